Context: an optimization exercise on an open-source flow, tuned for small area. The choices shown serve that exercise and are no tape-out recipe.
The RTL was checked by simulation tests, not by an equivalence proof against the original design.
Order is by start time. A run may have started before the one above it ended, and the first run may already hold edits.
Some runs may be left out. An edit can pass the tests and still lose a function that they never use.
Power is estimated from default activity; no workload was simulated.

==> design/flow/design.v <==
package ram_pkg;
    localparam int DATA_WIDTH_DEFAULT = 16;
    typedef logic [DATA_WIDTH_DEFAULT-1:0] word_t;
    localparam int RAM8_DEPTH   = 8;
    localparam int RAM64_DEPTH  = 64;
    localparam int RAM8_ADDR_W  = $clog2(RAM8_DEPTH);
    localparam int RAM64_ADDR_W = $clog2(RAM64_DEPTH);
    localparam int RAM64_BANKS  = RAM64_DEPTH / RAM8_DEPTH;
endpackage
import ram_pkg::*;
module ram8
#(
    parameter int DATA_WIDTH = DATA_WIDTH_DEFAULT
) (
    input  logic                   clk,
    input  logic                   reset,
    input  logic                   load,
    input  logic [RAM8_ADDR_W-1:0] address,
    input  logic [DATA_WIDTH-1:0]  in,
    output logic [DATA_WIDTH-1:0]  out
);
    logic [DATA_WIDTH-1:0] word_reg [RAM8_DEPTH];
    generate
        for (genvar gi = 0; gi < RAM8_DEPTH; gi++) begin : g_word
            logic word_we;
            assign word_we = load && (address == RAM8_ADDR_W'(gi));
            always_ff @(posedge clk or posedge reset) begin
                if (reset) begin
                    word_reg[gi] <= '0;
                end else if (word_we) begin
                    word_reg[gi] <= in;
                end
            end
        end
    endgenerate
    assign out = word_reg[address];
endmodule
import ram_pkg::*;
module ram64
#(
    parameter int DATA_WIDTH = DATA_WIDTH_DEFAULT
) (
    input  logic                    clk,
    input  logic                    reset,
    input  logic                    load,
    input  logic [RAM64_ADDR_W-1:0] address,
    input  logic [DATA_WIDTH-1:0]   in,
    output logic [DATA_WIDTH-1:0]   out
);
    localparam int BANK_W = RAM64_ADDR_W - RAM8_ADDR_W;
    logic [BANK_W-1:0]      bank_sel;
    logic [RAM8_ADDR_W-1:0] word_sel;
    logic [RAM64_BANKS-1:0] bank_load;
    logic [DATA_WIDTH-1:0]  bank_out [RAM64_BANKS];
    assign bank_sel = address[RAM64_ADDR_W-1:RAM8_ADDR_W];
    assign word_sel = address[RAM8_ADDR_W-1:0];
    generate
        for (genvar gi = 0; gi < RAM64_BANKS; gi++) begin : g_bank
            assign bank_load[gi] = load && (bank_sel == BANK_W'(gi));
            ram8 #(
                .DATA_WIDTH (DATA_WIDTH)
            ) u_ram8 (
                .clk     (clk),
                .reset   (reset),
                .load    (bank_load[gi]),
                .address (word_sel),
                .in      (in),
                .out     (bank_out[gi])
            );
        end
    endgenerate
    assign out = bank_out[bank_sel];
endmodule
==> design/flow/run.sh <==
#!/bin/bash
# synth_recipe.tcl (not shown) runs the flow's synth.tcl, then flattens the netlist and writes it again
# the make line also repeats each setting of config.mk as NAME=value (left out here)
make -C /OpenROAD-flow-scripts/flow DESIGN_CONFIG=/design/flow/config.mk WORK_HOME=/design/flow/orfs CLKGATE_MAP_FILE= SYNTH_SCRIPT=/design/flow/synth_recipe.tcl finish
==> design/flow/config.mk <==
export PLATFORM = sky130hd
export DESIGN_NAME = ram64
export DESIGN_NICKNAME = ram64
export VERILOG_FILES = /design/flow/design.v
export SDC_FILE = /design/flow/constraint.sdc
export NUM_CORES = 4
export LEC_CHECK = 0
export CAP_MARGIN = 20
export CORE_MARGIN = 2
export CORE_UTILIZATION = 40
export SLEW_MARGIN = 20
==> design/flow/constraint.sdc <==
create_clock -name core_clock -period 7.0 [get_ports {clk}]
set_input_delay 1.4000 -clock core_clock [delete_from_list [all_inputs] [get_ports {clk}]]
set_output_delay 1.4000 -clock core_clock [all_outputs]
set_load 0.01 [all_outputs]
==> results of run 1 <==
## cells by family after synthesis
family / share of synthesized area
flip-flops: 0.5447
AND/OR/NAND/NOR: 0.03207
buffers and inverters: 0.03721
AO/OA/AOI/OAI: 0.08159
multiplexers: 0.3045
## per-stage QoR
stage | TNS (ns) | util | instances | hold WS, ns | setup WS, ns
5_1_grt | 0 | 0.4537 | 5058 | 0.5076 | 0.1741
6_report | 0 | 0.4538 | 5060 | 0.4926 | 0.3145
3_5_place_dp | 0 | 0.4215 | 4855 | 0.4811 | 0.4713
3_3_place_gp | 0 | 0.4213 | 4854 | 0.4721 | 0.4353
2_1_floorplan | -8718.27 | - | 3476 | 0.4588 | -8.514
4_1_cts | 0 | 0.4531 | 5055 | 0.4950 | 0.4546
## placed cells by master, fill, tap and decap left out, types with 61 or more instances in the layout
cell type  netlist  layout
mux2_2        1034    1034
dfrtp_1       1024    1024
o21ai_0        157     157
buf_4           44     127
nand2_1        119     119
mux2i_1        117     117
clkbuf_16        0     110
nor2_1          82      78
a21oi_1         77      77
mux4_2          64      64
a221oi_1        61      61
## power by group through the flow
stage / Clock, mW / Combinational [mW] / Sequential (mW)
2_1_floorplan: 0 / 1.40 / 7.10
3_3_place_gp: 0 / 1.93 / 7.17
3_5_place_dp: 0 / 1.96 / 7.19
4_1_cts: 6.01 / 1.97 / 7.09
5_1_grt: 6.24 / 2.11 / 7.18
6_report: 5.93 / 1.97 / 7.09
## metal layers
metal  vias up  share of wire  track usage  wire, microns
li1      12740              -            -              -
met1     16490           0.45       0.3645          67280
met2      1120           0.44       0.3668          65530
met3       258          0.074      0.04757          11020
met4         6          0.034      0.07844           5070
met5         -        0.00027            0             40
## critical path, stage by stage
cell             delay (ns)
clkdlybuf4s50_1        0.74
nor3b_2                0.73
o21ai_0                0.29
or3_1                  0.43
a21oi_1                0.20
nor3_1                 0.09
a31oi_1                0.70
clkdlybuf4s50_1        0.68
## worst paths after layout
check	slack, ns	startpoint	endpoint	cells after the start
hold reg to reg	0.49	g_bank[0].u_ram8.word_reg[0][0]	g_bank[0].u_ram8.word_reg[0][0]	1
max in group asynchronous	4.30	reset	g_bank[6].u_ram8.word_reg[7][10]	4
setup reg to reg	6.19	g_bank[5].u_ram8.word_reg[6][8]	g_bank[5].u_ram8.word_reg[6][8]	1
setup / recovery	0.31	address[4]	out[10]	8
hold / removal	0.49	g_bank[0].u_ram8.word_reg[0][0]	g_bank[0].u_ram8.word_reg[0][0]	1
min in group asynchronous	1.10	reset	g_bank[3].u_ram8.word_reg[7][15]	2
## final cells by class
cell class                 count  share of cell area
clock inverter                32            0.006730
sequential                  1024              0.4853
multi-input combinational   2090              0.3743
inverter                      30            0.002204
antenna                        2          0.00009479
clock buffer                 168             0.06270
tap                         1524             0.03611
timing repair buffer         190             0.03258
==> flow_summary.yaml, run 1 <==
synth:
  yosysMostFrequentCell: "mux2_2"
  syn-instance-count: 3476
  synth_cell_types: 64
  synth_largest_area_cell: "dfrtp_1"
  yosysWarningCount: 4
  syn_avg_cell_area_sq_um: 13.53
  syn_area_sq_um: 47050
  ys.flop_type: "dfrtp_1"
  yosys-top-cells-count: "mux2_2, dfrtp_1, o21ai_0"
  synth-seq-area-share: 0.5447
  yosysTopAreaCellShare: 0.5447
  async_flop_share: 1.000
  synth-seq-cells: 1024
  synth_edf_count: 0
  synth_fp_nets: 3501
  synth.area.top_cells: "dfrtp_1, mux2_2, mux4_2"
detailed_routing:
  wl_per_cell_microns: 29.43
  via_per_inst: 6.049
  drcViolationCount: 0
  vias: 30610
  dr.pass1.iters: 6
  wirelength_mm: 148.9
  drtIter0Drc: 2966
  drtAntennaViolNets: 0
die:
  ios: 41
  placementRows: 125
  die_area_sq_um: 120400
  core_sq_um: 116400
  start_util: 0.4043
  die_w_microns: 347.0
  die_height_microns: 347.0
sta:
  finalHoldViolCount: 0
  grt_setup_unrepaired: "false"
  post-route-period-util: 0.9551
  slew_violations: 0
  max_slew.worst_pin.slew_ns: 1.152
  min_period_ns: 6.686
  setup_viol: 0
  max-slew-margin-rel: 0.2314
  fmax_mhz: 149.6
  fin_skew_ns: 0
cts:
  cts_buffers: 108
  clock-sinks: 1024
  cts_setup_buffers: 0
  h-tree-depth: 3
  insertion_delay_ns: 0.70
  ctsHoldBuffers: 0
  clkTransAtPathRegs_ns: 0.06
  clk_path_buf_depth: 3
  cts-resized-gates: 0
  cts_tree: "built"
  cts_root_buf: "clkbuf_16"
place:
  numPortBuffers: 40
  placed_cell_area_sq_um: 49050
  place_hpwl_mm: 91.09
  globalplace.congestion: 0.8467
pwr:
  power_frac_comb: 0.132
  p_total_mw: 14.99
  power_switching_mw: 3.855
  p_leak_nw: 24.26
  p_int_mw: 11.14
  clkPwrFrac: 0.395
  p_seq_frac: 0.473
  sw_frac_of_total: 0.2571
  p_per_area_nw_per_um2: 283.9
  peakVddDrop_mv: 0.2322
worst_setup_path:
  crit_path_start_kind: "primary input"
  worstSetupPathType: "primary input to output pin"
  arrival_ns: 5.29
  crit_required_ns: 5.60
  endpoint_kind: "output pin"
  crit_path_max_fanout: 9
layout:
  final_cell_area_sq_um: 52800
  fillers: 10520
  seq_area_sq_um: 25620
  drive_gt1_frac: 0.4304
  fin_nets: 3469
  area_growth_pct: 12.23
  multi_input_area_sq_um: 19760
  largest_reg_flops: 1024
global_route:
  grt_pass1_vias: 30410
  grt_usage: 0.2473
  antenna_found_initial: 4
  grt_first_pass_wirelength_mm: 220.3
  overflow: 0
  grt_max_degree: 159
worst_hold_path:
  hold_class: "flip-flop to flip-flop"
flow_run:
  cap_viol_max_count: 0
run_status:
  status: "finished clean"
==> run 2: changes to the inputs <==
==> design/flow/design.v (replaced) <==
package ram_pkg;
    localparam int DATA_WIDTH_DEFAULT = 16;
    typedef logic [DATA_WIDTH_DEFAULT-1:0] word_t;
    localparam int RAM8_DEPTH   = 8;
    localparam int RAM64_DEPTH  = 64;
    localparam int RAM8_ADDR_W  = $clog2(RAM8_DEPTH);
    localparam int RAM64_ADDR_W = $clog2(RAM64_DEPTH);
    localparam int RAM64_BANKS  = RAM64_DEPTH / RAM8_DEPTH;
endpackage
module ram64_hold (
    input  logic we,
    input  logic hold,
    input  logic d,
    input  logic q,
    output logic nxt
);
    assign nxt = (we & d) | (hold & q);
endmodule
module ram64_ao3 (
    input  logic s0,
    input  logic d0,
    input  logic s1,
    input  logic d1,
    input  logic s2,
    input  logic d2,
    output logic y_n
);
    assign y_n = ~((s0 & d0) | (s1 & d1) | (s2 & d2));
endmodule
import ram_pkg::*;
module ram64_rdbit (
    input  logic [RAM64_DEPTH-1:0] sel,
    input  logic [RAM64_DEPTH-1:0] d,
    output logic                   y
);
    localparam int N3 = RAM64_DEPTH / 3;
    logic [N3-1:0] t_n;
    generate
        for (genvar gi = 0; gi < N3; gi++) begin : g_ao
            ram64_ao3 u_ao (
                .s0  (sel[3*gi]),
                .d0  (d[3*gi]),
                .s1  (sel[3*gi+1]),
                .d1  (d[3*gi+1]),
                .s2  (sel[3*gi+2]),
                .d2  (d[3*gi+2]),
                .y_n (t_n[gi])
            );
        end
    endgenerate
    logic rest;
    always_comb begin
        rest = 1'b0;
        for (int i = 3 * N3; i < RAM64_DEPTH; i++) begin
            rest |= sel[i] & d[i];
        end
    end
    assign y = rest | ~(&t_n);
endmodule
import ram_pkg::*;
module ram64
#(
    parameter int DATA_WIDTH = DATA_WIDTH_DEFAULT
) (
    input  logic                    clk,
    input  logic                    reset,
    input  logic                    load,
    input  logic [RAM64_ADDR_W-1:0] address,
    input  logic [DATA_WIDTH-1:0]   in,
    output logic [DATA_WIDTH-1:0]   out
);
    localparam int HI_W = RAM64_ADDR_W - RAM8_ADDR_W;
    logic [RAM8_DEPTH-1:0]  hi_dec;      
    logic [RAM8_DEPTH-1:0]  hi_ld;       
    logic [RAM8_DEPTH-1:0]  lo_dec;      
    logic [RAM64_DEPTH-1:0] word_we;
    logic [RAM64_DEPTH-1:0] word_sel;
    logic [RAM64_DEPTH-1:0] valid;
    logic [DATA_WIDTH-1:0]  word_q   [RAM64_DEPTH];
    logic [DATA_WIDTH-1:0]  word_nxt [RAM64_DEPTH];
    always_comb begin
        for (int i = 0; i < RAM8_DEPTH; i++) begin
            hi_dec[i] = (address[RAM64_ADDR_W-1:RAM8_ADDR_W] == HI_W'(i));
            lo_dec[i] = (address[RAM8_ADDR_W-1:0] == RAM8_ADDR_W'(i));
        end
    end
    assign hi_ld = load ? hi_dec : '0;
    generate
        for (genvar gi = 0; gi < RAM64_DEPTH; gi++) begin : g_word
            assign word_we[gi]  = hi_ld[gi / RAM8_DEPTH] & lo_dec[gi % RAM8_DEPTH];
            assign word_sel[gi] = hi_dec[gi / RAM8_DEPTH] & lo_dec[gi % RAM8_DEPTH] & valid[gi];
            for (genvar bi = 0; bi < DATA_WIDTH; bi++) begin : g_bit
                ram64_hold u_hold (
                    .we   (word_we[gi]),
                    .hold (~word_we[gi]),
                    .d    (in[bi]),
                    .q    (word_q[gi][bi]),
                    .nxt  (word_nxt[gi][bi])
                );
            end
            always_ff @(posedge clk) begin
                word_q[gi] <= word_nxt[gi];
            end
        end
    endgenerate
    always_ff @(posedge clk or posedge reset) begin
        if (reset) begin
            valid <= '0;
        end else begin
            valid <= valid | word_we;
        end
    end
    generate
        for (genvar bi = 0; bi < DATA_WIDTH; bi++) begin : g_rd
            logic [RAM64_DEPTH-1:0] d;
            for (genvar wi = 0; wi < RAM64_DEPTH; wi++) begin : g_d
                assign d[wi] = word_q[wi][bi];
            end
            ram64_rdbit u_rd (
                .sel (word_sel),
                .d   (d),
                .y   (out[bi])
            );
        end
    endgenerate
endmodule
--- a/design/flow/config.mk
+++ b/design/flow/config.mk
@@ -6,6 +6,9 @@
 export NUM_CORES = 4
 export LEC_CHECK = 0
-export CAP_MARGIN = 20
+export CAP_MARGIN = 5
 export CORE_MARGIN = 2
-export CORE_UTILIZATION = 40
-export SLEW_MARGIN = 20
+export CORE_UTILIZATION = 60
+export CTS_BUF_LIST = sky130_fd_sc_hd__clkbuf_8
+export SETUP_SLACK_MARGIN = 0.2
+export SLEW_MARGIN = 5
+export SYNTH_HIERARCHICAL = 1
==> run 2 against run 1 <==
Total power is 6.4% lower. Utilization up 24 points. Cell count shrank 17%. Still clean on timing, DRC and antenna.
==> flow_summary.yaml, run 2 <==
layout:
  final_core_util: 0.6969
  largest_reg_flops: 1024
  drive_gt1_frac: 0.1248
  fillers: 4534
  fin_nets: 3259
  area_growth_pct: 15.02
  layout_common_cells: "a22o_1, dfxtp_1, a222oi_1, clkbuf_8, buf_4"
flow_run:
  cap_viol_max_count: 0
die:
  ios: 41
  die_w_microns: 253.4
  start_util: 0.6059
  core_sq_um: 61600
  die_height_microns: 253.4
  die_area_sq_um: 64220
  placementRows: 91
worst_setup_path:
  crit_path_start_kind: "primary input"
  path_common_cell: "buf_4"
  worst-path-buf-inv: 5
  crit_path_max_fanout: 17
  cp_slowest_cell: "a222oi_1"
  crit_family: "buffers and inverters"
  arrival_ns: 5.23
  crit_required_ns: 5.60
  crit_chain: "clkdlybuf4s50_1 > buf_4 > buf_4 > nor3b_2 > and3_1 > a222oi_1 > nand4_1 > nor4_1 > buf_4 > nand2_1 > clkdlybuf4s50_1"
  slowest_delay_ns: 0.62
  endpoint_kind: "output pin"
  worstSetupPathType: "primary input to output pin"
run_status:
  status: "finished clean"
detailed_routing:
  wl_per_cell_microns: 31.47
  wirelength_mm: 132.1
  via_per_inst: 7.609
  drtIter0Drc: 5649
  dr.pass1.iters: 10
  vias: 31930
  drtAntennaViolNets: 0
  drcViolationCount: 0
place:
  numPortBuffers: 40
  place_hpwl_mm: 80.09
  globalplace.congestion: 0.9632
synth:
  synth.area.top_cells: "dfxtp_1, a22o_1, a222oi_1"
  async_flop_share: 0.05882
  synth-simple-area-share: 0.05357
  synth_cell_types: 33
  yosysTopAreaCellShare: 0.5492
  synth_fp_nets: 2967
  synth_fa_ha_area_frac: 0
  synth_comb_area_leader: "compound AO/OA/AOI/OAI gates"
  syn-instance-count: 2942
  synth_largest_area_cell: "dfxtp_1"
  syn_avg_cell_area_sq_um: 12.69
  yosysWarningCount: 11
  yosys-top-cells-count: "a22o_1, dfxtp_1, a222oi_1"
  muxShareOfSynthArea: 0
  ys.flop_type: "dfxtp_1"
  synth-seq-cells: 1088
  syn_area_sq_um: 37320
  synth_edf_count: 0
  synth-seq-area-share: 0.5922
  synth_xor_xnor_area_share: 0
  synth-compound-area-share: 0.3465
cts:
  insertion_delay_ns: 0.81
  cts_root_buf: "clkbuf_8"
  cts_tree: "built"
  cts_buffers: 170
  clk_path_buf_depth: 3
  cts-resized-gates: 0
  clkTransAtPathRegs_ns: 0.06
  cts_setup_buffers: 0
  ctsHoldBuffers: 0
  clock-sinks: 1088
  h-tree-depth: 4
sta:
  finalHoldViolCount: 0
  max-slew-margin-rel: 0.09991
  min_period_ns: 6.630
  fin_skew_ns: 0
  setup_viol: 0
  grt_setup_unrepaired: "false"
  post-route-period-util: 0.9471
  fmax_mhz: 150.8
  slew_violations: 0
  tns_ns: 0
  max_slew.worst_pin.slew_ns: 1.345
global_route:
  grt_pass1_vias: 30420
  overflow: 0
  antenna_found_initial: 4
  grt_first_pass_wirelength_mm: 194.7
  grt_usage: 0.4021
  grt_max_degree: 65
worst_hold_path:
  hold_class: "flip-flop to flip-flop"
pwr:
  power_frac_comb: 0.079
  power_switching_mw: 3.420
  clkPwrFrac: 0.380
  p_total_mw: 14.03
  p_per_area_nw_per_um2: 326.8
  p_leak_nw: 18.41
  peakVddDrop_mv: 0.2100
  p_seq_frac: 0.541
  p_int_mw: 10.61
  sw_frac_of_total: 0.2438
## run 2: power groups by stage
stage	Combinational [mW]	Clock [mW]	Sequential, mW
after floorplan	0.749	0	7.53
after global placement	1.03	0	7.65
after detailed placement	1.08	0	7.68
after CTS	1.08	5.36	7.57
after global routing	1.19	5.65	7.67
final	1.11	5.33	7.59
## run 2: metrics by stage
stage	instance area [sq um]	setup slack [ns]	hold WS (ns)	std cells
after CTS	42870	0.2247	0.4487	4193
after detailed placement	39430	0.2347	0.4354	3897
after floorplan	37320	2.491	0.4198	2942
after global placement	39430	0.3118	0.4294	3897
after global routing	42930	0.2678	0.4579	4197
final	42930	0.3704	0.4465	4197
## run 2: path summary, 6_finish.rpt
| path | from | end | slack, ns | cells after the start |
|---|---|---|---|---|
| worst max-delay path | address[4] | out[14] | 0.37 | 11 |
| worst min-delay path | valid[4] | valid[4] | 0.45 | 1 |
| worst max register to register | word_q[23][9] | word_q[23][9] | 6.32 | 1 |
| worst min register to register | valid[4] | valid[4] | 0.45 | 1 |
| max in group asynchronous | reset | valid[56] | 5.11 | 3 |
| min in group asynchronous | reset | valid[43] | 1.30 | 3 |
## run 2: cell families (layout without fill, tap and decap cells)
group,count (synthesis),count (layout)
buffers and inverters,54,470
other,0,2
and+or+nand+nor,360,360
DFF,1088,1088
AOI/OAI and AO/OA,1440,1440
## run 2: final cells by class
cell class | count | area, sq um | share of cell area
Tap cell | 837 | 1047 | 0.02440
Timing Repair Buffer | 173 | 1341 | 0.03125
Multi-Input combinational cell | 1800 | 14990 | 0.3493
Inverter | 1 | 3.754 | 0.00008744
Sequential cell | 1088 | 22100 | 0.5149
Clock buffer | 223 | 3069 | 0.07150
Clock inverter | 73 | 365.4 | 0.008511
Antenna cell | 2 | 5.005 | 0.0001166
## run 2: modules after synthesis (local to each module, per instance)
module / cells / cell area (sq um) / flops+latches / times used
ram64: 1438 / 24170 / 1088 / 1
ram64_rdbit: 9 / 51.30 / 0 / 16
ram64_ao3: 1 / 10.01 / 0 / 336
ram64_hold: 1 / 8.758 / 0 / 1024
## run 2: layer usage
metal / share of wire / vias to the layer above / track usage
met1: 0.39 / 15780 / 0.5389
met4: 0.065 / 2 / 0.2561
li1: - / 13360 / -
met5: 0.00014 / - / 0
met3: 0.12 / 448 / 0.1096
met2: 0.43 / 2347 / 0.5729
==> run 3: changes to the inputs <==
==> design/flow/config.mk (replaced) <==
export PLATFORM = sky130hd
export DESIGN_NAME = ram64
export DESIGN_NICKNAME = ram64
export VERILOG_FILES = /design/flow/design.v
export SDC_FILE = /design/flow/constraint.sdc
export NUM_CORES = 4
export LEC_CHECK = 0
export CAP_MARGIN = 20
export CORE_MARGIN = 2
export CORE_UTILIZATION = 40
export CTS_BUF_LIST = sky130_fd_sc_hd__clkbuf_4 sky130_fd_sc_hd__clkbuf_8
export SETUP_SLACK_MARGIN = 0.2
export SLEW_MARGIN = 20
export SYNTH_HIERARCHICAL = 1
==> run 3 against run 2 <==
Clock skew unchanged. Die area rose by 49%. Clock power up 11%. Still clean on timing, DRC and antenna. Combinational power about the same. Highest routed layer unchanged. Synthesized area unchanged.
==> flow_summary.yaml, run 3 <==
synth:
  synth.area.top_cells: "dfxtp_1, a22o_1, a222oi_1"
  yosysTopAreaCellShare: 0.5492
  syn_avg_cell_area_sq_um: 12.69
  ys.flop_type: "dfxtp_1"
  synth_cell_types: 33
  yosysWarningCount: 11
  yosys-top-cells-count: "a22o_1, dfxtp_1, a222oi_1"
  syn-instance-count: 2942
  synth_fp_nets: 2967
  synth-seq-area-share: 0.5922
  synth-seq-cells: 1088
  syn_area_sq_um: 37320
  async_flop_share: 0.05882
  synth_largest_area_cell: "dfxtp_1"
  synth_edf_count: 0
worst_hold_path:
  hold_class: "flip-flop to flip-flop"
  hp-start: "valid[41]"
  worstHoldPathCells: 1
  min_to: "valid[41]"
layout:
  fin_nets: 3273
  multi_input_area_sq_um: 15110
  seq_area_sq_um: 22100
  area_growth_pct: 18.01
  layout_common_cells: "a22o_1, dfxtp_1, a222oi_1, clkbuf_8, buf_4"
  fillers: 8299
  drive_gt1_frac: 0.1622
  largest_reg_flops: 1024
  final_cells: 4647
run_status:
  status: "finished clean"
die:
  die_w_microns: 309.5
  die_area_sq_um: 95770
  placementRows: 112
  core_sq_um: 92910
  die_height_microns: 309.5
  ios: 41
  start_util: 0.4017
sta:
  setup_viol: 0
  fmax_mhz: 145.6
  slew_violations: 0
  max_slew.worst_pin.slew_ns: 1.192
  grt_setup_unrepaired: "false"
  tns_ns: 0
  max-slew-margin-rel: 0.2022
  finalHoldViolCount: 0
  min_period_ns: 6.868
  finalWorstSetupSlack_ns: 0.1321
  post-route-period-util: 0.9811
  fin_skew_ns: 0
worst_setup_path:
  cp_slowest_cell: "nor4_2"
  rrSetupSlack_ns: 6.33
  crit_path_start_kind: "primary input"
  crit_family: "simple AND/OR/NAND/NOR gates"
  r2r_start: "valid[14]"
  reg2reg_depth: 1
  timing.rr.end: "valid[14]"
  arrival_ns: 5.47
  slowest_delay_ns: 0.64
  crit_path_max_fanout: 24
  endpoint_kind: "output pin"
  worst-path-buf-inv: 4
  crit_chain: "clkdlybuf4s50_1 > buf_4 > and3b_1 > and3_2 > a222oi_1 > nand4_1 > nor4_2 > buf_4 > nand2_1 > clkdlybuf4s50_1"
  crit_required_ns: 5.60
  worstSetupPathType: "primary input to output pin"
cts:
  clkTransAtPathRegs_ns: 0.06
  clk_path_buf_depth: 3
  h-tree-depth: 4
  cts_setup_buffers: 0
  cts_buffers: 178
  cts_root_buf: "clkbuf_8"
  insertion_delay_ns: 0.87
  ctsHoldBuffers: 0
  clock-sinks: 1088
  cts_tree: "built"
global_route:
  grt_usage: 0.2892
  overflow: 0
  grt_pass1_vias: 31250
  antenna_found_initial: 7
  grt_first_pass_wirelength_mm: 210.2
  grt_max_degree: 65
pwr:
  p_leak_nw: 18.50
  p_per_area_nw_per_um2: 332.3
  peakVddDrop_mv: 0.2149
  p_total_mw: 14.64
detailed_routing:
  dr.pass1.iters: 9
  wl_per_cell_microns: 30.55
  via_per_inst: 6.871
  wirelength_mm: 141.9
  drtIter0Drc: 5562
  vias: 31930
  drcViolationCount: 0
  drtAntennaViolNets: 0
place:
  globalplace.congestion: 0.9173
  dp_cells: 4322
  numPortBuffers: 40
  place_hpwl_mm: 86.24
  pre_cts_slack_ns: 0.02382
flow_run:
  cap_viol_max_count: 0
## run 3: how the worst max path moves through the flow
stage / depth (start not counted) / end / slack (ns) / startpoint
after global routing: 11 / out[15] / 0.20 / address[3]
final: 10 / out[1] / 0.13 / address[3]
after detailed placement: 11 / out[7] / 0.02 / address[1]
after CTS: 11 / out[2] / 0.20 / address[1]
after global placement: 10 / out[9] / 0.01 / address[3]
after floorplan: 8 / out[0] / 2.49 / address[4]
## run 3: what timing repair did
item / 4_1_cts / 5_1_grt
pin swaps: 2 / 8
setup endpoints to repair: 6 / 11
endpoints found under the hold margin: 0 / 0
resized for setup: 7 / 18
## run 3: cells by family after synthesis
| group | after synthesis | synth area share |
|---|---|---|
| AO/OA/AOI/OAI | 1440 | 0.3465 |
| buffers and inverters | 54 | 0.007777 |
| flip-flops | 1088 | 0.5922 |
| AND/OR/NAND/NOR | 360 | 0.05357 |
## run 3: stage by stage
step / util / hold slack (ns) / area, sq um
finish: 0.4741 / 0.4477 / 44040
global route: 0.4740 / 0.4568 / 44040
CTS: 0.4734 / 0.4493 / 43980
detailed placement: 0.4315 / 0.4357 / 40090
global placement: 0.4306 / 0.4294 / 40010
floorplan: - / 0.4198 / 37320
## run 3: routing by layer
metal,vias up,share of wire,global-route usage
li1,13380,-,-
met1,16190,0.42,0.3995
met2,2038,0.44,0.4330
met3,313,0.11,0.07173
met4,10,0.036,0.1141
met5,-,0.00046,0
## run 3: where the power goes
group	switching (mW)	internal [mW]	total [mW]
combinational	0.501	0.623	1.12
sequential	0.513	7.09	7.60
clock	2.62	3.29	5.91
## run 3: cell type report
type                       count  share of cell area
tap                         1254             0.03562
timing repair buffer         179             0.03182
clock buffer                 286             0.08113
inverter                       1          0.00008522
multi-input combinational   1800              0.3430
sequential                  1088              0.5018
antenna                        3           0.0001704
clock inverter                36            0.006420
## run 3: per-module statistics from Yosys, one instance, submodules excluded
module	flops+latches	cells inside	copies in the design	cell area [sq um]
ram64_rdbit	0	9	16	51.30
ram64_hold	0	1	1024	8.758
ram64	1088	1438	1	24170
ram64_ao3	0	1	336	10.01
==> run 4: changes to the inputs <==
==> design/flow/config.mk (replaced) <==
export PLATFORM = sky130hd
export DESIGN_NAME = ram64
export DESIGN_NICKNAME = ram64
export VERILOG_FILES = /design/flow/design.v
export SDC_FILE = /design/flow/constraint.sdc
export NUM_CORES = 4
export LEC_CHECK = 0
export CAP_MARGIN = 5
export CORE_MARGIN = 2
export CORE_UTILIZATION = 60
export CTS_BUF_LIST = sky130_fd_sc_hd__clkbuf_8
export CTS_CLUSTER_DIAMETER = 50
export CTS_CLUSTER_SIZE = 16
export SETUP_SLACK_MARGIN = 0.2
export SLEW_MARGIN = 5
export SYNTH_HIERARCHICAL = 1
==> run 4 against run 3 <==
Still clean on timing, DRC and antenna. Maximum frequency is 3.6% higher. Worst setup slack better by 0.24 ns. Synthesized area stayed put. Register-to-register slack worse by 0.02 ns. First-iteration DRC count is 1.8% higher. Hold slack better by 0.0065 ns. Non-clock buffer count is 6 lower. Flip-flop and latch count stayed put. Sequential power hardly changed.
==> flow_summary.yaml, run 4 <==
run_status:
  status: "finished clean"
detailed_routing:
  wirelength_mm: 130.6
  wl_per_cell_microns: 32.08
  drtAntennaViolNets: 0
  wl_met1_mm: 51.07
  dr.pass1.iters: 13
  drtIter0Drc: 5662
  routed.top_layer: "met4"
  drcViolationCount: 0
  via_per_inst: 7.711
  met2_length_mm: 55.86
  wl_met3_mm: 15.80
  vias: 31400
die:
  ios: 41
  start_util: 0.6059
  die_height_microns: 253.4
  die_area_sq_um: 64220
  die_w_microns: 253.4
  core_sq_um: 61600
  placementRows: 91
layout:
  layout_common_cells: "a22o_1, dfxtp_1, a222oi_1, buf_4, clkbuf_8"
  drive_gt1_frac: 0.1027
  fin_nets: 3184
  fillers: 4650
  largest_reg_flops: 1024
  area_growth_pct: 11.35
worst_setup_path:
  crit_required_ns: 5.60
  crit_path_max_fanout: 17
  rrSetupSlack_ns: 6.31
  worstSetupPathType: "primary input to output pin"
  endpoint_kind: "output pin"
  reg2reg_depth: 1
  r2r_start: "word_q[22][9]"
  arrival_ns: 5.23
  crit_path_start_kind: "primary input"
  timing.rr.end: "word_q[22][9]"
sta:
  post-route-period-util: 0.9469
  finalWorstSetupSlack_ns: 0.3719
  grt_setup_unrepaired: "false"
  fin_skew_ns: 0
  setup_viol: 0
  fmax_mhz: 150.9
  max-slew-margin-rel: 0.1221
  finalHoldViolCount: 0
  min_period_ns: 6.628
  slew_violations: 0
  tns_ns: 0
  max_slew.worst_pin.slew_ns: 1.312
global_route:
  grt_pass1_vias: 29360
  grt_usage: 0.3955
  antenna_found_initial: 4
  overflow: 0
  grt_first_pass_wirelength_mm: 192.4
  grt_max_degree: 65
cts:
  cts_tree: "built"
  clkTransAtPathRegs_ns: 0.08
  cts_setup_buffers: 0
  clock-sinks: 1088
  cts_buffers: 95
  h-tree-depth: 3
  cts_root_buf: "clkbuf_8"
  insertion_delay_ns: 0.75
  clk_path_buf_depth: 3
synth:
  muxShareOfSynthArea: 0
  synth-compound-area-share: 0.3465
  syn_area_sq_um: 37320
  synth-seq-area-share: 0.5922
  yosysWarningCount: 11
  yosys-top-cells-count: "a22o_1, dfxtp_1, a222oi_1"
  synth-simple-area-share: 0.05357
  synth.area.top_cells: "dfxtp_1, a22o_1, a222oi_1"
  yosysTopAreaCellShare: 0.5492
  synth_fa_ha_area_frac: 0
  synth_largest_area_cell: "dfxtp_1"
  synth-seq-cells: 1088
  ys.flop_type: "dfxtp_1"
  syn-instance-count: 2942
  async_flop_share: 0.05882
  syn_avg_cell_area_sq_um: 12.69
  synth_cell_types: 33
  synth_fp_nets: 2967
  synth_edf_count: 0
  synth_xor_xnor_area_share: 0
  synth_comb_area_leader: "compound AO/OA/AOI/OAI gates"
place:
  globalplace.congestion: 0.9632
  numPortBuffers: 40
  place_hpwl_mm: 80.09
  pre_cts_slack_ns: 0.2347
worst_hold_path:
  worstHoldPathCells: 1
  hold_class: "flip-flop to flip-flop"
  min_to: "valid[17]"
  hp-start: "valid[17]"
pwr:
  p_leak_nw: 17.52
  peakVddDrop_mv: 0.2255
  p_per_area_nw_per_um2: 304.0
  p_total_mw: 12.63
flow_run:
  cap_viol_max_count: 0
==> run 4: cell types whose count changed in the layout (fill, tap and decap cells not counted), moves of 7 or more <==
cell,change
nor2_2,-27
buf_4,-9
nor2_1,+27
inv_6,+7
clkinv_4,+10
and3_1,+13
clkbuf_4,-58
inv_1,+18
clkbuf_8,-122
and3_2,-11
clkinv_2,-17
==> run 4: layout make-up <==
cell class	count	area [sq um]	area share
tap	837	1047	0.02520
sequential	1088	22100	0.5318
inverter	1	3.754	0.00009032
clock inverter	64	598.1	0.01439
multi-input combinational	1800	15000	0.3609
clock buffer	106	1459	0.03510
antenna	3	7.507	0.0001806
timing repair buffer	173	1345	0.03236
==> run 4: worst max path at each step <==
stage          startpoint  endpoint  slack, ns  cells past startpoint
2_1_floorplan  address[4]    out[0]       2.49                      8
3_3_place_gp   address[2]   out[15]       0.31                      9
5_1_grt        address[4]    out[3]       0.26                     11
6_report       address[4]   out[12]       0.37                     11
4_1_cts        address[3]   out[11]       0.23                     11
3_5_place_dp   address[2]   out[11]       0.23                     10
==> run 4: cell families after synthesis <==
family	Yosys count
AND/OR/NAND/NOR	360
buffers and inverters	54
AO/OA/AOI/OAI	1440
flip-flops	1088
==> run 4: per-stage QoR <==
step / utilization / hold WS (ns) / cell area, sq um / instances
finish: 0.6747 / 0.4542 / 41560 / 4072
global route: 0.6747 / 0.4657 / 41560 / 4071
CTS: 0.6735 / 0.4562 / 41490 / 4067
detailed placement: 0.6401 / 0.4354 / 39430 / 3897
global placement: 0.6401 / 0.4294 / 39430 / 3897
floorplan: - / 0.4198 / 37320 / 2942
==> run 4: modules after synthesis, one instance, submodules excluded <==
module,cell area [sq um],cells
ram64,24170,1438
ram64_ao3,10.01,1
ram64_hold,8.758,1
ram64_rdbit,51.30,9
==> run 4: worst max-delay path, stage by stage <==
cell             delay [ns]
clkdlybuf4s50_1        0.45
buf_4                  0.24
and3b_1                0.32
and3_1                 0.36
buf_4                  0.23
a222oi_1               0.48
nand4_1                0.41
nor4_1                 0.55
buf_4                  0.23
nand2_1                0.06
clkdlybuf4s50_1        0.49
==> run 4: timing repair <==
action,CTS,global route
gates resized for setup,0,9
hold buffers,0,0
setup endpoints to repair,0,12
==> run 4: layer usage <==
layer  global-route usage  vias to the layer above
met5                    0                        -
met4               0.2073                        0
met2               0.5765                     2238
li1                     -                    13150
met1               0.5463                    15610
met3              0.09303                      405
==> run 4: report_power, final <==
group          switching [mW]  internal [mW]  total [mW]
clock                    2.26           1.69        3.95
sequential              0.507           7.07        7.58
combinational           0.487          0.619        1.11
total                    3.26           9.38        12.6
==> run 5: changes to the inputs <==
==> design/flow/flow/run.sh (new file) <==
#!/bin/bash
set -euo pipefail
bash standard.sh \
  "CTS_ARGS=-sink_clustering_enable -repair_clock_nets -dont_use_dummy_load -sink_clustering_size 24 -sink_clustering_max_diameter 60 -buf_list sky130_fd_sc_hd__clkbuf_16" \
  finish > flow_make.log 2>&1
==> design/flow/standard.sh (new file) <==
#!/bin/bash
# synth_recipe.tcl (not shown) runs the flow's synth.tcl, then flattens the netlist and writes it again
# the make line also repeats each setting of config.mk as NAME=value (left out here)
make -C /OpenROAD-flow-scripts/flow DESIGN_CONFIG=/design/flow/config.mk WORK_HOME=/design/flow/orfs CLKGATE_MAP_FILE= SYNTH_SCRIPT=/design/flow/synth_recipe.tcl "${@:-finish}"
==> design/flow/config.mk (replaced) <==
export PLATFORM = sky130hd
export DESIGN_NAME = ram64
export DESIGN_NICKNAME = ram64
export VERILOG_FILES = /design/flow/design.v
export SDC_FILE = /design/flow/constraint.sdc
export NUM_CORES = 4
export LEC_CHECK = 0
export CAP_MARGIN = 20
export CORE_MARGIN = 2
export CORE_UTILIZATION = 50
export CTS_BUF_LIST = sky130_fd_sc_hd__clkbuf_16
export CTS_CLUSTER_DIAMETER = 60
export CTS_CLUSTER_SIZE = 24
export SETUP_SLACK_MARGIN = 0.2
export SLEW_MARGIN = 20
export SYNTH_HIERARCHICAL = 1
removed: design/flow/run.sh
==> run 5 against run 4 <==
Synthesized area is the same. Hold slack lost 0.0074 ns. Maximum frequency shrank 2.7%. Clock skew is the same. Register-to-register slack is essentially flat. Wire length grew 6.6%. Synthesized cell count is the same. Cell area grew 0.71%. Via count shrank 0.33%. Sequential share of layout area shrank 0.38 points.
==> flow_summary.yaml, run 5 <==
pwr:
  p_total_mw: 12.60
  p_seq_frac: 0.601
  power_switching_mw: 3.050
  sw_frac_of_total: 0.2422
  p_int_mw: 9.545
  peakVddDrop_mv: 0.2173
  p_leak_nw: 17.51
  clkPwrFrac: 0.311
  p_per_area_nw_per_um2: 300.9
  power_frac_comb: 0.088
worst_setup_path:
  crit_required_ns: 5.60
  rrSetupSlack_ns: 6.31
  r2r_start: "valid[43]"
  endpoint_kind: "output pin"
  arrival_ns: 5.42
  worstSetupPathType: "primary input to output pin"
  timing.rr.end: "valid[43]"
  reg2reg_depth: 1
  crit_path_start_kind: "primary input"
  crit_path_max_fanout: 13
global_route:
  grt_first_pass_wirelength_mm: 204.3
  grt_usage: 0.3491
  met1_usage: 0.4969
  grtUsageMet3: 0.08116
  grt_pass1_vias: 29990
  antenna_found_initial: 2
  grt_use_met2: 0.5177
  top_usage_layer: "met2"
  grt_max_degree: 65
  overflow: 0
layout:
  area_growth_pct: 12.15
  largest_reg_flops: 1024
  final_core_util: 0.5641
  final_cell_area_sq_um: 41860
  layout_common_cells: "a22o_1, dfxtp_1, a222oi_1, buf_4, nand2_1"
  fin_nets: 3201
  final_cells: 4143
  drive_gt1_frac: 0.09861
  diodes: 0
detailed_routing:
  drtAntennaViolNets: 0
  dr.pass1.iters: 7
  drcViolationCount: 0
  wirelength_mm: 139.3
  vias: 31300
  via_per_inst: 7.554
  drtIter0Drc: 5751
  wl_per_cell_microns: 33.62
worst_hold_path:
  worstHoldPathCells: 1
  hp-start: "valid[59]"
  hold_class: "flip-flop to flip-flop"
  min_to: "valid[59]"
sta:
  post-route-period-util: 0.9736
  hold_slack_ns: 0.4468
  max_slew.worst_pin.slew_ns: 1.147
  grt_setup_unrepaired: "true"
  fin_skew_ns: 0
  tns_ns: 0
  fmax_mhz: 146.7
  max-slew-margin-rel: 0.2342
  finalHoldViolCount: 0
  finalWorstSetupSlack_ns: 0.1849
  setup_viol: 0
  slew_violations: 0
  min_period_ns: 6.815
cts:
  clk_path_buf_depth: 3
  cts_buffers: 73
  cts_setup_buffers: 0
  insertion_delay_ns: 0.64
  clock-sinks: 1088
  clkTransAtPathRegs_ns: 0.06
  ctsHoldBuffers: 0
  cts_root_buf: "clkbuf_16"
  h-tree-depth: 3
  cts_tree: "built"
synth:
  async_flop_share: 0.05882
  synth_edf_count: 0
  synth.area.top_cells: "dfxtp_1, a22o_1, a222oi_1"
  synth-seq-cells: 1088
  syn-instance-count: 2942
  synth_largest_area_cell: "dfxtp_1"
  yosysWarningCount: 11
  ys.flop_type: "dfxtp_1"
  yosysTopAreaCellShare: 0.5492
  syn_avg_cell_area_sq_um: 12.69
  syn_area_sq_um: 37320
  yosys-top-cells-count: "a22o_1, dfxtp_1, a222oi_1"
  synth_cell_types: 33
  synth-seq-area-share: 0.5922
  synth_fp_nets: 2967
place:
  numPortBuffers: 40
  globalplace.congestion: 0.9052
  dp_cells: 4070
  pre_cts_slack_ns: 0.2062
  placed_cell_area_sq_um: 40000
  place_hpwl_mm: 85.56
die:
  die_w_microns: 277.2
  placementRows: 100
  die_height_microns: 277.2
  ios: 41
  start_util: 0.5030
  die_area_sq_um: 76850
  core_sq_um: 74200
run_status:
  status: "finished clean"
flow_run:
  cap_viol_max_count: 0
==> run 5: modules after synthesis, one instance, submodules excluded <==
module       flops+latches  copies in the design  cells inside  cell area [sq um]
ram64_ao3                0                   336             1              10.01
ram64                 1088                     1          1438              24170
ram64_hold               0                  1024             1              8.758
ram64_rdbit              0                    16             9              51.30
==> run 5: power by group through the flow <==
stage / clock network (mW) / registers, mW / logic [mW]
6_report: 3.91 / 7.57 / 1.11
5_1_grt: 4.16 / 7.66 / 1.19
4_1_cts: 3.94 / 7.55 / 1.09
3_5_place_dp: 0 / 7.67 / 1.09
3_3_place_gp: 0 / 7.65 / 1.04
2_1_floorplan: 0 / 7.53 / 0.749
==> run 5: kinds of logic (layout without fill, tap and decap cells) <==
family	after synthesis	in the layout	share of synthesized area
buffers and inverters	54	286	0.007777
DFF	1088	1088	0.5922
AOI/OAI and AO/OA	1440	1440	0.3465
and+or+nand+nor	360	360	0.05357
==> run 5: repair_timing <==
| action | in CTS | in global routing |
|---|---|---|
| pin swaps | 0 | 3 |
| gates resized for setup | 1 | 8 |
| endpoints found under the setup margin | 1 | 10 |
==> run 5: cell type report <==
class                   instances  area, sq um
repair buffers                212         1675
clock buffers                  73         1827
multi-input cells            1800        15040
fillers                      6242        32340
inverters                       1        3.754
flip-flops and latches       1088        22100
well taps                     969         1212
==> run 5: worst max-delay path by stage <==
| stage | slack [ns] | end | cells past startpoint | from |
|---|---|---|---|---|
| after floorplan | 2.49 | out[0] | 8 | address[4] |
| after global placement | 0.23 | out[4] | 10 | address[0] |
| after detailed placement | 0.21 | out[4] | 10 | address[1] |
| after CTS | 0.26 | out[7] | 9 | address[1] |
| after global routing | 0.17 | out[14] | 10 | address[5] |
| final | 0.18 | out[11] | 11 | address[1] |
==> run 5: layer usage <==
metal / vias to the layer above / wire length (microns)
li1: 13110 / -
met1: 15960 / 58990
met2: 1960 / 59840
met3: 261 / 15110
met4: 4 / 5304
met5: - / 27
==> run 5: worst max-delay path, stage by stage <==
cell and delay (ns):
clkdlybuf4s50_1 0.69, buf_4 0.23, nor3_4 0.10, buf_4 0.21
and3_1 0.39, buf_4 0.28, a222oi_1 0.29, nand2_1 0.26
a211oi_1 0.81, nand2_1 0.21, clkdlybuf4s50_1 0.53
==> run 6: changes to the inputs <==
--- a/design/flow/config.mk
+++ b/design/flow/config.mk
@@ -8,5 +8,5 @@
 export CAP_MARGIN = 20
 export CORE_MARGIN = 2
-export CORE_UTILIZATION = 50
+export CORE_UTILIZATION = 40
 export CTS_BUF_LIST = sky130_fd_sc_hd__clkbuf_16
 export CTS_CLUSTER_DIAMETER = 60
==> run 6 against run 5 <==
Still clean on timing, DRC and antenna. Synthesized cell count did not move. Critical path depth did not move. Clock skew did not move. Sequential power barely moved. Non-clock buffer count fell by 33. Hold slack got worse by 0.0038 ns. Critical path type unchanged. Largest power group unchanged.
==> flow_summary.yaml, run 6 <==
run_status:
  status: "finished clean"
worst_setup_path:
  crit_path_start_kind: "primary input"
  rrSetupSlack_ns: 6.33
  crit_path_max_fanout: 16
  slowest_delay_ns: 0.67
  arrival_ns: 5.41
  endpoint_kind: "output pin"
  crit_required_ns: 5.60
  worstSetupPathType: "primary input to output pin"
  crit_chain: "clkdlybuf4s50_1 > buf_4 > nor3b_4 > buf_12 > and3_2 > a222oi_1 > nand4_1 > nor4_1 > buf_4 > nand2_1 > clkdlybuf4s50_1"
  cp_slowest_cell: "a222oi_1"
cts:
  cts_setup_buffers: 0
  ctsHoldBuffers: 0
  insertion_delay_ns: 0.63
  cts_root_buf: "clkbuf_16"
  h-tree-depth: 3
  clkTransAtPathRegs_ns: 0.04
  cts_tree: "built"
  clock-sinks: 1088
  clk_path_buf_depth: 3
  cts_buffers: 83
global_route:
  grt_max_degree: 65
  overflow: 0
  antenna_found_initial: 6
  grt_usage: 0.2823
  grt_pass1_vias: 29990
  grt_first_pass_wirelength_mm: 206.0
synth:
  syn_area_sq_um: 37320
  ys.flop_type: "dfxtp_1"
  syn_avg_cell_area_sq_um: 12.69
  synth_fp_nets: 2967
  yosysTopAreaCellShare: 0.5492
  synth.area.top_cells: "dfxtp_1, a22o_1, a222oi_1"
  yosys-top-cells-count: "a22o_1, dfxtp_1, a222oi_1"
  syn-instance-count: 2942
  synth-seq-cells: 1088
  synth-seq-area-share: 0.5922
  async_flop_share: 0.05882
  yosysWarningCount: 11
  synth_edf_count: 0
  synth_largest_area_cell: "dfxtp_1"
  synth_cell_types: 33
die:
  placementRows: 112
  core_sq_um: 92910
  start_util: 0.4017
  die_w_microns: 309.5
  die_height_microns: 309.5
  ios: 41
  die_area_sq_um: 95770
sta:
  grt_setup_unrepaired: "true"
  max_slew.worst_pin.slew_ns: 1.185
  post-route-period-util: 0.9728
  tns_ns: 0
  fin_skew_ns: 0
  fmax_mhz: 146.8
  max-slew-margin-rel: 0.2099
  slew_violations: 0
  setup_viol: 0
  finalHoldViolCount: 0
  hold_slack_ns: 0.4430
  min_period_ns: 6.810
  finalWorstSetupSlack_ns: 0.1902
pwr:
  power_frac_comb: 0.087
  p_total_mw: 12.91
  peakVddDrop_mv: 0.1783
  p_int_mw: 9.791
  sw_frac_of_total: 0.2415
  p_seq_frac: 0.588
  p_per_area_nw_per_um2: 305.3
  power_switching_mw: 3.118
  p_leak_nw: 17.46
  clkPwrFrac: 0.325
detailed_routing:
  dr.pass1.iters: 9
  wl_per_cell_microns: 31.65
  drcViolationCount: 0
  drtIter0Drc: 5346
  wirelength_mm: 139.4
  via_per_inst: 7.067
  drtAntennaViolNets: 0
  vias: 31140
place:
  dp_cells: 4322
  pre_cts_slack_ns: 0.02382
  globalplace.congestion: 0.9173
  place_hpwl_mm: 86.24
  numPortBuffers: 40
layout:
  area_growth_pct: 13.28
  fin_nets: 3178
  final_cells: 4406
  drive_gt1_frac: 0.09806
  layout_common_cells: "a22o_1, dfxtp_1, a222oi_1, buf_4, nand2_1"
  largest_reg_flops: 1024
worst_hold_path:
  hold_class: "flip-flop to flip-flop"
flow_run:
  cap_viol_max_count: 0
[run 6: cell count changes in the layout (fill, tap and decap cells not counted), sizes merged]
cell,before,now
clkbuf,73,83
buf,188,155
diode,0,1
clkdlybuf4s50,24,23
dlymetal6s2s,0,1
[run 6: path summary, 6_finish.rpt]
| check | cells after the start | from | endpoint |
|---|---|---|---|
| max in group asynchronous | 3 | reset | valid[14] |
| min in group asynchronous | 3 | reset | valid[44] |
| hold reg to reg | 1 | valid[45] | valid[45] |
| hold / removal | 1 | valid[45] | valid[45] |
| setup reg to reg | 1 | word_q[38][0] | word_q[38][0] |
| setup / recovery | 11 | address[1] | out[2] |
[run 6: power by group through the flow]
stage / logic [mW] / clock network [mW] / registers (mW)
after CTS: 1.11 / 4.24 / 7.56
after global placement: 1.04 / 0 / 7.66
after detailed placement: 1.10 / 0 / 7.68
after global routing: 1.21 / 4.47 / 7.67
after floorplan: 0.749 / 0 / 7.53
final: 1.12 / 4.19 / 7.59
[run 6: timing repair]
action	in CTS	in global routing
endpoints found under the hold margin	0	0
pin swaps	3	8
gates resized for setup	7	17
endpoints found under the setup margin	6	11
[run 6: layout make-up]
| type | count | area (sq um) |
|---|---|---|
| Sequential cell | 1088 | 22100 |
| Tap cell | 1254 | 1569 |
| Antenna cell | 1 | 2.502 |
| Multi-Input combinational cell | 1800 | 15130 |
| Clock buffer | 83 | 2077 |
| Fill cell | 8349 | 50630 |
| Timing Repair Buffer | 179 | 1396 |
| Inverter | 1 | 3.754 |
[run 6: through the flow]
step           instance area (sq um)  utilization
6_report                       42280       0.4551
2_1_floorplan                  37320            -
4_1_cts                        42200       0.4543
3_5_place_dp                   40090       0.4315
5_1_grt                        42280       0.4550
3_3_place_gp                   40010       0.4306
[run 6: cell families (layout without fill, tap and decap cells)]
logic type,after synthesis,after routing,synth area share
flip-flops,1088,1088,0.5922
AO/OA/AOI/OAI,1440,1440,0.3465
other,0,1,0
buffers and inverters,54,263,0.007777
AND/OR/NAND/NOR,360,360,0.05357
[run 6: layer usage]
| metal | vias to the layer above | share of wire | track usage |
|---|---|---|---|
| met4 | 8 | 0.038 | 0.1001 |
| met3 | 294 | 0.10 | 0.05902 |
| met2 | 1907 | 0.44 | 0.4263 |
| met5 | - | 0.00034 | 0 |
| met1 | 15880 | 0.42 | 0.3984 |
| li1 | 13050 | - | - |
[run 6: worst max-delay path, delay by kind of cell]
kind            cells  cell delay [ns]
simple gates        5             1.54
compound gates      1             0.67
buf+inv             5             1.77
[run 6: modules after synthesis (local to each module, per instance)]
module | cells | area (sq um)
ram64_ao3 | 1 | 10.01
ram64 | 1438 | 24170
ram64_rdbit | 9 | 51.30
ram64_hold | 1 | 8.758
==> run 7: changes to the inputs <==
==> design/flow/flow/run.sh (replaced) <==
#!/bin/bash
set -euo pipefail
bash standard.sh \
  "CTS_ARGS=-sink_clustering_enable -repair_clock_nets -dont_use_dummy_load -sink_clustering_size 30 -sink_clustering_max_diameter 60 -buf_list sky130_fd_sc_hd__clkbuf_16" \
  "BUFFER_PORTS_ARGS=-buffer_cell sky130_fd_sc_hd__buf_1" \
  finish > flow_make.log 2>&1
==> design/flow/config.mk (replaced) <==
export PLATFORM = sky130hd
export DESIGN_NAME = ram64
export DESIGN_NICKNAME = ram64
export VERILOG_FILES = /design/flow/design.v
export SDC_FILE = /design/flow/constraint.sdc
export NUM_CORES = 4
export LEC_CHECK = 0
export CAP_MARGIN = 10
export CORE_MARGIN = 2
export CORE_UTILIZATION = 50
export CTS_BUF_LIST = sky130_fd_sc_hd__clkbuf_16
export CTS_CLUSTER_DIAMETER = 60
export CTS_CLUSTER_SIZE = 30
export SETUP_SLACK_MARGIN = 0.2
export SLEW_MARGIN = 10
export SYNTH_HIERARCHICAL = 1
==> run 7 against run 6 <==
Die area is 20% lower. Combinational power hardly changed. Sequential power hardly changed. Highest routed layer unchanged.
==> flow_summary.yaml, run 7 <==
cts:
  cts_buffers: 71
  cts_tree: "built"
  clk_path_buf_depth: 3
  h-tree-depth: 3
  cts_root_buf: "clkbuf_16"
  insertion_delay_ns: 0.62
  ctsHoldBuffers: 0
  clkTransAtPathRegs_ns: 0.04
  clock-sinks: 1088
synth:
  yosys-top-cells-count: "a22o_1, dfxtp_1, a222oi_1"
  synth-seq-area-share: 0.5922
  syn_area_sq_um: 37320
  synth-seq-cells: 1088
  ys.flop_type: "dfxtp_1"
  synth_cell_types: 33
  yosysTopAreaCellShare: 0.5492
  yosysWarningCount: 11
  async_flop_share: 0.05882
  synth.area.top_cells: "dfxtp_1, a22o_1, a222oi_1"
  syn-instance-count: 2942
  synth_largest_area_cell: "dfxtp_1"
  synth_edf_count: 0
  synth_fp_nets: 2967
  syn_avg_cell_area_sq_um: 12.69
detailed_routing:
  drtAntennaViolNets: 0
  via_per_inst: 7.605
  vias: 30950
  drcViolationCount: 0
  dr.pass1.iters: 10
  wl_per_cell_microns: 33.67
  wirelength_mm: 137.0
  drtIter0Drc: 5786
worst_setup_path:
  endpoint_kind: "output pin"
  arrival_ns: 5.25
  crit_path_start_kind: "primary input"
  crit_path_max_fanout: 16
  worstSetupPathType: "primary input to output pin"
  crit_required_ns: 5.60
sta:
  grt_setup_unrepaired: "false"
  post-route-period-util: 0.9500
  tns_ns: 0
  fin_skew_ns: 0
  slew_violations: 0
  max-slew-margin-rel: 0.09913
  setup_viol: 0
  hold_slack_ns: 0.4438
  min_period_ns: 6.650
  finalHoldViolCount: 0
  fmax_mhz: 150.4
  max_slew.worst_pin.slew_ns: 1.346
global_route:
  grt_first_pass_wirelength_mm: 199.9
  overflow: 0
  grt_usage: 0.3420
  grt_pass1_vias: 28650
  grt_max_degree: 65
  antenna_found_initial: 9
pwr:
  p_seq_frac: 0.605
  power_switching_mw: 3.027
  clkPwrFrac: 0.307
  sw_frac_of_total: 0.2421
  p_leak_nw: 17.05
  p_per_area_nw_per_um2: 304.7
  power_frac_comb: 0.088
  p_int_mw: 9.477
  peakVddDrop_mv: 0.1975
layout:
  fin_nets: 3127
  drive_gt1_frac: 0.07258
  area_growth_pct: 9.957
  largest_reg_flops: 1024
  seq_area_sq_um: 22100
  fillers: 6264
  final_core_util: 0.5531
  layout_common_cells: "a22o_1, dfxtp_1, a222oi_1, buf_4, nand2_1"
  multi_input_area_sq_um: 14990
die:
  start_util: 0.5030
  ios: 41
  placementRows: 100
  die_w_microns: 277.2
  die_height_microns: 277.2
  core_sq_um: 74200
  die_area_sq_um: 76850
place:
  numPortBuffers: 40
  globalplace.congestion: 0.9120
  place_hpwl_mm: 84.25
worst_hold_path:
  hold_class: "flip-flop to flip-flop"
run_status:
  status: "finished clean"
flow_run:
  cap_viol_max_count: 0
[run 7: power groups by stage]
stage                     clock network [mW]  registers, mW  logic (mW)
final                                   3.83           7.57        1.10
after global placement                     0           7.65        1.03
after floorplan                            0           7.53       0.749
after CTS                               3.88           7.54        1.08
after global routing                    4.10           7.65        1.18
after detailed placement                   0           7.67        1.08
[run 7: critical path, cell delays in order]
cell      delay, ns
buf_1          0.30
buf_4          0.25
and3b_1        0.49
buf_4          0.37
and3_1         0.46
a222oi_1       0.45
nand4_1        0.39
nor4_1         0.73
nand2_1        0.22
buf_1          0.18
[run 7: cell families (layout without fill, tap and decap cells)]
logic type             Yosys count  after routing  share of synthesized area
AO/OA/AOI/OAI                 1440           1440                     0.3465
flip-flops                    1088           1088                     0.5922
AND/OR/NAND/NOR                360            360                    0.05357
buffers and inverters           54            212                   0.007777
other                            0              1                          0
[run 7: metrics by stage]
step | power [mW] | std cells | area, sq um | setup slack [ns]
CTS | 12.51 | 4066 | 40990 | 0.3844
global route | 12.94 | 4070 | 41040 | 0.2953
floorplan | 8.277 | 2942 | 37320 | 2.491
global placement | 8.684 | 3995 | 39210 | 0.4066
detailed placement | 8.747 | 3995 | 39220 | 0.3777
finish | 12.50 | 4070 | 41040 | 0.3498
[run 7: repair_timing]
| item | CTS | global route |
|---|---|---|
| setup buffers | 0 | 0 |
| gates resized for setup | 0 | 4 |
| setup endpoints to repair | 0 | 1 |
[run 7: final timing paths]
| kind | start | endpoint | slack (ns) | depth (start not counted) |
|---|---|---|---|---|
| max in group asynchronous | reset | valid[51] | 5.24 | 3 |
| max reg2reg | valid[38] | valid[38] | 6.32 | 1 |
| min in group asynchronous | reset | valid[5] | 1.08 | 3 |
| max | address[1] | out[14] | 0.35 | 10 |
| min | valid[31] | valid[31] | 0.44 | 1 |
| min reg2reg | valid[31] | valid[31] | 0.44 | 1 |
[run 7: layout make-up]
cell class / instances / area share
multi-input combinational: 1800 / 0.3652
tap: 969 / 0.02954
antenna: 1 / 0.00006098
inverter: 1 / 0.00009146
clock buffer: 71 / 0.04329
timing repair buffer: 140 / 0.02326
sequential: 1088 / 0.5385
[run 7: Yosys stat by module, one instance, submodules excluded]
module / area [sq um] / times used / flip-flops and latches
ram64_rdbit: 51.30 / 16 / 0
ram64_ao3: 10.01 / 336 / 0
ram64: 24170 / 1 / 1088
ram64_hold: 8.758 / 1024 / 0
[run 7: routing by layer]
metal / global-route usage / vias to the layer above / wire length [microns]
li1: - / 12980 / -
met1: 0.5077 / 15640 / 58140
met2: 0.4887 / 2096 / 58010
met3: 0.08091 / 227 / 16380
met4: 0.1077 / 12 / 4426
met5: 0 / - / 80
==> run 8: changes to the inputs <==
==> design/flow/flow/run.sh (replaced) <==
#!/bin/bash
set -euo pipefail
bash standard.sh \
  "CTS_ARGS=-sink_clustering_enable -repair_clock_nets -dont_use_dummy_load -sink_clustering_size 24 -sink_clustering_max_diameter 60 -buf_list sky130_fd_sc_hd__clkbuf_16" \
  "BUFFER_PORTS_ARGS=-buffer_cell sky130_fd_sc_hd__buf_1" \
  finish > flow_make.log 2>&1
--- a/design/flow/config.mk
+++ b/design/flow/config.mk
@@ -11,5 +11,5 @@
 export CTS_BUF_LIST = sky130_fd_sc_hd__clkbuf_16
 export CTS_CLUSTER_DIAMETER = 60
-export CTS_CLUSTER_SIZE = 30
+export CTS_CLUSTER_SIZE = 24
 export SETUP_SLACK_MARGIN = 0.2
 export SLEW_MARGIN = 10
==> run 8 against run 7 <==
First-iteration DRC count decreased by 2.2%. Hold slack improved by 0.00051 ns. Worst setup slack improved by 0.016 ns. Critical path depth unchanged. Wire length decreased by 0.15%. Largest power group unchanged. Highest routed layer unchanged.
==> flow_summary.yaml, run 8 <==
synth:
  synth-seq-area-share: 0.5922
  synth_fp_nets: 2967
  synth_largest_area_cell: "dfxtp_1"
  syn-instance-count: 2942
  yosysWarningCount: 11
  syn_area_sq_um: 37320
  yosysTopAreaCellShare: 0.5492
  synth_edf_count: 0
  yosys-top-cells-count: "a22o_1, dfxtp_1, a222oi_1"
  synth-seq-cells: 1088
  syn_avg_cell_area_sq_um: 12.69
  ys.flop_type: "dfxtp_1"
  synth.area.top_cells: "dfxtp_1, a22o_1, a222oi_1"
  synth_cell_types: 33
  async_flop_share: 0.05882
pwr:
  sw_frac_of_total: 0.2423
  p_total_mw: 12.54
  peakVddDrop_mv: 0.1958
  p_int_mw: 9.501
  p_per_area_nw_per_um2: 305.4
  p_seq_frac: 0.604
  power_switching_mw: 3.039
  clkPwrFrac: 0.309
  power_frac_comb: 0.088
  p_leak_nw: 17.06
cts:
  cts_root_buf: "clkbuf_16"
  clkTransAtPathRegs_ns: 0.04
  clk_path_buf_depth: 3
  clock-sinks: 1088
  h-tree-depth: 3
  cts_buffers: 72
  cts_tree: "built"
  insertion_delay_ns: 0.62
flow_run:
  cap_viol_max_count: 0
layout:
  drive_gt1_frac: 0.07288
  fin_nets: 3128
  area_growth_pct: 10.02
  final_cells: 4071
  fillers: 6268
  largest_reg_flops: 1024
  final_cell_area_sq_um: 41060
  final_core_util: 0.5535
  layout_common_cells: "a22o_1, dfxtp_1, a222oi_1, buf_4, nand2_1"
global_route:
  grt_first_pass_wirelength_mm: 199.7
  grt_usage: 0.3417
  overflow: 0
  antenna_found_initial: 8
  grt_pass1_vias: 28630
  grt_max_degree: 65
detailed_routing:
  via_per_inst: 7.623
  drtIter0Drc: 5661
  wirelength_mm: 136.8
  dr.pass1.iters: 10
  wl_per_cell_microns: 33.61
  vias: 31030
  drcViolationCount: 0
  drtAntennaViolNets: 0
place:
  dp_cells: 3995
  place_hpwl_mm: 84.25
  globalplace.congestion: 0.9120
  numPortBuffers: 40
  placed_cell_area_sq_um: 39220
worst_setup_path:
  worst-path-buf-inv: 4
  cp_slowest_cell: "nor4_1"
  crit_path_start_kind: "primary input"
  arrival_ns: 5.23
  crit_path_max_fanout: 16
  endpoint_kind: "output pin"
  crit_required_ns: 5.60
  crit_family: "simple AND/OR/NAND/NOR gates"
  crit_chain: "buf_1 > buf_4 > and3b_1 > buf_4 > and3_1 > a222oi_1 > nand4_1 > nor4_1 > nand2_1 > buf_1"
  slowest_delay_ns: 0.72
  worstSetupPathType: "primary input to output pin"
sta:
  fin_skew_ns: 0
  min_period_ns: 6.634
  finalHoldViolCount: 0
  slew_violations: 0
  setup_viol: 0
  tns_ns: 0
  max_slew.worst_pin.slew_ns: 1.315
  max-slew-margin-rel: 0.1202
  post-route-period-util: 0.9477
  grt_setup_unrepaired: "false"
  fmax_mhz: 150.7
die:
  die_area_sq_um: 76850
  die_w_microns: 277.2
  ios: 41
  placementRows: 100
  core_sq_um: 74200
  start_util: 0.5030
  die_height_microns: 277.2
run_status:
  status: "finished clean"
worst_hold_path:
  hold_class: "flip-flop to flip-flop"
[run 8: cells by family (layout without fill, tap and decap cells)]
| family | count (synthesis) | in the layout | share of synthesized area |
|---|---|---|---|
| flip-flops | 1088 | 1088 | 0.5922 |
| AND/OR/NAND/NOR | 360 | 360 | 0.05357 |
| other | 0 | 1 | 0 |
| AO/OA/AOI/OAI | 1440 | 1440 | 0.3465 |
| buffers and inverters | 54 | 213 | 0.007777 |
[run 8: timing repair]
item | CTS | global route
hold buffers | 0 | 0
resized for setup | 0 | 4
setup endpoints to repair | 0 | 1
setup buffers | 0 | 0
[run 8: cell type report]
type,instances,area [sq um],share of cell area
inverters,1,3.754,0.00009141
clock buffers,72,1802,0.04388
well taps,969,1212,0.02952
repair buffers,140,954.7,0.02325
multi-input cells,1800,14990,0.3650
diodes,1,2.502,0.00006094
flip-flops and latches,1088,22100,0.5382
[run 8: power by group through the flow]
stage	registers, mW	clock network (mW)	logic (mW)
floorplan	7.53	0	0.749
global placement	7.65	0	1.03
detailed placement	7.67	0	1.08
CTS	7.54	3.91	1.08
global route	7.65	4.14	1.18
finish	7.57	3.87	1.10
[run 8: metal layers]
metal | vias to the layer above | GRT usage | wire [microns]
met4 | 10 | 0.1125 | 4995
met5 | - | 0 | 67
li1 | 12980 | - | -
met1 | 15700 | 0.5051 | 58330
met2 | 2084 | 0.4879 | 57210
met3 | 251 | 0.08184 | 16240
[run 8: path summary, 6_finish.rpt]
kind	startpoint	to	slack [ns]	depth (start not counted)
worst max register to register	valid[38]	valid[38]	6.32	1
worst max-delay path	address[1]	out[14]	0.37	10
worst min register to register	valid[31]	valid[31]	0.44	1
worst min-delay path	valid[31]	valid[31]	0.44	1
max in group asynchronous	reset	valid[51]	5.21	3
min in group asynchronous	reset	valid[0]	1.08	3
[run 8: metrics by stage]
step / hold WS [ns] / setup slack (ns)
global placement: 0.4292 / 0.4066
finish: 0.4443 / 0.3660
detailed placement: 0.4361 / 0.3777
CTS: 0.4460 / 0.3844
floorplan: 0.4198 / 2.491
global route: 0.4596 / 0.2953
[run 8: per-module statistics from Yosys (local to each module, per instance)]
module / copies in the design / flops+latches
ram64_ao3: 336 / 0
ram64_rdbit: 16 / 0
ram64_hold: 1024 / 0
ram64: 1 / 1088
==> run 9: changes to the inputs <==
==> design/flow/flow/run.sh (replaced) <==
#!/bin/bash
set -euo pipefail
bash standard.sh \
  "CTS_ARGS=-sink_clustering_enable -repair_clock_nets -dont_use_dummy_load -sink_clustering_size 24 -sink_clustering_max_diameter 90 -buf_list sky130_fd_sc_hd__clkbuf_16" \
  "BUFFER_PORTS_ARGS=-buffer_cell sky130_fd_sc_hd__buf_1" \
  finish > flow_make.log 2>&1
--- a/design/flow/config.mk
+++ b/design/flow/config.mk
@@ -10,5 +10,5 @@
 export CORE_UTILIZATION = 50
 export CTS_BUF_LIST = sky130_fd_sc_hd__clkbuf_16
-export CTS_CLUSTER_DIAMETER = 60
+export CTS_CLUSTER_DIAMETER = 90
 export CTS_CLUSTER_SIZE = 24
 export SETUP_SLACK_MARGIN = 0.2
==> run 9 against run 8 <==
Sequential power hardly changed. Synthesized area stayed put. Maximum frequency shrank 1.2%. Still clean on timing, DRC and antenna. Critical endpoint is now out[5]. Utilization is 0.73 points lower. Cell count down 0.56%. First-iteration DRC count is 6.2% higher. Sequential share of layout area is 0.72 points higher.
==> flow_summary.yaml, run 9 <==
global_route:
  grt_pass1_vias: 28520
  grt_max_degree: 65
  grt_usage: 0.3411
  overflow: 0
  grt_first_pass_wirelength_mm: 199.5
  antenna_found_initial: 9
sta:
  setup_viol: 0
  fin_skew_ns: 0
  grt_setup_unrepaired: "false"
  min_period_ns: 6.716
  max-slew-margin-rel: 0.1182
  tns_ns: 0
  post-route-period-util: 0.9594
  slew_violations: 0
  max_slew.worst_pin.slew_ns: 1.318
  finalHoldViolCount: 0
  fmax_mhz: 148.9
synth:
  yosysWarningCount: 11
  synth_edf_count: 0
  yosysTopAreaCellShare: 0.5492
  ys.flop_type: "dfxtp_1"
  syn_avg_cell_area_sq_um: 12.69
  yosys-top-cells-count: "a22o_1, dfxtp_1, a222oi_1"
  synth_cell_types: 33
  async_flop_share: 0.05882
  synth.area.top_cells: "dfxtp_1, a22o_1, a222oi_1"
  syn_area_sq_um: 37320
  synth-seq-area-share: 0.5922
  syn-instance-count: 2942
  synth_fp_nets: 2967
  synth-seq-cells: 1088
  synth_largest_area_cell: "dfxtp_1"
detailed_routing:
  via_per_inst: 7.638
  dr.pass1.iters: 7
  vias: 30920
  wl_met1_mm: 58.15
  wirelength_mm: 136.9
  met2_length_mm: 57.63
  drcViolationCount: 0
  wl_per_cell_microns: 33.83
  drtAntennaViolNets: 0
  drtIter0Drc: 6013
  wl_met3_mm: 16.35
  routed.top_layer: "met5"
cts:
  cts-resized-gates: 0
  clkTransAtPathRegs_ns: 0.09
  clock-sinks: 1088
  cts_setup_buffers: 0
  cts_root_buf: "clkbuf_16"
  h-tree-depth: 2
  insertion_delay_ns: 0.64
  ctsHoldBuffers: 0
  clk_path_buf_depth: 3
  cts_tree: "built"
  cts_buffers: 51
die:
  placementRows: 100
  ios: 41
  start_util: 0.5030
  die_w_microns: 277.2
  die_area_sq_um: 76850
  die_height_microns: 277.2
  core_sq_um: 74200
worst_hold_path:
  hold_class: "flip-flop to flip-flop"
worst_setup_path:
  crit_chain: "buf_1 > and3b_1 > and3_1 > a222oi_1 > nand4_1 > nor4_1 > nand2_1 > buf_1"
  crit_family: "simple AND/OR/NAND/NOR gates"
  crit_path_max_fanout: 18
  worstSetupPathType: "primary input to output pin"
  endpoint_kind: "output pin"
  cp_slowest_cell: "a222oi_1"
  crit_path_start_kind: "primary input"
  slowest_delay_ns: 0.84
  worst-path-buf-inv: 2
  arrival_ns: 5.32
  path_common_cell: "buf_1"
  crit_required_ns: 5.60
pwr:
  p_per_area_nw_per_um2: 294.3
  power_switching_mw: 2.951
  p_int_mw: 8.974
  p_seq_frac: 0.635
  p_total_mw: 11.92
  power_frac_comb: 0.092
  p_leak_nw: 16.78
  clkPwrFrac: 0.273
  peakVddDrop_mv: 0.2031
  sw_frac_of_total: 0.2475
place:
  dp_cells: 3995
  place_hpwl_mm: 84.25
  numPortBuffers: 40
  globalplace.congestion: 0.9120
  placed_cell_area_sq_um: 39220
layout:
  largest_reg_flops: 1024
  final_cell_area_sq_um: 40520
  area_growth_pct: 8.572
  layout_common_cells: "a22o_1, dfxtp_1, a222oi_1, buf_4, nand2_1"
  fin_nets: 3105
  final_cells: 4048
  drive_gt1_frac: 0.06530
run_status:
  status: "finished clean"
flow_run:
  cap_viol_max_count: 0
==> run 9: cell type report <==
| cell class | instances | area, sq um |
|---|---|---|
| Fill cell | 6317 | 33670 |
| Antenna cell | 1 | 2.502 |
| Clock buffer | 51 | 1276 |
| Sequential cell | 1088 | 22100 |
| Timing Repair Buffer | 138 | 935.9 |
| Multi-Input combinational cell | 1800 | 14990 |
| Inverter | 1 | 3.754 |
| Tap cell | 969 | 1212 |
==> run 9: power by group through the flow <==
stage               Clock, mW  Combinational (mW)  Sequential, mW
floorplan                   0               0.749            7.53
global placement            0                1.03            7.65
detailed placement          0                1.08            7.67
CTS                      3.28                1.08            7.54
global route             3.50                1.18            7.65
finish                   3.25                1.10            7.57
==> run 9: worst paths after layout <==
kind,from,end,slack [ns],cells after the start
min in group asynchronous,reset,valid[2],1.07,3
setup reg to reg,valid[38],valid[38],6.32,1
hold reg to reg,valid[14],valid[14],0.45,1
max in group asynchronous,reset,valid[51],5.25,3
hold / removal,valid[14],valid[14],0.45,1
setup / recovery,address[5],out[5],0.28,8
==> run 9: Yosys stat by module (local to each module, per instance) <==
module	times used	flops+latches	cell area, sq um
ram64_rdbit	16	0	51.30
ram64_hold	1024	0	8.758
ram64_ao3	336	0	10.01
ram64	1	1088	24170
==> run 9: logic make-up after synthesis <==
group,after synthesis,synth area share
AND/OR/NAND/NOR,360,0.05357
AO/OA/AOI/OAI,1440,0.3465
buffers and inverters,54,0.007777
flip-flops,1088,0.5922
==> run 9: stage by stage <==
stage | utilization | worst slack (ns) | hold WS, ns
3_3_place_gp | 0.5284 | 0.4066 | 0.4292
5_1_grt | 0.5462 | 0.2022 | 0.4646
2_1_floorplan | - | 2.491 | 0.4198
6_report | 0.5462 | 0.2843 | 0.4544
4_1_cts | 0.5458 | 0.3844 | 0.4571
3_5_place_dp | 0.5286 | 0.3777 | 0.4361
==> run 9: metal layers <==
layer  GRT usage  up-vias
met5           0        -
met4      0.1112       14
met3     0.07441      222
met2      0.4890     2101
met1      0.5074    15660
li1            -    12920
==> run 10: changes to the inputs <==
==> design/flow/flow/run.sh (replaced) <==
#!/bin/bash
set -euo pipefail
bash standard.sh \
  "CTS_ARGS=-sink_clustering_enable -repair_clock_nets -dont_use_dummy_load -sink_clustering_size 28 -sink_clustering_max_diameter 100 -buf_list sky130_fd_sc_hd__clkbuf_16" \
  "BUFFER_PORTS_ARGS=-buffer_cell sky130_fd_sc_hd__buf_1" \
  finish > flow_make.log 2>&1
--- a/design/flow/config.mk
+++ b/design/flow/config.mk
@@ -10,6 +10,6 @@
 export CORE_UTILIZATION = 50
 export CTS_BUF_LIST = sky130_fd_sc_hd__clkbuf_16
-export CTS_CLUSTER_DIAMETER = 90
-export CTS_CLUSTER_SIZE = 24
+export CTS_CLUSTER_DIAMETER = 100
+export CTS_CLUSTER_SIZE = 28
 export SETUP_SLACK_MARGIN = 0.2
 export SLEW_MARGIN = 10
==> run 10 against run 9 <==
Via count decreased by 0.35%. Register-to-register slack hardly changed. Flip-flop and latch count stayed put. Cell area is 0.41% lower. Non-clock buffer count up 1. Wire length decreased by 0.23%. Sequential share of layout area increased by 0.23 points. Utilization is 0.23 points lower. Cell count shrank 0.12%. Combinational power about the same. Global-route usage down 0.081 points. Worst setup slack worse by 0.017 ns. Largest cell class unchanged. Largest power group unchanged.
==> flow_summary.yaml, run 10 <==
synth:
  syn_avg_cell_area_sq_um: 12.69
  synth-seq-area-share: 0.5922
  synth_largest_area_cell: "dfxtp_1"
  syn_area_sq_um: 37320
  yosys-top-cells-count: "a22o_1, dfxtp_1, a222oi_1"
  ys.flop_type: "dfxtp_1"
  yosysTopAreaCellShare: 0.5492
  synth_edf_count: 0
  yosysWarningCount: 11
  synth.area.top_cells: "dfxtp_1, a22o_1, a222oi_1"
  synth_fp_nets: 2967
  synth_cell_types: 33
  async_flop_share: 0.05882
  syn-instance-count: 2942
  synth-seq-cells: 1088
place:
  dp_cells: 3995
  numPortBuffers: 40
  place_hpwl_mm: 84.25
  globalplace.congestion: 0.9120
cts:
  cts-resized-gates: 0
  clock-sinks: 1088
  insertion_delay_ns: 0.61
  ctsHoldBuffers: 0
  clk_path_buf_depth: 3
  cts_root_buf: "clkbuf_16"
  cts_tree: "built"
  cts_setup_buffers: 0
  h-tree-depth: 2
  clkTransAtPathRegs_ns: 0.11
  cts_buffers: 44
sta:
  finalHoldViolCount: 0
  setup_viol: 0
  slew_violations: 0
  max-slew-margin-rel: 0.1003
  post-route-period-util: 0.9619
  max_slew.worst_pin.slew_ns: 1.345
  fin_skew_ns: 0
  tns_ns: 0
  min_period_ns: 6.733
  fmax_mhz: 148.5
  grt_setup_unrepaired: "false"
worst_hold_path:
  hold_class: "flip-flop to flip-flop"
  hp-start: "valid[14]"
  worstHoldPathCells: 1
pwr:
  peakVddDrop_mv: 0.1772
  p_total_mw: 11.70
  p_leak_nw: 16.70
  p_per_area_nw_per_um2: 290.0
worst_setup_path:
  endpoint_kind: "output pin"
  crit_path_max_fanout: 16
  reg2reg_depth: 1
  worstSetupPathType: "primary input to output pin"
  arrival_ns: 5.33
  cp-startpoint: "address[1]"
  crit_required_ns: 5.60
  r2r_start: "valid[38]"
  crit_path_start_kind: "primary input"
detailed_routing:
  drtIter0Drc: 5917
  dr.pass1.iters: 9
  wl_per_cell_microns: 33.79
  vias: 30810
  wl_met3_mm: 16.68
  drcViolationCount: 0
  wl_met1_mm: 57.89
  wirelength_mm: 136.6
  drtAntennaViolNets: 0
  via_per_inst: 7.620
  met2_length_mm: 57.39
  routed.top_layer: "met5"
die:
  start_util: 0.5030
  die_w_microns: 277.2
  die_area_sq_um: 76850
  die_height_microns: 277.2
  core_sq_um: 74200
  placementRows: 100
  ios: 41
global_route:
  grt_pass1_vias: 28490
  grt_max_degree: 65
  overflow: 0
  antenna_found_initial: 8
  grt_first_pass_wirelength_mm: 199.3
  grt_usage: 0.3403
layout:
  final_cells: 4043
  area_growth_pct: 8.123
  largest_reg_flops: 1024
  final_core_util: 0.5439
  fillers: 6304
  layout_common_cells: "a22o_1, dfxtp_1, a222oi_1, buf_4, nand2_1"
  fin_nets: 3099
  drive_gt1_frac: 0.06315
run_status:
  status: "finished clean"
flow_run:
  cap_viol_max_count: 0
[run 10: cell counts after synthesis]
No cell type changed its count.
[run 10: modules after synthesis, one instance, submodules excluded]
module | flip-flops and latches | cells inside | cell area (sq um)
ram64_hold | 0 | 1 | 8.758
ram64 | 1088 | 1438 | 24170
ram64_rdbit | 0 | 9 | 51.30
ram64_ao3 | 0 | 1 | 10.01
[run 10: path summary, 6_finish.rpt]
kind	to	slack (ns)
worst max register to register	valid[38]	6.31
worst min-delay path	valid[14]	0.46
min in group asynchronous	valid[61]	1.09
worst min register to register	valid[14]	0.46
max in group asynchronous	valid[37]	5.24
worst max-delay path	out[14]	0.27
[run 10: metal layers]
layer | up-vias | GRT usage
li1 | 12910 | -
met1 | 15640 | 0.5066
met2 | 2032 | 0.4853
met3 | 217 | 0.07779
met4 | 10 | 0.1095
met5 | - | 0
[run 10: cell type report]
cell class	count	area (sq um)	area share
sequential	1088	22100	0.5477
timing repair buffer	139	943.4	0.02338
tap	969	1212	0.03004
inverter	1	3.754	0.00009301
multi-input combinational	1800	14990	0.3714
antenna	2	5.005	0.0001240
clock buffer	44	1101	0.02728
[run 10: kinds of logic (layout without fill, tap and decap cells)]
family	after synthesis	after routing	synth area share
buffers and inverters	54	184	0.007777
AOI/OAI and AO/OA	1440	1440	0.3465
DFF	1088	1088	0.5922
and+or+nand+nor	360	360	0.05357
other	0	2	0
[run 10: stage by stage]
stage	setup slack [ns]	hold slack, ns	cell area [sq um]
2_1_floorplan	2.491	0.4198	37320
3_3_place_gp	0.4066	0.4292	39210
3_5_place_dp	0.3777	0.4361	39220
4_1_cts	0.3828	0.4590	40320
5_1_grt	0.2009	0.4680	40350
6_report	0.2670	0.4581	40360
[run 10: power breakdown]
part | switching, mW | total (mW) | internal, mW | leakage (nW)
Combinational | 0.505 | 1.10 | 0.598 | 6.92
Clock | 1.89 | 3.03 | 1.14 | 0.542
Sequential | 0.495 | 7.57 | 7.07 | 9.24
[run 10: critical path, cell delays in order]
cell and delay [ns]:
buf_1 0.30, buf_4 0.25, and3b_1 0.50, buf_4 0.38, and3_1 0.47, a222oi_1 0.47
nand4_1 0.40, nor4_1 0.75, nand2_1 0.22, buf_1 0.19
==> run 11: changes to the inputs <==
--- a/design/flow/design.v
+++ b/design/flow/design.v
@@ -16,4 +16,10 @@
 );
     assign nxt = (we & d) | (hold & q);
+endmodule
+module ram64_wen (
+    input  logic hold,
+    output logic we
+);
+    assign we = ~hold;
 endmodule
 module ram64_ao3 (
@@ -74,4 +80,5 @@
     logic [RAM8_DEPTH-1:0]  hi_ld;       
     logic [RAM8_DEPTH-1:0]  lo_dec;      
+    logic [RAM64_DEPTH-1:0] word_hold;
     logic [RAM64_DEPTH-1:0] word_we;
     logic [RAM64_DEPTH-1:0] word_sel;
@@ -88,10 +95,14 @@
     generate
         for (genvar gi = 0; gi < RAM64_DEPTH; gi++) begin : g_word
-            assign word_we[gi]  = hi_ld[gi / RAM8_DEPTH] & lo_dec[gi % RAM8_DEPTH];
+            assign word_hold[gi] = ~(hi_ld[gi / RAM8_DEPTH] & lo_dec[gi % RAM8_DEPTH]);
+            ram64_wen u_wen (
+                .hold (word_hold[gi]),
+                .we   (word_we[gi])
+            );
             assign word_sel[gi] = hi_dec[gi / RAM8_DEPTH] & lo_dec[gi % RAM8_DEPTH] & valid[gi];
             for (genvar bi = 0; bi < DATA_WIDTH; bi++) begin : g_bit
                 ram64_hold u_hold (
                     .we   (word_we[gi]),
-                    .hold (~word_we[gi]),
+                    .hold (word_hold[gi]),
                     .d    (in[bi]),
                     .q    (word_q[gi][bi]),
==> design/flow/flow/run.sh (replaced) <==
#!/bin/bash
set -euo pipefail
bash standard.sh \
  "CTS_ARGS=-sink_clustering_enable -repair_clock_nets -dont_use_dummy_load -sink_clustering_size 24 -sink_clustering_max_diameter 90 -buf_list sky130_fd_sc_hd__clkbuf_16" \
  "BUFFER_PORTS_ARGS=-buffer_cell sky130_fd_sc_hd__buf_1" \
  finish > flow_make.log 2>&1
--- a/design/flow/config.mk
+++ b/design/flow/config.mk
@@ -10,6 +10,6 @@
 export CORE_UTILIZATION = 50
 export CTS_BUF_LIST = sky130_fd_sc_hd__clkbuf_16
-export CTS_CLUSTER_DIAMETER = 100
-export CTS_CLUSTER_SIZE = 28
+export CTS_CLUSTER_DIAMETER = 90
+export CTS_CLUSTER_SIZE = 24
 export SETUP_SLACK_MARGIN = 0.2
 export SLEW_MARGIN = 10
==> run 11 against run 10 <==
Cell count down 1.4%. Total power up 1.9%. Global-route usage up 0.088 points. Utilization up 0.26 points. Via count down 2.7%. Flip-flop and latch count unchanged. Worst setup slack better by 0.39 ns. Count of clock-buffer cells in the layout up 7. Non-clock buffer count down 38. Sequential power about the same. Critical path type unchanged. Critical endpoint is now out[11]. Highest routed layer unchanged.
==> flow_summary.yaml, run 11 <==
die:
  start_util: 0.5051
  die_w_microns: 275.7
  die_height_microns: 275.7
  ios: 41
  core_sq_um: 73080
  placementRows: 99
  die_area_sq_um: 76020
sta:
  fmax_mhz: 157.7
  post-route-period-util: 0.9060
  tns_ns: 0
  max_slew.worst_pin.slew_ns: 1.165
  min_period_ns: 6.342
  setup_viol: 0
  grt_setup_unrepaired: "false"
  hold_slack_ns: 0.4611
  finalWorstSetupSlack_ns: 0.6577
  finalHoldViolCount: 0
  fin_skew_ns: 0
  slew_violations: 0
  max-slew-margin-rel: 0.2230
place:
  pre_cts_slack_ns: 0.8348
  numPortBuffers: 40
  placed_cell_area_sq_um: 38660
  globalplace.congestion: 0.9327
  place_hpwl_mm: 82.03
synth:
  ys.flop_type: "dfxtp_1"
  synth.area.top_cells: "dfxtp_1, a22o_1, a222oi_1"
  synth-compound-area-share: 0.3373
  synth_largest_area_cell: "dfxtp_1"
  synth_fp_nets: 2921
  synth_cell_types: 24
  syn-instance-count: 2896
  synth-simple-area-share: 0.05433
  synth_comb_area_leader: "compound AO/OA/AOI/OAI gates"
  synth-seq-area-share: 0.5987
  synth-seq-cells: 1088
  yosysWarningCount: 11
  syn_area_sq_um: 36920
  synth_xor_xnor_area_share: 0
  async_flop_share: 0.05882
  yosys-top-cells-count: "a22o_1, dfxtp_1, a222oi_1"
  syn_avg_cell_area_sq_um: 12.75
  muxShareOfSynthArea: 0
  synth_edf_count: 0
  synth_fa_ha_area_frac: 0
  yosysTopAreaCellShare: 0.5553
cts:
  cts_setup_buffers: 0
  cts_buffers: 51
  ctsHoldBuffers: 0
  insertion_delay_ns: 0.65
  h-tree-depth: 2
  clock-sinks: 1088
  clk_path_buf_depth: 3
  cts_tree: "built"
  cts-resized-gates: 0
  clkTransAtPathRegs_ns: 0.09
  cts_root_buf: "clkbuf_16"
global_route:
  overflow: 0
  antenna_found_initial: 4
  grt_usage: 0.3411
  grt_first_pass_wirelength_mm: 195.5
  grt_max_degree: 65
  grt_pass1_vias: 28010
flow_run:
  cap_viol_max_count: 0
layout:
  layout_common_cells: "a22o_1, dfxtp_1, a222oi_1, nand2_1"
  final_cell_area_sq_um: 39940
  drive_gt1_frac: 0.06709
  seq_area_sq_um: 22100
  fillers: 6186
  largest_reg_flops: 1024
  fin_nets: 3053
  multi_input_area_sq_um: 14470
  area_growth_pct: 8.195
detailed_routing:
  drcViolationCount: 0
  drtIter0Drc: 5483
  via_per_inst: 7.520
  drtAntennaViolNets: 0
  wirelength_mm: 133.9
  dr.pass1.iters: 19
  vias: 29980
  wl_per_cell_microns: 33.59
worst_setup_path:
  worstSetupPathType: "primary input to output pin"
  crit_required_ns: 5.60
  crit_path_start_kind: "primary input"
  crit_path_max_fanout: 18
  arrival_ns: 4.94
  endpoint_kind: "output pin"
pwr:
  peakVddDrop_mv: 0.2089
  p_leak_nw: 16.92
  p_per_area_nw_per_um2: 298.6
run_status:
  status: "finished clean"
worst_hold_path:
  hold_class: "flip-flop to flip-flop"
run 11: metal layers:
layer | part of all wire | global-route usage | routed length, microns | vias up
li1 | - | - | - | 12650
met1 | 0.43 | 0.4892 | 57230 | 15290
met2 | 0.44 | 0.5153 | 58660 | 1836
met3 | 0.10 | 0.07403 | 13900 | 206
met4 | 0.030 | 0.1005 | 4014 | 6
met5 | 0.0010 | 0.01003 | 135 | -
run 11: worst paths after layout:
kind	cells after the start	slack (ns)	end	start
setup / recovery	9	0.66	out[11]	address[5]
hold / removal	1	0.46	valid[20]	valid[20]
setup reg to reg	1	6.15	valid[39]	valid[39]
hold reg to reg	1	0.46	valid[20]	valid[20]
max in group asynchronous	3	4.87	valid[1]	reset
min in group asynchronous	2	0.92	valid[8]	reset
run 11: cell type report:
cell class,instances,area share
sequential,1088,0.5533
multi-input combinational,1721,0.3623
clock buffer,51,0.03195
tap,959,0.03004
timing repair buffer,101,0.01616
inverter,65,0.006108
antenna,2,0.0001253
run 11: power by group:
group / internal [mW] / switching, mW / total (mW)
Sequential: 7.07 / 0.530 / 7.60
Combinational: 0.601 / 0.474 / 1.07
Clock: 1.30 / 1.95 / 3.25
run 11: per-stage QoR:
step,utilization,std cells,power (mW)
floorplan,-,2896,8.254
global placement,0.5290,3934,8.713
detailed placement,0.5290,3934,8.751
CTS,0.5465,3985,11.91
global route,0.5465,3986,12.33
finish,0.5465,3987,11.93
run 11: logic make-up after synthesis:
family | Yosys count
AO/OA/AOI/OAI | 1376
AND/OR/NAND/NOR | 345
buffers and inverters | 87
flip-flops | 1088
run 11: Yosys stat by module, one instance, submodules excluded:
| module | area [sq um] | cells | copies in the design | flops+latches |
|---|---|---|---|---|
| ram64 | 23520 | 1328 | 1 | 1088 |
| ram64_ao3 | 10.01 | 1 | 336 | 0 |
| ram64_hold | 8.758 | 1 | 1024 | 0 |
| ram64_rdbit | 51.30 | 9 | 16 | 0 |
| ram64_wen | 3.754 | 1 | 64 | 0 |
run 11: critical path: stages:
cell and delay (ns):
buf_1 0.70, nor3_2 0.34, and3_1 0.53, a222oi_1 0.90
nand3_1 0.30, nor4_1 0.27, buf_4 0.20, nand2_1 0.12
buf_1 0.17
==> run 12: changes to the inputs <==
==> design/flow/flow/run.sh (replaced) <==
#!/bin/bash
set -euo pipefail
bash standard.sh \
  "CTS_ARGS=-sink_clustering_enable -repair_clock_nets -dont_use_dummy_load -sink_clustering_size 28 -sink_clustering_max_diameter 100 -buf_list sky130_fd_sc_hd__clkbuf_16" \
  "BUFFER_PORTS_ARGS=-buffer_cell sky130_fd_sc_hd__buf_1" \
  finish > flow_make.log 2>&1
--- a/design/flow/config.mk
+++ b/design/flow/config.mk
@@ -10,6 +10,6 @@
 export CORE_UTILIZATION = 50
 export CTS_BUF_LIST = sky130_fd_sc_hd__clkbuf_16
-export CTS_CLUSTER_DIAMETER = 90
-export CTS_CLUSTER_SIZE = 24
+export CTS_CLUSTER_DIAMETER = 100
+export CTS_CLUSTER_SIZE = 28
 export SETUP_SLACK_MARGIN = 0.2
 export SLEW_MARGIN = 10
==> run 12 against run 11 <==
Die area unchanged. Combinational power about the same. Clock power down 7.1%. Critical path depth unchanged. Highest routed layer unchanged.
==> flow_summary.yaml, run 12 <==
run_status:
  status: "finished clean"
pwr:
  p_leak_nw: 16.83
  p_per_area_nw_per_um2: 294.2
  peakVddDrop_mv: 0.2032
  p_total_mw: 11.70
synth:
  syn_area_sq_um: 36920
  yosys-top-cells-count: "a22o_1, dfxtp_1, a222oi_1"
  async_flop_share: 0.05882
  synth-seq-area-share: 0.5987
  synth_cell_types: 24
  syn_avg_cell_area_sq_um: 12.75
  syn-instance-count: 2896
  synth_edf_count: 0
  synth_fp_nets: 2921
  yosysTopAreaCellShare: 0.5553
  synth-seq-cells: 1088
  synth.area.top_cells: "dfxtp_1, a22o_1, a222oi_1"
  ys.flop_type: "dfxtp_1"
  yosysWarningCount: 11
  synth_largest_area_cell: "dfxtp_1"
detailed_routing:
  drtIter0Drc: 5490
  via_per_inst: 7.536
  wl_per_cell_microns: 33.61
  vias: 30000
  wirelength_mm: 133.8
  dr.pass1.iters: 19
  drtAntennaViolNets: 0
  drcViolationCount: 0
sta:
  post-route-period-util: 0.9092
  max_slew.worst_pin.slew_ns: 1.182
  hold_slack_ns: 0.4645
  min_period_ns: 6.365
  finalHoldViolCount: 0
  fmax_mhz: 157.1
  max-slew-margin-rel: 0.2119
  tns_ns: 0
  setup_viol: 0
  slew_violations: 0
  grt_setup_unrepaired: "false"
  fin_skew_ns: 0
cts:
  insertion_delay_ns: 0.62
  clock-sinks: 1088
  cts_buffers: 44
  h-tree-depth: 2
  cts_root_buf: "clkbuf_16"
  clkTransAtPathRegs_ns: 0.11
  clk_path_buf_depth: 3
  cts_setup_buffers: 0
  cts-resized-gates: 0
  ctsHoldBuffers: 0
  cts_tree: "built"
global_route:
  grt_max_degree: 65
  grt_usage: 0.3406
  overflow: 0
  grt_pass1_vias: 27880
  antenna_found_initial: 6
  grt_first_pass_wirelength_mm: 195.2
worst_setup_path:
  worst-path-buf-inv: 3
  crit_chain: "buf_1 > and3b_1 > and3_1 > a222oi_1 > nand4_1 > nor4_1 > buf_4 > nand2_1 > buf_1"
  endpoint_kind: "output pin"
  path_common_cell: "buf_1"
  cp.depth: 9
  arrival_ns: 4.96
  crit_path_start_kind: "primary input"
  worstSetupPathType: "primary input to output pin"
  slowest_delay_ns: 0.79
  crit_path_max_fanout: 18
  reg2reg_depth: 1
  crit_required_ns: 5.60
  crit_family: "simple AND/OR/NAND/NOR gates"
  cp_slowest_cell: "a222oi_1"
place:
  numPortBuffers: 40
  globalplace.congestion: 0.9327
  place_hpwl_mm: 82.03
die:
  die_w_microns: 275.7
  core_sq_um: 73080
  start_util: 0.5051
  placementRows: 99
  die_height_microns: 275.7
  ios: 41
  die_area_sq_um: 76020
worst_hold_path:
  hold_class: "flip-flop to flip-flop"
  worstHoldPathCells: 1
layout:
  fin_nets: 3046
  area_growth_pct: 7.721
  final_core_util: 0.5441
  largest_reg_flops: 1024
  layout_common_cells: "a22o_1, dfxtp_1, a222oi_1, nand2_1"
  fillers: 6211
  drive_gt1_frac: 0.06492
flow_run:
  cap_viol_max_count: 0
-- run 12: cell counts after synthesis --
Identical to the previous run, type by type.
-- run 12: layer usage --
| layer | vias up | part of all wire | global-route usage |
|---|---|---|---|
| li1 | 12640 | - | - |
| met1 | 15310 | 0.43 | 0.4907 |
| met5 | - | 0.00020 | 0 |
| met3 | 173 | 0.11 | 0.07455 |
| met2 | 1870 | 0.44 | 0.5197 |
| met4 | 4 | 0.026 | 0.08418 |
-- run 12: final timing paths --
check,start,slack [ns],endpoint
max in group asynchronous,reset,4.88,valid[3]
worst max register to register,valid[39],6.14,valid[39]
worst max-delay path,address[5],0.64,out[15]
min in group asynchronous,reset,0.94,valid[6]
worst min register to register,valid[10],0.46,valid[10]
worst min-delay path,valid[10],0.46,valid[10]
-- run 12: report_power, final --
part | switching (mW) | internal (mW) | total (mW) | leakage [nW]
Sequential | 0.529 | 7.07 | 7.60 | 9.24
Combinational | 0.475 | 0.601 | 1.08 | 7.04
Clock | 1.88 | 1.14 | 3.02 | 0.542
-- run 12: cell type report --
type,instances,area [sq um],area share
flip-flops and latches,1088,22100,0.5558
multi-input cells,1721,14470,0.3639
well taps,959,1200,0.03017
clock buffers,44,1101,0.02769
repair buffers,101,645.6,0.01624
inverters,65,244.0,0.006135
diodes,2,5.005,0.0001259
-- run 12: per-module statistics from Yosys, one instance, submodules excluded --
module	flip-flops and latches	copies in the design	cells
ram64_wen	0	64	1
ram64_ao3	0	336	1
ram64_hold	0	1024	1
ram64	1088	1	1328
ram64_rdbit	0	16	9
-- run 12: logic make-up (layout without fill, tap and decap cells) --
| family | after synthesis | count (layout) | share of synthesized area |
|---|---|---|---|
| buf+inv | 87 | 210 | 0.009693 |
| flops | 1088 | 1088 | 0.5987 |
| simple gates | 345 | 345 | 0.05433 |
| other cells | 0 | 2 | 0 |
| compound gates | 1376 | 1376 | 0.3373 |
-- run 12: per-stage QoR --
stage          instance area, sq um  cells  worst slack, ns
6_report                      39770   3980           0.6353
2_1_floorplan                 36920   2896            2.603
5_1_grt                       39770   3980           0.5507
3_3_place_gp                  38660   3934           0.8570
3_5_place_dp                  38660   3934           0.8348
4_1_cts                       39760   3978           0.8235

-- afterwards: timing with drivers on the ports --
The results above use ideal ports. As a check the final layouts listed here were re-extracted and re-timed, cells and wires unchanged.
Step 1 sets driving cells, clkbuf_16 on the clock port and buf_2 on the other inputs (assumed; they add their load-dependent delay and slew).
Step 2 also shifts input and output timing later by t, the mid clock arrival at the registers, as if the neighbouring blocks saw the same clock.
Three values: ideal ports, drivers, drivers and shift; two values: the first two.
run | t (ns) | setup slack, ns | worst setup path at the end
run 1 | 0.768 | 0.314 / 0.275 / 0.275 | input to output
run 2 | 0.869 | 0.370 / 0.346 / 0.346 | input to output
run 3 | 0.914 | 0.132 / 0.104 / 0.104 | input to output
run 4 | 0.798 | 0.372 / 0.348 / 0.348 | input to output
run 5 | 0.695 | 0.185 / 0.105 / 0.105 | input to output
run 6 | 0.690 | 0.190 / 0.065 / 0.065 | input to output
run 7 | 0.684 | 0.350 / 0.324 / 0.324 | input to output
run 8 | 0.679 | 0.366 / 0.328 / 0.328 | input to output
run 9 | 0.703 | 0.284 / 0.196 / 0.196 | input to output
run 10 | 0.694 | 0.267 / 0.222 / 0.222 | input to output
run 11 | 0.711 | 0.658 / 0.569 / 0.569 | input to output
run 12 | 0.687 | 0.635 / 0.540 / 0.540 | input to output
After both steps setup and hold are still met in every run listed. For run 6, which loses most, drivers alone change the setup slack by -0.125 ns; drivers and shift together by -0.125 ns.
